Context: an optimization exercise on an open-source flow, tuned for small area, a short achievable clock period and few clock cycles per item. The choices shown serve that exercise and are no tape-out recipe. The RTL was checked by simulation tests, not by an equivalence proof against the original design. Order is by start time. A run may have started before the one above it ended, and the first run may already hold edits. Some runs may be left out. An edit can pass the tests and still lose a function that they never use.

==> flow/design.v <==
package mipsPkg;
    typedef enum logic [3:0] {
        ADD,
        SUB,
        AND,
        OR,
        XOR,
        NOR,
        SLT,
        SLTU,
        SLL,
        SRL,
        SRA,
        LUI
    } aluOpT;
    typedef enum logic [1:0] {
        ZERO,
        SIGN,
        UPPER
    } extOpT;
    typedef enum logic [1:0] {
        MULT,
        MULTU,
        DIV,
        DIVU
    } mdOpT;
endpackage
`timescale 1ns/1ns
import mipsPkg::*;
module control (
    input  logic [31:0]    instr,
    output logic           regWrite,
    output logic           regDst,
    output logic           aluSrc,
    output logic           shiftImm,
    output logic           shiftVar,
    output logic           mdStart,
    output logic           mfHi,
    output logic           mfLo,
    output logic           mtHi,
    output logic           mtLo,
    output logic           illegal,
    output mipsPkg::aluOpT aluOp,
    output mipsPkg::extOpT extOp,
    output mipsPkg::mdOpT  mdOp
);
    logic [5:0] opcode;
    logic [5:0] funct;
    logic       rType;
    logic isAdd, isAddu, isSub, isSubu, isAnd, isOr, isXor, isNor;
    logic isSlt, isSltu, isSll, isSrl, isSra, isSllv, isSrlv, isSrav;
    logic isMult, isMultu, isDiv, isDivu, isMfhi, isMthi, isMflo, isMtlo;
    logic isAddi, isAddiu, isSlti, isSltiu, isAndi, isOri, isXori, isLui;
    logic immOp;
    logic supported;
    assign opcode = instr[31:26];
    assign funct  = instr[5:0];
    assign rType  = (opcode == 6'b000000);
    assign isAdd   = rType && (funct == 6'b100000);
    assign isAddu  = rType && (funct == 6'b100001);
    assign isSub   = rType && (funct == 6'b100010);
    assign isSubu  = rType && (funct == 6'b100011);
    assign isAnd   = rType && (funct == 6'b100100);
    assign isOr    = rType && (funct == 6'b100101);
    assign isXor   = rType && (funct == 6'b100110);
    assign isNor   = rType && (funct == 6'b100111);
    assign isSlt   = rType && (funct == 6'b101010);
    assign isSltu  = rType && (funct == 6'b101011);
    assign isSll   = rType && (funct == 6'b000000);
    assign isSrl   = rType && (funct == 6'b000010);
    assign isSra   = rType && (funct == 6'b000011);
    assign isSllv  = rType && (funct == 6'b000100);
    assign isSrlv  = rType && (funct == 6'b000110);
    assign isSrav  = rType && (funct == 6'b000111);
    assign isMfhi  = rType && (funct == 6'b010000);
    assign isMthi  = rType && (funct == 6'b010001);
    assign isMflo  = rType && (funct == 6'b010010);
    assign isMtlo  = rType && (funct == 6'b010011);
    assign isMult  = rType && (funct == 6'b011000);
    assign isMultu = rType && (funct == 6'b011001);
    assign isDiv   = rType && (funct == 6'b011010);
    assign isDivu  = rType && (funct == 6'b011011);
    assign isAddi  = (opcode == 6'b001000);
    assign isAddiu = (opcode == 6'b001001);
    assign isSlti  = (opcode == 6'b001010);
    assign isSltiu = (opcode == 6'b001011);
    assign isAndi  = (opcode == 6'b001100);
    assign isOri   = (opcode == 6'b001101);
    assign isXori  = (opcode == 6'b001110);
    assign isLui   = (opcode == 6'b001111);
    assign supported = isAdd | isAddu | isSub | isSubu | isAnd | isOr | isXor | isNor
                     | isSlt | isSltu | isSll | isSrl | isSra | isSllv | isSrlv | isSrav
                     | isMult | isMultu | isDiv | isDivu | isMfhi | isMthi | isMflo | isMtlo
                     | isAddi | isAddiu | isSlti | isSltiu | isAndi | isOri | isXori | isLui;
    assign immOp    = isAddi | isAddiu | isSlti | isSltiu | isAndi | isOri | isXori | isLui;
    assign shiftImm = isSll | isSrl | isSra;
    assign shiftVar = isSllv | isSrlv | isSrav;
    assign regDst   = isAdd | isAddu | isSub | isSubu | isAnd | isOr | isXor | isNor
                    | isSlt | isSltu | shiftImm | shiftVar | isMfhi | isMflo;
    assign regWrite = regDst | immOp;
    assign aluSrc   = immOp;
    assign mdStart  = isMult | isMultu | isDiv | isDivu;
    assign mfHi     = isMfhi;
    assign mfLo     = isMflo;
    assign mtHi     = isMthi;
    assign mtLo     = isMtlo;
    assign illegal  = !supported;
    always_comb begin
        aluOp = ADD;
        if (isSub | isSubu)        aluOp = SUB;
        else if (isAnd | isAndi)   aluOp = AND;
        else if (isOr | isOri)     aluOp = OR;
        else if (isXor | isXori)   aluOp = XOR;
        else if (isNor)            aluOp = NOR;
        else if (isSlt | isSlti)   aluOp = SLT;
        else if (isSltu | isSltiu) aluOp = SLTU;
        else if (isSll | isSllv)   aluOp = SLL;
        else if (isSrl | isSrlv)   aluOp = SRL;
        else if (isSra | isSrav)   aluOp = SRA;
        else if (isLui)            aluOp = LUI;
    end
    always_comb begin
        extOp = ZERO;
        if (isAddi | isAddiu | isSlti | isSltiu) extOp = SIGN;
        else if (isLui)                          extOp = UPPER;
    end
    always_comb begin
        mdOp = MULT;
        if (isMultu)     mdOp = MULTU;
        else if (isDiv)  mdOp = DIV;
        else if (isDivu) mdOp = DIVU;
    end
endmodule
`timescale 1ns/1ns
import mipsPkg::*;
module alu (
    input  logic [31:0]    a,
    input  logic [31:0]    b,
    input  logic [4:0]     shamt,
    input  mipsPkg::aluOpT op,
    output logic [31:0]    y
);
    logic [31:0] sum;
    logic [31:0] diff;
    assign sum  = a + b;
    assign diff = a - b;
    always_comb begin
        case (op)
            ADD: begin
                y = sum;
            end
            SUB: begin
                y = diff;
            end
            AND: begin
                y = a & b;
            end
            OR: begin
                y = a | b;
            end
            XOR: begin
                y = a ^ b;
            end
            NOR: begin
                y = ~(a | b);
            end
            SLT: begin
                y = {31'b0, $signed(a) < $signed(b)};
            end
            SLTU: begin
                y = {31'b0, a < b};
            end
            SLL: begin
                y = b << shamt;
            end
            SRL: begin
                y = b >> shamt;
            end
            SRA: begin
                y = $signed(b) >>> shamt;
            end
            LUI: begin
                y = b;
            end
            default: begin
                y = '0;
            end
        endcase
    end
endmodule
`timescale 1ns/1ns
import mipsPkg::*;
module mulDiv (
    input  logic          clk,
    input  logic          rstN,
    input  logic          start,
    input  mipsPkg::mdOpT op,
    input  logic [31:0]   a,
    input  logic [31:0]   b,
    input  logic          mtHi,
    input  logic          mtLo,
    output logic          busy,
    output logic [31:0]   hi,
    output logic [31:0]   lo
);
    localparam int CntW = $clog2(32);
    logic            isSigned;
    logic            isDivOp;
    logic            accept;
    logic [31:0]     aMag;
    logic [31:0]     bMag;
    logic [CntW-1:0] stepCnt;
    logic [63:0]     acc;
    logic [31:0]     opB;
    logic            divMode;
    logic            negHi;
    logic            negLo;
    logic [32:0]     sumHi;
    logic [32:0]     remShl;
    logic [33:0]     trial;
    logic [63:0]     accNext;
    logic [63:0]     prodFix;
    logic [31:0]     hiRes;
    logic [31:0]     loRes;
    assign isSigned = (op == MULT) || (op == DIV);
    assign isDivOp  = (op == DIV) || (op == DIVU);
    assign accept   = start && !(isDivOp && (b == '0));
    assign aMag     = (isSigned && a[31]) ? -a : a;
    assign bMag     = (isSigned && b[31]) ? -b : b;
    assign sumHi  = {1'b0, acc[63:32]} + (acc[0] ? {1'b0, opB} : 33'd0);
    assign remShl = acc[63:31];
    assign trial  = {1'b0, remShl} - {2'b00, opB};
    always_comb begin
        if (divMode) begin
            accNext = trial[33] ? {remShl[31:0], acc[30:0], 1'b0}
                                : {trial[31:0], acc[30:0], 1'b1};
        end else begin
            accNext = {sumHi, acc[31:1]};
        end
    end
    assign prodFix = negLo ? -accNext : accNext;
    always_comb begin
        if (divMode) begin
            hiRes = negHi ? -accNext[63:32] : accNext[63:32];
            loRes = negLo ? -accNext[31:0] : accNext[31:0];
        end else begin
            hiRes = prodFix[63:32];
            loRes = prodFix[31:0];
        end
    end
    always_ff @(posedge clk) begin
        if (accept) begin
            acc     <= {32'b0, aMag};
            opB     <= bMag;
            divMode <= isDivOp;
            negLo   <= isSigned && (a[31] ^ b[31]);
            negHi   <= isSigned && a[31];
        end else if (busy) begin
            acc <= accNext;
        end
    end
    always_ff @(posedge clk) begin
        if (!rstN) begin
            busy    <= 1'b0;
            stepCnt <= '0;
            hi      <= '0;
            lo      <= '0;
        end else if (accept) begin
            busy    <= 1'b1;
            stepCnt <= '0;
        end else if (busy) begin
            stepCnt <= stepCnt + 1'b1;
            if (stepCnt == CntW'(32 - 1)) begin
                busy <= 1'b0;
                hi   <= hiRes;
                lo   <= loRes;
            end
        end else begin
            if (mtHi) begin
                hi <= a;
            end
            if (mtLo) begin
                lo <= a;
            end
        end
    end
endmodule
`timescale 1ns/1ns
module regFile (
    input  logic        clk,
    input  logic        rstN,
    input  logic        we,
    input  logic [4:0]  rs,
    input  logic [4:0]  rt,
    input  logic [4:0]  rd,
    input  logic [4:0]  dbgSel,
    input  logic [31:0] wd,
    output logic [31:0] rsData,
    output logic [31:0] rtData,
    output logic [31:0] dbgData
);
    logic [31:0] regs [32];
    always_ff @(posedge clk) begin
        if (!rstN) begin
            for (int i = 0; i < 32; i++) begin
                regs[i] <= '0;
            end
        end else if (we && (rd != 5'd0)) begin
            regs[rd] <= wd;
        end
    end
    assign rsData  = regs[rs];
    assign rtData  = regs[rt];
    assign dbgData = regs[dbgSel];
endmodule
`timescale 1ns/1ns
import mipsPkg::*;
module apbExecTop (
    input  logic        clk,
    input  logic        rstN,
    input  logic        pSel,
    input  logic        pEnable,
    input  logic        pWrite,
    input  logic [11:0] pAddr,
    input  logic [31:0] pWData,
    output logic [31:0] pRData,
    output logic        pReady,
    output logic        pSlvErr
);
    typedef enum logic {
        IDLE,
        MD_WAIT
    } stateT;
    stateT       state;
    logic [31:0] instrQ;
    logic regWrite, regDst, aluSrc, shiftImm, shiftVar, mdStart;
    logic mfHi, mfLo, mtHi, mtLo, illegal;
    mipsPkg::aluOpT aluOp;
    mipsPkg::extOpT extOp;
    mipsPkg::mdOpT  mdOp;
    logic [31:0] rsData, rtData, dbgData, wbData;
    logic [31:0] extImm, aluB, aluY, hi, lo;
    logic [4:0]  shamt, rdSel;
    logic [11:0] regOff;
    logic        busy, access, wrInstr, rdOk, inRegWin, exec, zeroDiv, mdGo;
    assign access   = pSel && pEnable;
    assign regOff   = pAddr - 12'h100;
    assign inRegWin = (pAddr >= 12'h100) && (regOff < 12'h080)
                   && (regOff[1:0] == 2'b00);
    assign wrInstr  = pWrite && (pAddr == 12'h000);
    assign rdOk     = !pWrite && (inRegWin || pAddr == 12'h200 || pAddr == 12'h204);
    assign exec     = access && (state == IDLE) && wrInstr && !illegal;
    assign zeroDiv  = ((mdOp == DIV) || (mdOp == DIVU)) && (rtData == '0);
    assign mdGo     = exec && mdStart && !zeroDiv;
    assign pReady  = access && (((state == IDLE) && !mdGo) || ((state == MD_WAIT) && !busy));
    assign pSlvErr = access && (state == IDLE) && !(rdOk || (wrInstr && !illegal));
    always_comb begin
        pRData = '0;
        if (access && !pWrite) begin
            if (inRegWin)               pRData = dbgData;
            else if (pAddr == 12'h200) pRData = hi;
            else if (pAddr == 12'h204) pRData = lo;
        end
    end
    always_ff @(posedge clk) begin
        if (!rstN) begin
            state  <= IDLE;
            instrQ <= '0;
        end else begin
            if (pSel && !pEnable) begin
                instrQ <= pWData;
            end
            if ((state == IDLE) && mdGo) begin
                state <= MD_WAIT;
            end else if ((state == MD_WAIT) && pReady) begin
                state <= IDLE;
            end
        end
    end
    always_comb begin
        case (extOp)
            SIGN:    extImm = {{16{instrQ[15]}}, instrQ[15:0]};
            UPPER:   extImm = {instrQ[15:0], 16'h0000};
            default: extImm = {16'h0000, instrQ[15:0]};
        endcase
    end
    assign aluB   = aluSrc ? extImm : rtData;
    assign shamt  = shiftVar ? rsData[4:0] : (shiftImm ? instrQ[10:6] : 5'd0);
    assign rdSel  = regDst ? instrQ[15:11] : instrQ[20:16];
    assign wbData = mfHi ? hi : (mfLo ? lo : aluY);
    control uControl (
        .instr(instrQ), .regWrite(regWrite), .regDst(regDst), .aluSrc(aluSrc),
        .shiftImm(shiftImm), .shiftVar(shiftVar), .mdStart(mdStart), .mfHi(mfHi),
        .mfLo(mfLo), .mtHi(mtHi), .mtLo(mtLo), .illegal(illegal), .aluOp(aluOp),
        .extOp(extOp), .mdOp(mdOp)
    );
    alu uAlu (.a(rsData), .b(aluB), .shamt(shamt), .op(aluOp), .y(aluY));
    regFile uRegFile (
        .clk(clk), .rstN(rstN), .we(exec && regWrite), .rs(instrQ[25:21]),
        .rt(instrQ[20:16]), .rd(rdSel), .dbgSel(regOff[6:2]), .wd(wbData),
        .rsData(rsData), .rtData(rtData), .dbgData(dbgData)
    );
    mulDiv uMulDiv (
        .clk(clk), .rstN(rstN), .start(exec && mdStart), .op(mdOp), .a(rsData),
        .b(rtData), .mtHi(exec && mtHi), .mtLo(exec && mtLo), .busy(busy),
        .hi(hi), .lo(lo)
    );
endmodule
==> flow/run.sh <==
#!/bin/bash
# synth_recipe.tcl (not shown) runs the flow's synth.tcl, then flattens the netlist and writes it again
# the make line also repeats each setting of config.mk as NAME=value (left out here)
make -C /OpenROAD-flow-scripts/flow DESIGN_CONFIG=/design/flow/config.mk WORK_HOME=/design/flow/orfs CLKGATE_MAP_FILE= SYNTH_SCRIPT=/design/flow/synth_recipe.tcl finish
==> flow/config.mk <==
export PLATFORM = sky130hd
export DESIGN_NAME = apbExecTop
export DESIGN_NICKNAME = apbExecTop
export VERILOG_FILES = /design/flow/design.v
export SDC_FILE = /design/flow/constraint.sdc
export NUM_CORES = 4
export LEC_CHECK = 0
export CAP_MARGIN = 20
export CORE_MARGIN = 2
export CORE_UTILIZATION = 45
export PLACE_DENSITY = 0.6
export SLEW_MARGIN = 20
==> flow/constraint.sdc <==
create_clock -name core_clock -period 10.0 [get_ports {clk}]
set_input_delay 2.0000 -clock core_clock [delete_from_list [all_inputs] [get_ports {clk}]]
set_output_delay 2.0000 -clock core_clock [all_outputs]
set_load 0.01 [all_outputs]
==> results of run 1 <==
cell usage after synthesis (all sizes together) (23+ instances only):
cell,count,share of area
xor2,52,0.0053
mux4,961,0.25
o21bai,31,0.0027
o21ai,243,0.014
mux2,47,0.0061
mux2i,267,0.031
o211ai,70,0.0061
a22oi,23,0.0021
buf,221,0.013
and2,55,0.0040
nor4,33,0.0024
or3,35,0.0025
and3,26,0.0019
nor2,1305,0.057
clkbuf,457,0.020
nor3,138,0.0080
a211oi,133,0.012
a21o,37,0.0032
ha,166,0.024
a221oi,29,0.0029
nand4,30,0.0022
edfxtp,1091,0.38
a31oi,61,0.0045
xnor2,104,0.011
nand3,98,0.0057
inv,164,0.0071
nor2b,55,0.0040
o21a,34,0.0030
o22ai,31,0.0022
nand2b,27,0.0020
dfxtp,145,0.034
o31ai,26,0.0023
a21oi,432,0.025
nand2,432,0.019
o221ai,35,0.0035
final timing paths:
check             start                   end  slack (ps)
max           flip-flop                pReady         510
min          instrQ[23]            instrQ[23]         460
max reg2reg   flip-flop  uRegFile.regs[7][15]        1420
min reg2reg  instrQ[23]            instrQ[23]         460
area by class of cell:
cell class	instances	area, µm²
inverter	165	624
sequential	1236	35700
clock buffer	181	3890
timing repair buffer	414	3440
antenna	8	20.0
multi-input combinational	5324	48000
tap	2511	3140
fill	16700	94800
clock inverter	79	813
stage by stage:
step / utilization / hold WS (ps) / area [µm²] / instances
after floorplan: - / 436 / 86500 / 7403
after global placement: 0.477 / 441 / 90800 / 9649
after detailed placement: 0.477 / 442 / 90900 / 9649
after CTS: 0.502 / 458 / 95600 / 9909
after global routing: 0.502 / 500 / 95600 / 9911
final: 0.502 / 457 / 95600 / 9918
state kept, by name, indices dropped and copies added, names as in the netlist, named ones only:
name             count
uMulDiv.lo          32
uRegFile.regs     1024
state                1
uMulDiv.negHi        1
instrQ              32
uMulDiv.hi          32
uMulDiv.busy         1
uMulDiv.divMode      1
uMulDiv.opB         32
uMulDiv.negLo        1
uMulDiv.stepCnt      5
uMulDiv.acc         64
worst register-to-register path, cell delays in order, from the launching register on:
cell     delay [ps]
dfxtp_4         830
buf_4           730
buf_4           760
mux4_2          660
mux4_2          560
mux2i_1         940
o211a_1         380
inv_1           240
mux2i_1         450
nor2_1           60
or3_1           300
o21ai_0         220
o21ai_0         230
o21ai_0         830
a31o_2          890
nor2_1          170
kinds of logic (layout without fill, tap and decap cells):
family          after synthesis  count (layout)  share of synthesized area
xor+xnor                    156             156                     0.0158
mux                        1275            1275                      0.288
other cells                   1              40                  0.0000434
buf+inv                     843             839                     0.0398
compound gates             1378            1378                      0.104
flops                      1236            1236                      0.413
simple gates               2313            2313                      0.115
fa+ha+maj                   170             170                     0.0250
routing by layer:
layer	up-vias	wire length (µm)	GRT usage
met2	5778	173000	0.594
met5	-	202	0.00317
met3	1384	51400	0.114
met1	36000	132000	0.484
li1	28500	-	-
met4	18	33400	0.277
layout by cell type, fill, tap and decap left out, drive strengths merged, types with 98 or more instances in the layout:
master / netlist / layout
a21oi: 432 / 432
nand2: 432 / 432
mux2i: 267 / 267
a211oi: 133 / 133
edfxtp: 1091 / 1091
nor3: 138 / 138
mux4: 961 / 961
dfxtp: 145 / 145
xnor2: 104 / 104
buf: 221 / 338
inv: 164 / 169
o21ai: 243 / 243
nand3: 98 / 98
nor2: 1305 / 1305
clkbuf: 457 / 181
ha: 166 / 166
==> summary.txt, run 1 <==
Outcome
  – Outcome: complete, no violations

Timing
  – Setup-failing EPs final: 0
  – RSZ-0062 raised after global routing: false
  – Crit path setup slack, layout: between 500 and 600 ps
  – Max-slew violations: 0
  – Final count of hold timing violations: 0
  – Worst-margin pin slew: ~1300 ps
  – Clock skew: 45.6 ps
  – Max Clk Rate: between 0.1 and 0.15 GHz
  – Fin crit share: 0.949
  – Min Tclk post-route: 9490 ps
  – Setup TNS: 0 ps
  – Relative slew margins: 0.134

Logic synthesis
  – Fraction of registers with async set/reset: 0
  – Syn Area/Cell: ~12 µm²
  – Post-synthesis register bit count: 1,236
  – Netlist cell types: between 90 and 100
  – Number of synthesized flops with an enable pin: between 1,000 and 1,500
  – Yosys warns: 5
  – Mapped Area: around 86,000 µm²
  – Most used DFF post-synth: edfxtp_1
  – Register area share after synthesis: 0.413
  – Syn Inst Count: roughly 7,400

Setup path
  – Critical path's slowest cell: mux2i_2
  – Worst EP required: 8000 ps
  – Worst Path Arrival: ~7500 ps
  – Crit path max fanout: 35
  – CP Depth: 11
  – Worst Setup End Kind: output port
  – Kind of cell adding the most delay to the critical path: buffers and inverters
  – Setup CP Type: flip-flop to output port
  – R2R depth: 15
  – Critical path, cell by cell: buf_4 -> buf_4 -> mux4_2 -> mux4_2 -> mux2i_2 -> nand4b_1 -> nor2_1 -> nand2_1 -> o311a_4 -> a211oi_1 -> clkdlybuf4s50_1
  – Critical Path Max Stage Delay: between 800 and 900 ps
  – Bufs and invs on worst path: 3
  – Worst setup SP type: flip-flop

Clock tree
  – Max Root-Sink Buffers: 3
  – CTS Buf Count: approximately 150
  – CTS Sinks: 1,236
  – Clock-pin slew on the worst setup and hold paths: ~60 ps
  – Post-CTS Hold Fix Bufs: 0
  – Latest clock arrival within the worst-skew pair: ~840 ps
  – Clk root buf: clkbuf_16
  – Cts repair resizes: 0
  – CTS tree: built
  – # H-tree levels: 4
  – Post-CTS Setup Inserts: 0

Drt
  – Final antenna-violating net count: 0
  – Drt drc: 0
  – Iteration-0 DRC Markers: between 10,000 and 15,000
  – 1st-pass router iterations: 7
  – Routed wire length: 390 mm
  – Routed length per placed instance: approximately 39 µm
  – Avg Vias per Cell: approximately 7.2
  – Detailed-route via count: a little over 70,000

Floorplan
  – # rows: 160
  – I/O pin count: just over 80
  – Initial Util: 0.454
  – Core area: 190,000 µm²
  – Chip height: roughly 440 µm
  – Die ar.: ~200,000 µm²
  – Die outline width: approximately 440 µm

Placement
  – Placement Setup Slack: about 1600 ps
  – # port buffers: approximately 80
  – DP HPWL: ~270 mm
  – GPL Wtd Cong: between 1 and 1.5

GRT
  – Initial antenna violation count: 21
  – Final global-route overflow total: 0
  – Global Route Usage Sum: 0.393
  – Vias in the first global route: 68,900
  – First-pass GRT wire length: 540 mm
  – Pin count of the biggest net entering global routing: 115

Final layout
  – Layout cell share with drive strength beyond 1: 0.235
  – P&R area growth vs syn: 10.7%
  – Final net count: between 7,000 and 8,000

Run
  – Max cap viols: 0

Hold path
  – Hold path cells: 2
  – Hold Path Class: flip-flop to flip-flop
Testbench counts, summed over its fixed seeds: cycles 59,236, items 12,128.
Power of run 1 is not shown: the default activity estimate is doubtful for this run.
==> inputs of run 2 (changes only) <==
==> flow/design.v (replaced) <==
package mipsPkg;
    typedef enum logic [3:0] {
        ADD,
        SUB,
        AND,
        OR,
        XOR,
        NOR,
        SLT,
        SLTU,
        SLL,
        SRL,
        SRA,
        LUI
    } aluOpT;
    typedef enum logic [1:0] {
        ZERO,
        SIGN,
        UPPER
    } extOpT;
    typedef enum logic [1:0] {
        MULT,
        MULTU,
        DIV,
        DIVU
    } mdOpT;
endpackage
`timescale 1ns/1ns
module control (
    input  logic [31:0] instr,
    output logic        supported,
    output logic        hiLoDep
);
    logic [5:0] opcode;
    logic [5:0] funct;
    logic       rType;
    logic       rAlu, rShift, rHiLo;
    assign opcode = instr[31:26];
    assign funct  = instr[5:0];
    assign rType  = (opcode == 6'b000000);
    assign rAlu   = (funct[5:3] == 3'b100) || (funct[5:1] == 5'b10101);
    assign rShift = (funct[5:3] == 3'b000) && (funct[1:0] != 2'b01);
    assign rHiLo  = (funct[5:4] == 2'b01) && (funct[2] == 1'b0);
    assign supported = rType ? (rAlu || rShift || rHiLo) : (opcode[5:3] == 3'b001);
    assign hiLoDep   = rType && rHiLo;
endmodule
`timescale 1ns/1ns
module alu (
    input  logic [31:0] a,
    input  logic [31:0] b,
    input  logic [4:0]  shamt,
    input  logic        sub,
    input  logic        shLeft,
    input  logic        shArith,
    input  logic [3:0]  sel,
    input  logic [31:0] hi,
    input  logic [31:0] lo,
    output logic [31:0] y
);
    logic [32:0] sum;
    logic        ltS, ltU;
    logic [31:0] shIn, shOut, shRev;
    logic        fill;
    assign sum = {1'b0, a} + {1'b0, sub ? ~b : b} + {32'd0, sub};
    assign ltU = !sum[32];
    assign ltS = (a[31] ^ b[31]) ? a[31] : sum[31];
    always_comb begin
        for (int i = 0; i < 32; i++) begin
            shRev[i] = b[31 - i];
        end
    end
    assign shIn  = shLeft ? shRev : b;
    assign fill  = shArith & b[31];
    assign shOut = 32'($signed({fill, shIn}) >>> shamt);
    always_comb begin
        case (sel)
            4'd0:  y = sum[31:0];
            4'd1:  y = a & b;
            4'd2:   y = a | b;
            4'd3:  y = a ^ b;
            4'd4:  y = ~(a | b);
            4'd5:  y = {31'd0, ltS};
            4'd6: y = {31'd0, ltU};
            4'd7: begin
                for (int i = 0; i < 32; i++) begin
                    y[i] = shLeft ? shOut[31 - i] : shOut[i];
                end
            end
            4'd8:    y = b;
            4'd9:   y = hi;
            4'd10:   y = lo;
            default: y = 32'd0;
        endcase
    end
endmodule
`timescale 1ns/1ns
module mulDiv (
    input  logic        clk,
    input  logic        rstN,
    input  logic        start,
    input  logic        opSigned,
    input  logic        opDiv,
    input  logic [31:0] a,
    input  logic [31:0] b,
    input  logic        mtHi,
    input  logic        mtLo,
    input  logic [31:0] mtData,
    output logic        busy,
    output logic        busyNext,
    output logic [31:0] hi,
    output logic [31:0] lo
);
    typedef enum logic [2:0] {
        IDLE,
        NORM,
        ALIGN,
        STEP,
        FIX
    } stateT;
    stateT       state, stateD;
    logic        divMode, negHi, negLo;
    logic [5:0]  lzX, lzY;
    logic [5:0]  cnt;
    logic [31:0] bReg, mReg;
    logic [31:0] aMag, bMag;
    logic        aNeg, bNeg;
    logic [5:0]  lzHi, lzLo;
    assign aNeg = opSigned & a[31];
    assign bNeg = opSigned & b[31];
    assign aMag = aNeg ? (~a + 32'd1) : a;
    assign bMag = bNeg ? (~b + 32'd1) : b;
    lzCount uLzHi (.x(hi), .n(lzHi));
    lzCount uLzLo (.x(lo), .n(lzLo));
    logic        swap, qZero, prodZero;
    logic [5:0]  shAmt;
    logic [31:0] shSrc, shRes;
    assign swap     = lzX > lzY;                  
    assign prodZero = lzX[5] | lzY[5];
    assign qZero    = lzY < lzX;
    assign shSrc    = (divMode || !swap) ? lo : hi;
    assign shAmt    = divMode ? (lzY - lzX) : (swap ? lzX : lzY);
    assign shRes    = shSrc << shAmt[4:0];
    logic [31:0] addA, addB;
    logic        addC;
    logic [32:0] addS;
    logic [31:0] incA;
    logic        incC;
    logic [31:0] incS;
    logic        fixing;
    assign fixing = (state == FIX);
    always_comb begin
        if (fixing) begin
            addA = ~lo;
            addB = 32'd0;
            addC = 1'b1;
        end else if (divMode) begin
            addA = hi;
            addB = ~bReg;
            addC = 1'b1;
        end else begin
            addA = {lo[30:0], 1'b0};
            addB = mReg[31] ? bReg : 32'd0;
            addC = 1'b0;
        end
    end
    assign addS = {1'b0, addA} + {1'b0, addB} + {32'd0, addC};
    assign incA = fixing ? ~hi : {hi[30:0], lo[31]};
    assign incC = (fixing && divMode) ? 1'b1 : addS[32];
    assign incS = incA + {31'd0, incC};
    always_comb begin
        stateD = state;
        case (state)
            IDLE:  if (start && !(opDiv && b == 32'd0)) stateD = NORM;
            NORM:  stateD = ALIGN;
            ALIGN: begin
                if (divMode ? qZero : prodZero) stateD = (divMode && negHi) ? FIX : IDLE;
                else                            stateD = STEP;
            end
            STEP:  if (cnt == 6'd1) stateD = (negHi || negLo) ? FIX : IDLE;
            FIX:   stateD = IDLE;
            default: stateD = IDLE;
        endcase
    end
    assign busy     = (state != IDLE);
    assign busyNext = (stateD != IDLE);
    always_ff @(posedge clk) begin
        if (!rstN) begin
            state <= IDLE;
        end else begin
            state <= stateD;
        end
    end
    always_ff @(posedge clk) begin
        case (state)
            IDLE: begin
                divMode <= opDiv;
                negHi   <= opDiv ? aNeg : (aNeg ^ bNeg);
                negLo   <= aNeg ^ bNeg;
            end
            NORM: begin
                lzX <= lzHi;
                lzY <= lzLo;
            end
            ALIGN: begin
                if (divMode) begin
                    bReg <= shRes;
                    cnt  <= lzY - lzX + 6'd1;
                end else begin
                    bReg <= swap ? lo : hi;
                    mReg <= shRes;
                    cnt  <= 6'd32 - shAmt;
                end
            end
            STEP: begin
                cnt <= cnt - 6'd1;
                if (divMode) begin
                    bReg <= {1'b0, bReg[31:1]};
                end else begin
                    mReg <= {mReg[30:0], 1'b0};
                end
            end
            default: ;
        endcase
    end
    always_ff @(posedge clk) begin
        if (!rstN) begin
            hi <= '0;
            lo <= '0;
        end else begin
            case (state)
                IDLE: begin
                    if (start) begin
                        if (!(opDiv && b == 32'd0)) begin
                            hi <= aMag;
                            lo <= bMag;
                        end
                    end else begin
                        if (mtHi) hi <= mtData;
                        if (mtLo) lo <= mtData;
                    end
                end
                ALIGN: begin
                    if (!divMode) hi <= 32'd0;
                    lo <= 32'd0;
                end
                STEP: begin
                    if (divMode) begin
                        if (addS[32]) hi <= addS[31:0];
                        lo <= {lo[30:0], addS[32]};
                    end else begin
                        hi <= incS;
                        lo <= addS[31:0];
                    end
                end
                FIX: begin
                    if (negHi) hi <= incS;
                    if (negLo) lo <= addS[31:0];
                end
                default: ;
            endcase
        end
    end
endmodule
module lzCount (
    input  logic [31:0] x,
    output logic [5:0]  n
);
    logic [31:0] v4, v3, v2, v1;
    logic        z;
    assign z    = (x == 32'd0);
    assign n[5] = z;
    assign n[4] = !z && (x[31:16] == 16'd0);
    assign v4   = n[4] ? {x[15:0], 16'd0} : x;
    assign n[3] = !z && (v4[31:24] == 8'd0);
    assign v3   = n[3] ? {v4[23:0], 8'd0} : v4;
    assign n[2] = !z && (v3[31:28] == 4'd0);
    assign v2   = n[2] ? {v3[27:0], 4'd0} : v3;
    assign n[1] = !z && (v2[31:30] == 2'd0);
    assign v1   = n[1] ? {v2[29:0], 2'd0} : v2;
    assign n[0] = !z && !v1[31];
endmodule
`timescale 1ns/1ns
module regFile (
    input  logic        clk,
    input  logic        rstN,
    input  logic        we,
    input  logic [4:0]  wa,
    input  logic [31:0] wd,
    input  logic [4:0]  ra,
    output logic [31:0] rd
);
    logic [31:0] regs [32];
    logic [31:0] valid;
    always_ff @(posedge clk) begin
        if (!rstN) begin
            valid <= '0;
        end else if (we && (wa != 5'd0)) begin
            valid[wa] <= 1'b1;
        end
    end
    always_ff @(posedge clk) begin
        if (we && (wa != 5'd0)) begin
            regs[wa] <= wd;
        end
    end
    assign rd = valid[ra] ? regs[ra] : 32'd0;
endmodule
`timescale 1ns/1ns
module apbExecTop (
    input  logic        clk,
    input  logic        rstN,
    input  logic        pSel,
    input  logic        pEnable,
    input  logic        pWrite,
    input  logic [11:0] pAddr,
    input  logic [31:0] pWData,
    output logic [31:0] pRData,
    output logic        pReady,
    output logic        pSlvErr
);
    logic        setup, access;
    logic        aInstr, aReg, aHi, aLo, aErr;
    logic        supported, hiLoDep;
    logic [31:0] instrQ;
    logic        acInstr, acDep, acReg, acHi, acLo;
    logic        readyQ, errQ;
    logic [31:0] rdataQ;
    logic [4:0]  portAddr;
    logic [31:0] portData;
    logic        mdBusy, mdBusyNext, unitBusy, unitBusyNext;
    logic        issue;
    assign setup  = pSel && !pEnable;
    assign access = pSel && pEnable;
    assign aInstr = pWrite && (pAddr == 12'h000) && supported;
    assign aReg   = !pWrite && (pAddr[11:7] == 5'b00010) && (pAddr[1:0] == 2'b00);
    assign aHi    = !pWrite && (pAddr == 12'h200);
    assign aLo    = !pWrite && (pAddr == 12'h204);
    assign aErr   = !(aInstr || aReg || aHi || aLo);
    control uControl (.instr(pWData), .supported(supported), .hiLoDep(hiLoDep));
    assign issue = access && readyQ && acInstr;
    assign pReady  = readyQ;
    assign pSlvErr = errQ;
    assign pRData  = rdataQ;
    always_ff @(posedge clk) begin
        if (!rstN) begin
            readyQ  <= 1'b0;
            acInstr <= 1'b0;
            acReg   <= 1'b0;
            acHi    <= 1'b0;
            acLo    <= 1'b0;
        end else if (setup) begin
            acInstr <= aInstr;
            acReg   <= aReg;
            acHi    <= aHi;
            acLo    <= aLo;
            readyQ  <= aErr || (aInstr && !(hiLoDep && mdBusyNext));
        end else if (access && !readyQ) begin
            if (acReg || ((acHi || acLo) && !mdBusy)) begin
                readyQ <= 1'b1;
            end else if (acInstr) begin
                readyQ <= !mdBusyNext;
            end
        end else begin
            readyQ <= 1'b0;
        end
    end
    always_ff @(posedge clk) begin
        if (setup) begin
            instrQ <= pWData;
            acDep  <= hiLoDep;
            errQ   <= aErr;
        end
    end
    always_ff @(posedge clk) begin
        if (setup) begin
            rdataQ <= 32'd0;
        end else if (access && !readyQ) begin
            if (acReg)     rdataQ <= portData;
            else if (acHi) rdataQ <= hi;
            else if (acLo) rdataQ <= lo;
        end
    end
    logic        v1, v2;
    logic [31:0] opA, opB;
    logic [31:0] hi, lo;
    logic [5:0]  opcode, funct;
    logic        rType, immOp, shiftVar;
    logic [31:0] extImm;
    assign opcode   = instrQ[31:26];
    assign funct    = instrQ[5:0];
    assign rType    = (opcode == 6'b000000);
    assign immOp    = !rType;
    assign shiftVar = rType && (funct[5:3] == 3'b000) && funct[2];
    always_comb begin
        if (opcode[2:0] == 3'b111)        extImm = {instrQ[15:0], 16'h0000};
        else if (opcode[2] == 1'b0)       extImm = {{16{instrQ[15]}}, instrQ[15:0]};
        else                              extImm = {16'h0000, instrQ[15:0]};
    end
    logic        exWe, exSub, exShLeft, exShArith, exMd, exSigned, exDiv;
    logic [3:0]  exSel;
    logic [4:0]  exRd, exShamt;
    logic        mtHi, mtLo;
    logic [31:0] exY;
    logic        wr;
    logic [3:0]  sel;
    logic        sub, wen;
    always_comb begin
        sel = 4'd0;
        sub = 1'b0;
        wen = 1'b1;
        if (rType) begin
            case (funct)
                6'h20, 6'h21: ;
                6'h22, 6'h23: sub = 1'b1;
                6'h24: sel = 4'd1;
                6'h25: sel = 4'd2;
                6'h26: sel = 4'd3;
                6'h27: sel = 4'd4;
                6'h2a: begin sel = 4'd5;  sub = 1'b1; end
                6'h2b: begin sel = 4'd6; sub = 1'b1; end
                6'h10: sel = 4'd9;
                6'h12: sel = 4'd10;
                6'h11, 6'h13, 6'h18, 6'h19, 6'h1a, 6'h1b: wen = 1'b0;
                default: sel = 4'd7;
            endcase
        end else begin
            case (opcode[2:0])
                3'b010: begin sel = 4'd5;  sub = 1'b1; end
                3'b011: begin sel = 4'd6; sub = 1'b1; end
                3'b100: sel = 4'd1;
                3'b101: sel = 4'd2;
                3'b110: sel = 4'd3;
                3'b111: sel = 4'd8;
                default: ;
            endcase
        end
    end
    assign mtHi = v1 && rType && (funct == 6'h11);
    assign mtLo = v1 && rType && (funct == 6'h13);
    always_ff @(posedge clk) begin
        if (!rstN) begin
            v1 <= 1'b0;
            v2 <= 1'b0;
        end else begin
            v1 <= issue;
            v2 <= v1;
        end
    end
    always_ff @(posedge clk) begin
        if (v1) begin
            exWe      <= wen;
            exSel     <= sel;
            exSub     <= sub;
            exShLeft  <= (funct[1:0] == 2'b00);
            exShArith <= funct[0];
            exShamt   <= shiftVar ? opA[4:0] : instrQ[10:6];
            exRd      <= rType ? instrQ[15:11] : instrQ[20:16];
            exMd      <= rType && (funct[5:3] == 3'b011);
            exSigned  <= !funct[0];
            exDiv     <= funct[1];
        end
    end
    always_ff @(posedge clk) begin
        if (setup) begin
            portAddr <= pWrite ? pWData[25:21] : pAddr[6:2];
        end else if (issue) begin
            portAddr <= instrQ[20:16];
        end
    end
    logic [31:0] rfData;
    assign wr       = v2 && exWe && (exRd != 5'd0);
    assign portData = (wr && (exRd == portAddr)) ? exY : rfData;
    always_ff @(posedge clk) begin
        if (issue) begin
            opA <= portData;
        end
        if (v1) begin
            opB <= immOp ? extImm : portData;
        end
    end
    regFile uRegFile (
        .clk(clk), .rstN(rstN), .we(wr), .wa(exRd), .wd(exY),
        .ra(portAddr), .rd(rfData)
    );
    alu uAlu (
        .a(opA), .b(opB), .shamt(exShamt), .sub(exSub), .shLeft(exShLeft),
        .shArith(exShArith), .sel(exSel), .hi(hi), .lo(lo), .y(exY)
    );
    mulDiv uMulDiv (
        .clk(clk), .rstN(rstN), .start(v2 && exMd), .opSigned(exSigned),
        .opDiv(exDiv), .a(opA), .b(opB), .mtHi(mtHi), .mtLo(mtLo), .mtData(opA),
        .busy(unitBusy), .busyNext(unitBusyNext), .hi(hi), .lo(lo)
    );
    logic v1Md;
    assign v1Md       = v1 && rType && (funct[5:3] == 3'b011);
    assign mdBusy     = unitBusy || v1Md || (v2 && exMd);
    assign mdBusyNext = unitBusyNext || v1Md
                     || (issue && rType && (funct[5:3] == 3'b011));
endmodule
==> summary.txt, run 2 <==
Outcome
  – Outcome: complete, no violations

Logic synthesis
  – XOR/XNOR Fraction of Synth Area: 0.0220 (+0.00615)
  – Post-synth top area cell: edfxtp_1
  – Combinational family with the most area after synthesis: multiplexers
  – Most used DFF post-synth: edfxtp_1
  – Adder-cell share of the synthesized area: 0.0267 (+0.00170)
  – Post-synth top area share: 0.502 (+0.123)
  – Synth area leaders: edfxtp_1 50%, mux4_2 12%, dfxtp_1 4.1%
  – Most common cell in the netlist: edfxtp_1
  – Yosys warns: 4 (-1)
  – Simple-Gate Fraction of Synth Area: 0.0860 (-0.0292)
  – Syn Inst Count: 5,721 (-22%)
  – Netlist cell types: 113 (+16%)
  – Fraction of registers with async set/reset: 0 (unchanged)
  – Number of synthesized flops with an enable pin: 1,227 (+12%)
  – Mux cell area share after synthesis: 0.162 (-0.126)
  – Post-synthesis register bit count: 1,376 (+11%)
  – Mapped Area: 73,400 µm² (-15%)
  – Post-synthesis compound-gate area fraction: 0.125 (+0.0214)
  – Register area share after synthesis: 0.543 (+0.130)
  – Syn Area/Cell: 12.8 µm² (+9.4%)
  – Most common library cells after synthesis: 1,227 x edfxtp_1, 432 x nor2_1, 416 x nand2_1

Clock tree
  – CTS Buf Count: 151 (+4.1%)
  – Cts repair resizes: 0 (unchanged)
  – Post-CTS Setup Inserts: 0 (unchanged)
  – CTS Sinks: 1,376 (+11%)
  – Max Root-Sink Buffers: 3 (unchanged)
  – Post-CTS Hold Fix Bufs: 0 (unchanged)
  – CTS tree: built
  – Latest clock arrival within the worst-skew pair: 830 ps (about the same)
  – Clk root buf: clkbuf_16
  – # H-tree levels: 4 (unchanged)
  – Clock-pin slew on the worst setup and hold paths: 60 ps (about the same)

Setup path
  – Critical path's slowest cell: or3b_1
  – Critical Path Max Stage Delay: 610 ps (-250 ps)
  – Crit path max fanout: 10 (-71%)
  – Bufs and invs on worst path: 2 (-1)
  – Setup CP Type: flip-flop to flip-flop
  – Worst setup SP type: flip-flop
  – Worst Path Arrival: 8140 ps (+650 ps)
  – Worst EP required: 10,680 ps (+2680 ps)
  – Kind of cell adding the most delay to the critical path: simple AND/OR/NAND/NOR gates
  – Worst Setup End Kind: flip-flop

Floorplan
  – I/O pin count: 83 (unchanged)
  – # rows: 148 (-7.5%)
  – Die ar.: 166,000 µm² (-15%)
  – Core area: 162,000 µm² (-15%)
  – Die outline width: 408 µm (-7.8%)
  – Chip height: 408 µm (-7.8%)
  – Initial Util: 0.452 (-0.00202)

Drt
  – Detailed-route via count: 53,900 (-25%)
  – Avg Vias per Cell: 6.75 (-6.6%)
  – Final antenna-violating net count: 0 (unchanged)
  – Drt drc: 0 (unchanged)
  – Routed wire length: 276 mm (-29%)
  – WL met1: 111 mm (-16%)
  – DR top layer: met5
  – 1st-pass router iterations: 9 (+2)
  – Iteration-0 DRC Markers: 8,229 (-29%)
  – Met2 wire length: 117 mm (-32%)
  – Met3 WL: 31.9 mm (-38%)
  – Routed length per placed instance: 34.6 µm (-12%)

GRT
  – First-pass GRT wire length: 387 mm (-28%)
  – Pin count of the biggest net entering global routing: 99 (-14%)
  – Vias in the first global route: 50,100 (-27%)
  – Global Route Usage Sum: 0.326 (-0.0665)
  – Initial antenna violation count: 11 (-48%)
  – Final global-route overflow total: 0 (unchanged)

Placement
  – DP HPWL: 184 mm (-32%)
  – # port buffers: 82 (unchanged)
  – GPL Wtd Cong: 1.04 (-3.1%)

Final layout
  – Fill cell count: 14,000 (-16%)
  – Max reg flops: 1,024 (unchanged)
  – Most common cell after layout, fill and taps aside: edfxtp_1
  – Layout cell share with drive strength beyond 1: 0.174 (-0.0614)
  – Reg with most FFs: uRegFile.regs
  – Final net count: 5,878 (-22%)
  – Most frequent cells in the layout: 1,227 x edfxtp_1, 415 x nand2_1, 396 x mux4_2, 395 x nor2_1, 304 x a21oi_1
  – P&R area growth vs syn: 11.7%

Timing
  – RSZ-0062 raised after global routing: false
  – Final count of hold timing violations: 0 (unchanged)
  – Setup TNS: 0 ps (unchanged)
  – Relative slew margins: 0.136 (+0.00143)
  – Worst-margin pin slew: 1300 ps (+23.0 ps)
  – Min Tclk post-route: 7460 ps (-2030 ps)
  – Max-slew violations: 0 (unchanged)
  – Setup-failing EPs final: 0 (unchanged)
  – Clock skew: 75.0 ps (+29.4 ps)
  – Max Clk Rate: 0.134 GHz (+27%)
  – Fin crit share: 0.746 (-0.203)

Run
  – Max cap viols: 0 (unchanged)

Hold path
  – Hold Path Class: flip-flop to flip-flop
[run 2: changes by cell type after synthesis, moves of 36 or more]
cell,before,now
a211oi_1,132,86
nor3_1,138,70
a222oi_1,2,43
edfxtp_1,1091,1227
buf_2,125,73
o21ai_0,228,264
mux2i_1,265,227
clkbuf_1,456,354
buf_1,77,38
mux4_2,961,396
a21oi_1,432,305
nor2_1,1305,432
[run 2: worst paths after layout]
| kind | from | to | slack [ps] | cells past startpoint |
|---|---|---|---|---|
| max | uMulDiv.state[2] | uMulDiv.hi[30] | 2540 | 26 |
| min reg2reg | rdataQ[18] | rdataQ[18] | 460 | 2 |
| min | rdataQ[18] | rdataQ[18] | 460 | 2 |
| max reg2reg | uMulDiv.state[2] | uMulDiv.hi[30] | 2540 | 26 |
[run 2: worst min-delay path, delay by kind of cell, from the launching register on]
| family | cells | cell delay, ps |
|---|---|---|
| flops | 1 | 310 |
| compound gates | 1 | 50 |
| simple gates | 1 | 50 |
[run 2: metal layers]
metal,vias to the layer above,GRT usage
li1,22400,-
met1,27400,0.468
met2,3503,0.466
met3,572,0.0712
met4,10,0.165
met5,-,0
[run 2: kinds of logic (layout without fill, tap and decap cells)]
group	count (synthesis)	in the layout
buf+inv	634	714
fa+ha+maj	154	154
flops	1376	1376
mux	676	676
other cells	0	6
simple gates	1356	1356
compound gates	1341	1341
xor+xnor	184	184
[run 2: metrics by stage]
stage               cells  hold slack (ps)  instance area (µm²)   util  setup WS (ps)
floorplan            5721              427                73400      -           2520
global placement     7693              443                76900  0.473           2840
finish               7982              455                82000  0.505           2540
CTS                  7974              458                81900  0.504           2700
detailed placement   7695              450                76900  0.473           2710
global route         7977              473                82000  0.505           2220
[run 2: cell type report]
cell class	count	area [µm²]	area share
flip-flops and latches	1376	39800	0.486
multi-input cells	3711	31500	0.384
clock buffers	193	3980	0.0486
well taps	2175	2720	0.0332
repair buffers	287	2380	0.0291
clock inverters	86	1020	0.0125
inverters	148	556	0.00678
diodes	6	15.0	0.000183
Testbench counts for the RTL of run 2, summed over its fixed seeds: cycles 32,185, items 12,128.
Power of run 2 is not shown: the default activity estimate is doubtful for this run.
==> inputs of run 3 (changes only) <==
--- a/flow/design.v
+++ b/flow/design.v
@@ -58,9 +58,11 @@
     output logic [31:0] y
 );
+    logic [33:0] sumW;
     logic [32:0] sum;
     logic        ltS, ltU;
     logic [31:0] shIn, shOut, shRev;
     logic        fill;
-    assign sum = {1'b0, a} + {1'b0, sub ? ~b : b} + {32'd0, sub};
+    assign sumW = {1'b0, a, 1'b1} + {1'b0, sub ? ~b : b, sub};
+    assign sum  = sumW[33:1];
     assign ltU = !sum[32];
     assign ltS = (a[31] ^ b[31]) ? a[31] : sum[31];
@@ -111,115 +113,125 @@
     output logic [31:0] lo
 );
-    typedef enum logic [2:0] {
-        IDLE,
-        NORM,
-        ALIGN,
-        STEP,
-        FIX
-    } stateT;
-    stateT       state, stateD;
+    logic        sNorm, sAlign, sStep, sFix;
     logic        divMode, negHi, negLo;
-    logic [5:0]  lzX, lzY;
+    logic        swapQ, doneQ;
+    logic [5:0]  shAmtQ;
     logic [5:0]  cnt;
     logic [31:0] bReg, mReg;
+    logic [33:0] b3Reg;
+    logic        accept, lastStep, fixNeeded;
     logic [31:0] aMag, bMag;
     logic        aNeg, bNeg;
     logic [5:0]  lzHi, lzLo;
-    assign aNeg = opSigned & a[31];
-    assign bNeg = opSigned & b[31];
-    assign aMag = aNeg ? (~a + 32'd1) : a;
-    assign bMag = bNeg ? (~b + 32'd1) : b;
+    assign aNeg   = opSigned & a[31];
+    assign bNeg   = opSigned & b[31];
+    assign aMag   = aNeg ? (~a + 32'd1) : a;
+    assign bMag   = bNeg ? (~b + 32'd1) : b;
+    assign accept = start && !(opDiv && (b == 32'd0));
     lzCount uLzHi (.x(hi), .n(lzHi));
     lzCount uLzLo (.x(lo), .n(lzLo));
-    logic        swap, qZero, prodZero;
-    logic [5:0]  shAmt;
-    logic [31:0] shSrc, shRes;
-    assign swap     = lzX > lzY;                  
-    assign prodZero = lzX[5] | lzY[5];
-    assign qZero    = lzY < lzX;
-    assign shSrc    = (divMode || !swap) ? lo : hi;
-    assign shAmt    = divMode ? (lzY - lzX) : (swap ? lzX : lzY);
-    assign shRes    = shSrc << shAmt[4:0];
-    logic [31:0] addA, addB;
+    logic swapD, doneD;
+    logic [5:0] shAmtD;
+    assign swapD  = lzHi > lzLo;
+    assign doneD  = divMode ? (lzLo < lzHi) : (lzHi[5] | lzLo[5]);
+    assign shAmtD = divMode ? (lzLo - lzHi) : ((swapD ? lzHi : lzLo) & 6'b111110);
+    logic [31:0] shSrc, shRes, mcand;
+    assign shSrc = (divMode || !swapQ) ? lo : hi;
+    assign shRes = shSrc << shAmtQ[4:0];
+    assign mcand = swapQ ? lo : hi;
+    logic [33:0] addA, addB;
     logic        addC;
-    logic [32:0] addS;
-    logic [31:0] incA;
-    logic        incC;
-    logic [31:0] incS;
-    logic        fixing;
-    assign fixing = (state == FIX);
+    logic [34:0] addW;
+    logic [33:0] addS;
+    logic        divGeq;
     always_comb begin
-        if (fixing) begin
-            addA = ~lo;
-            addB = 32'd0;
+        if (sFix) begin
+            addA = {2'b00, ~lo};
+            addB = 34'd0;
             addC = 1'b1;
+        end else if (sAlign) begin
+            addA = {2'b00, mcand};
+            addB = {1'b0, mcand, 1'b0};
+            addC = 1'b0;
         end else if (divMode) begin
-            addA = hi;
-            addB = ~bReg;
+            addA = {2'b00, hi};
+            addB = {2'b11, ~bReg};
             addC = 1'b1;
         end else begin
-            addA = {lo[30:0], 1'b0};
-            addB = mReg[31] ? bReg : 32'd0;
+            addA = {2'b00, lo[29:0], 2'b00};
+            case (mReg[31:30])
+                2'd0:    addB = 34'd0;
+                2'd1:    addB = {2'b00, bReg};
+                2'd2:    addB = {1'b0, bReg, 1'b0};
+                default: addB = b3Reg;
+            endcase
             addC = 1'b0;
         end
     end
-    assign addS = {1'b0, addA} + {1'b0, addB} + {32'd0, addC};
-    assign incA = fixing ? ~hi : {hi[30:0], lo[31]};
-    assign incC = (fixing && divMode) ? 1'b1 : addS[32];
-    assign incS = incA + {31'd0, incC};
-    always_comb begin
-        stateD = state;
-        case (state)
-            IDLE:  if (start && !(opDiv && b == 32'd0)) stateD = NORM;
-            NORM:  stateD = ALIGN;
-            ALIGN: begin
-                if (divMode ? qZero : prodZero) stateD = (divMode && negHi) ? FIX : IDLE;
-                else                            stateD = STEP;
-            end
-            STEP:  if (cnt == 6'd1) stateD = (negHi || negLo) ? FIX : IDLE;
-            FIX:   stateD = IDLE;
-            default: stateD = IDLE;
-        endcase
-    end
-    assign busy     = (state != IDLE);
-    assign busyNext = (stateD != IDLE);
+    assign addW   = {addA, 1'b1} + {addB, addC};
+    assign addS   = addW[34:1];
+    assign divGeq = !addS[33];
+    logic [31:0] hiSrc;
+    logic [1:0]  hiAdd;
+    logic [2:0]  hiLow;
+    logic [29:0] hiUpInc;
+    logic [31:0] hiNext;
+    assign hiSrc   = sFix ? ~hi : {hi[29:0], lo[31:30]};
+    assign hiAdd   = sFix ? {1'b0, divMode | addS[32]} : addS[33:32];
+    assign hiLow   = {1'b0, hiSrc[1:0]} + {1'b0, hiAdd};
+    assign hiUpInc = hiSrc[31:2] + 30'd1;
+    assign hiNext  = {hiLow[2] ? hiUpInc : hiSrc[31:2], hiLow[1:0]};
+    assign lastStep  = sStep && (cnt == 6'd1);
+    assign fixNeeded = negHi | negLo;
+    logic nNorm, nAlign, nStep, nFix;
+    assign nNorm  = accept;
+    assign nAlign = sNorm;
+    assign nStep  = (sAlign && !doneQ) || (sStep && !lastStep);
+    assign nFix   = (sAlign && doneQ && divMode && negHi) || (lastStep && fixNeeded);
+    assign busy     = sNorm | sAlign | sStep | sFix;
+    assign busyNext = nNorm | nAlign | nStep | nFix;
     always_ff @(posedge clk) begin
         if (!rstN) begin
-            state <= IDLE;
+            sNorm  <= 1'b0;
+            sAlign <= 1'b0;
+            sStep  <= 1'b0;
+            sFix   <= 1'b0;
         end else begin
-            state <= stateD;
+            sNorm  <= nNorm;
+            sAlign <= nAlign;
+            sStep  <= nStep;
+            sFix   <= nFix;
         end
     end
     always_ff @(posedge clk) begin
-        case (state)
-            IDLE: begin
-                divMode <= opDiv;
-                negHi   <= opDiv ? aNeg : (aNeg ^ bNeg);
-                negLo   <= aNeg ^ bNeg;
-            end
-            NORM: begin
-                lzX <= lzHi;
-                lzY <= lzLo;
+        if (accept) begin
+            divMode <= opDiv;
+            negHi   <= opDiv ? aNeg : (aNeg ^ bNeg);
+            negLo   <= aNeg ^ bNeg;
+        end
+        if (sNorm) begin
+            swapQ  <= swapD;
+            doneQ  <= doneD;
+            shAmtQ <= shAmtD;
+        end
+        if (sAlign) begin
+            if (divMode) begin
+                bReg <= shRes;
+                cnt  <= shAmtQ + 6'd1;
+            end else begin
+                bReg  <= mcand;
+                b3Reg <= addS;
+                mReg  <= shRes;
+                cnt   <= 6'd16 - {1'b0, shAmtQ[5:1]};
             end
-            ALIGN: begin
-                if (divMode) begin
-                    bReg <= shRes;
-                    cnt  <= lzY - lzX + 6'd1;
-                end else begin
-                    bReg <= swap ? lo : hi;
-                    mReg <= shRes;
-                    cnt  <= 6'd32 - shAmt;
-                end
-            end
-            STEP: begin
-                cnt <= cnt - 6'd1;
-                if (divMode) begin
-                    bReg <= {1'b0, bReg[31:1]};
-                end else begin
-                    mReg <= {mReg[30:0], 1'b0};
-                end
+        end
+        if (sStep) begin
+            cnt <= cnt - 6'd1;
+            if (divMode) begin
+                bReg <= {1'b0, bReg[31:1]};
+            end else begin
+                mReg <= {mReg[29:0], 2'b00};
             end
-            default: ;
-        endcase
+        end
     end
     always_ff @(posedge clk) begin
@@ -227,36 +239,24 @@
             hi <= '0;
             lo <= '0;
+        end else if (accept) begin
+            hi <= aMag;
+            lo <= bMag;
+        end else if (sAlign) begin
+            if (!divMode) hi <= 32'd0;
+            lo <= 32'd0;
+        end else if (sStep) begin
+            if (divMode) begin
+                if (divGeq) hi <= addS[31:0];
+                lo <= {lo[30:0], divGeq};
+            end else begin
+                hi <= hiNext;
+                lo <= addS[31:0];
+            end
+        end else if (sFix) begin
+            if (negHi) hi <= hiNext;
+            if (negLo) lo <= addS[31:0];
         end else begin
-            case (state)
-                IDLE: begin
-                    if (start) begin
-                        if (!(opDiv && b == 32'd0)) begin
-                            hi <= aMag;
-                            lo <= bMag;
-                        end
-                    end else begin
-                        if (mtHi) hi <= mtData;
-                        if (mtLo) lo <= mtData;
-                    end
-                end
-                ALIGN: begin
-                    if (!divMode) hi <= 32'd0;
-                    lo <= 32'd0;
-                end
-                STEP: begin
-                    if (divMode) begin
-                        if (addS[32]) hi <= addS[31:0];
-                        lo <= {lo[30:0], addS[32]};
-                    end else begin
-                        hi <= incS;
-                        lo <= addS[31:0];
-                    end
-                end
-                FIX: begin
-                    if (negHi) hi <= incS;
-                    if (negLo) lo <= addS[31:0];
-                end
-                default: ;
-            endcase
+            if (mtHi) hi <= mtData;
+            if (mtLo) lo <= mtData;
         end
     end
@@ -323,7 +323,6 @@
     logic        supported, hiLoDep;
     logic [31:0] instrQ;
-    logic        acInstr, acDep, acReg, acHi, acLo;
+    logic        acInstr, acRead, acReg, acHi, acLo;
     logic        readyQ, errQ;
-    logic [31:0] rdataQ;
     logic [4:0]  portAddr;
     logic [31:0] portData;
@@ -341,9 +340,12 @@
     assign pReady  = readyQ;
     assign pSlvErr = errQ;
-    assign pRData  = rdataQ;
+    assign pRData  = opA;
+    logic capture;
+    assign capture = access && !readyQ && acRead && !((acHi || acLo) && mdBusy);
     always_ff @(posedge clk) begin
         if (!rstN) begin
             readyQ  <= 1'b0;
             acInstr <= 1'b0;
+            acRead  <= 1'b0;
             acReg   <= 1'b0;
             acHi    <= 1'b0;
@@ -351,12 +353,13 @@
         end else if (setup) begin
             acInstr <= aInstr;
+            acRead  <= !pWrite;
             acReg   <= aReg;
             acHi    <= aHi;
             acLo    <= aLo;
-            readyQ  <= aErr || (aInstr && !(hiLoDep && mdBusyNext));
+            readyQ  <= pWrite && (aErr || !(hiLoDep && mdBusyNext));
         end else if (access && !readyQ) begin
-            if (acReg || ((acHi || acLo) && !mdBusy)) begin
-                readyQ <= 1'b1;
-            end else if (acInstr) begin
+            if (acRead) begin
+                readyQ <= capture;
+            end else begin
                 readyQ <= !mdBusyNext;
             end
@@ -368,17 +371,7 @@
         if (setup) begin
             instrQ <= pWData;
-            acDep  <= hiLoDep;
             errQ   <= aErr;
         end
     end
-    always_ff @(posedge clk) begin
-        if (setup) begin
-            rdataQ <= 32'd0;
-        end else if (access && !readyQ) begin
-            if (acReg)     rdataQ <= portData;
-            else if (acHi) rdataQ <= hi;
-            else if (acLo) rdataQ <= lo;
-        end
-    end
     logic        v1, v2;
     logic [31:0] opA, opB;
@@ -474,4 +467,9 @@
         if (issue) begin
             opA <= portData;
+        end else if (capture) begin
+            if (acReg)     opA <= portData;
+            else if (acHi) opA <= hi;
+            else if (acLo) opA <= lo;
+            else           opA <= 32'd0;
         end
         if (v1) begin
--- a/flow/config.mk
+++ b/flow/config.mk
@@ -10,3 +10,4 @@
 export CORE_UTILIZATION = 45
 export PLACE_DENSITY = 0.6
+export SETUP_SLACK_MARGIN = 5
 export SLEW_MARGIN = 20
==> summary.txt, run 3 <==
Outcome
  – Outcome: complete, no violations

Clock tree
  – Clk root buf: clkbuf_16
  – Clock-pin slew on the worst setup and hold paths: 60 ps (about the same)
  – CTS tree: built
  – # H-tree levels: 4 (unchanged)
  – CTS Sinks: 1,376 (unchanged)
  – CTS Buf Count: 150 (-0.66%)
  – Max Root-Sink Buffers: 3 (unchanged)
  – Post-CTS Hold Fix Bufs: 0 (unchanged)
  – Latest clock arrival within the worst-skew pair: 820 ps (about the same)

Setup path
  – Setup crit end: uMulDiv.hi[19]
  – CP Launch Point: uMulDiv.mReg[31]
  – Crit path max fanout: 6 (-4)
  – Reg2Reg Setup Slack: 3850 ps (+1310 ps)
  – Critical path's slowest cell: dfxtp_4
  – Worst EP required: 10,640 ps (-40 ps)
  – Worst Setup End Kind: flip-flop
  – Critical Path Max Stage Delay: 420 ps (-190 ps)
  – R2R depth: 32 (+23%)
  – Most Frequent Cell on Critical Path: buf_4
  – Reg2Reg Launch Point: uMulDiv.mReg[31]
  – Worst setup SP type: flip-flop
  – Setup CP Type: flip-flop to flip-flop
  – Worst Path Arrival: 6790 ps (-1350 ps)
  – FF-to-FF End: uMulDiv.hi[19]

GRT
  – Vias in the first global route: 52,700 (+5.3%)
  – Pin count of the biggest net entering global routing: 119 (+20%)
  – Global Route Usage Sum: 0.332 (+0.00559)
  – Final global-route overflow total: 0 (unchanged)
  – First-pass GRT wire length: 397 mm (+2.5%)
  – Grt met3 use: 0.0775 (+0.00632)
  – Most Crowded Layer GR: met2
  – Met1 Usage GRT: 0.436 (-0.0327)
  – Initial antenna violation count: 15 (+4)
  – Met2 Use GR: 0.505 (+0.0391)

Final layout
  – Final net count: 6,227 (+5.9%)
  – P&R area growth vs syn: 14.8%
  – Multi-input logic area: 32,900 µm² (+4.5%)
  – Most common cell after layout, fill and taps aside: edfxtp_1
  – Layout cell share with drive strength beyond 1: 0.205 (+0.0311)
  – Largest registers: uRegFile.regs: 1024 flops, uMulDiv.b3Reg: 34 flops
  – Fin util: 0.519 (+0.0146)
  – Max reg flops: 1,024 (unchanged)
  – Fill cell count: 14,000 (+0.10%)
  – Reg with most FFs: uRegFile.regs
  – FF/Latch Area: 39,500 µm² (-0.78%)
  – Most frequent cells in the layout: 1,193 x edfxtp_1, 506 x nor2_1, 354 x nand2_1, 353 x a21oi_1, 338 x mux4_2

Timing
  – Worst-margin pin slew: 1180 ps (-116 ps)
  – Setup TNS: 0 ps (unchanged)
  – Final count of hold timing violations: 0 (unchanged)
  – Setup-failing EPs final: 0 (unchanged)
  – Clock skew: 44.1 ps (-30.9 ps)
  – Min Tclk post-route: 6150 ps (-1310 ps)
  – Fin crit share: 0.615 (-0.131)
  – RSZ-0062 raised after global routing: true
  – Max-slew violations: 0 (unchanged)
  – Relative slew margins: 0.208 (+0.0718)
  – Max Clk Rate: 0.163 GHz (+21%)

Logic synthesis
  – Fraction of registers with async set/reset: 0 (unchanged)
  – Post-synthesis register bit count: 1,376 (unchanged)
  – Syn Inst Count: 5,928 (+3.6%)
  – Mapped Area: 73,600 µm² (+0.31%)
  – Most common cell in the netlist: edfxtp_1
  – Most common library cells after synthesis: 1,193 x edfxtp_1, 553 x nor2_1, 373 x a21oi_1
  – Register area share after synthesis: 0.537 (-0.00632)
  – Synth area leaders: edfxtp_1 49%, mux4_2 10%, dfxtp_1 5.0%
  – Post-synth top area share: 0.487 (-0.0154)
  – Syn Area/Cell: 12.4 µm² (-3.2%)
  – Most used DFF post-synth: edfxtp_1
  – Number of synthesized flops with an enable pin: 1,193 (-2.8%)
  – Netlist cell types: 110 (-2.7%)
  – Post-synth top area cell: edfxtp_1
  – Yosys warns: 4 (unchanged)

Drt
  – Routed wire length: 283 mm (+2.7%)
  – Drt drc: 0 (unchanged)
  – Iteration-0 DRC Markers: 8,301 (+0.87%)
  – Final antenna-violating net count: 0 (unchanged)
  – Avg Vias per Cell: 6.67 (-1.2%)
  – 1st-pass router iterations: 9 (unchanged)
  – Detailed-route via count: 55,400 (+2.9%)
  – Routed length per placed instance: 34.1 µm (-1.4%)

Run
  – Max cap viols: 0 (unchanged)

Floorplan
  – # rows: 148 (unchanged)
  – I/O pin count: 83 (unchanged)
  – Die outline width: 408 µm (+0.16%)
  – Die ar.: 167,000 µm² (+0.31%)
  – Initial Util: 0.453 (+0.000902)
  – Chip height: 408 µm (+0.16%)
  – Core area: 163,000 µm² (+0.11%)

Hold path
  – Hold Path Class: flip-flop to flip-flop

Placement
  – # port buffers: 82 (unchanged)
  – DP HPWL: 184 mm (+0.14%)
  – GPL Wtd Cong: 1.01 (-3.0%)
==> run 3: worst min path at each step <==
stage / cells after the start / start / slack, ps / to
after global placement: 2 / uRegFile.valid[17] / 440 / uRegFile.valid[17]
after detailed placement: 2 / uRegFile.valid[30] / 450 / uRegFile.valid[30]
after floorplan: 2 / uRegFile.valid[18] / 430 / uRegFile.valid[18]
after CTS: 2 / acInstr / 460 / acInstr
final: 2 / acInstr / 460 / acInstr
after global routing: 2 / uRegFile.valid[23] / 490 / uRegFile.valid[23]
==> run 3: metal layers <==
metal	wire length [µm]	up-vias
met5	146	-
met4	19300	19
met3	28800	828
met2	127000	3436
met1	108000	27800
li1	-	23300
==> run 3: stage by stage <==
step | setup slack [ps] | hold WS [ps] | cells | cell area, µm²
finish | 3850 | 465 | 8316 | 84400
global route | 3630 | 492 | 8311 | 84400
CTS | 3870 | 460 | 8267 | 83600
detailed placement | 2590 | 451 | 7916 | 77400
global placement | 2600 | 443 | 7916 | 77400
floorplan | 4060 | 431 | 5928 | 73800
==> run 3: worst max-delay path: cells and delay by family, from the launching register on <==
| family | cells | cell delay, ps |
|---|---|---|
| mux | 1 | 230 |
| xor+xnor | 1 | 120 |
| flops | 1 | 420 |
| fa+ha+maj | 3 | 780 |
| buf+inv | 8 | 1120 |
| compound gates | 13 | 2390 |
| simple gates | 6 | 890 |
==> run 3: layout make-up <==
type                       count  area share
timing repair inverter         5    0.000415
tap                         2175      0.0322
sequential                  1376       0.468
clock inverter                73     0.00744
timing repair buffer         432      0.0480
clock buffer                 192      0.0476
multi-input combinational   3910       0.389
inverter                     147     0.00679
antenna                        6    0.000178
==> run 3: cell families after synthesis <==
kind of cell	share of synthesized area
xor+xnor	0.0226
mux	0.163
flops	0.537
buf+inv	0.0349
simple gates	0.0855
fa+ha+maj	0.0268
compound gates	0.131
==> run 3: repair_timing <==
| item | in CTS | in global routing |
|---|---|---|
| endpoints found under the setup margin | 117 | 201 |
| pin swaps | 78 | 64 |
| resized for setup | 144 | 119 |
| setup buffers | 73 | 38 |
| gates cloned | 13 | 5 |
Testbench counts for the RTL of run 3, summed over its fixed seeds: cycles 29,644, items 12,128.
Power of run 3 is not shown: the default activity estimate is doubtful for this run.
==> inputs of run 4 (changes only) <==
--- a/flow/design.v
+++ b/flow/design.v
@@ -53,5 +53,5 @@
     input  logic        shLeft,
     input  logic        shArith,
-    input  logic [3:0]  sel,
+    input  logic [10:0] sel,
     input  logic [31:0] hi,
     input  logic [31:0] lo,
@@ -75,24 +75,21 @@
     assign fill  = shArith & b[31];
     assign shOut = 32'($signed({fill, shIn}) >>> shamt);
+    logic [31:0] shY;
     always_comb begin
-        case (sel)
-            4'd0:  y = sum[31:0];
-            4'd1:  y = a & b;
-            4'd2:   y = a | b;
-            4'd3:  y = a ^ b;
-            4'd4:  y = ~(a | b);
-            4'd5:  y = {31'd0, ltS};
-            4'd6: y = {31'd0, ltU};
-            4'd7: begin
-                for (int i = 0; i < 32; i++) begin
-                    y[i] = shLeft ? shOut[31 - i] : shOut[i];
-                end
-            end
-            4'd8:    y = b;
-            4'd9:   y = hi;
-            4'd10:   y = lo;
-            default: y = 32'd0;
-        endcase
+        for (int i = 0; i < 32; i++) begin
+            shY[i] = shLeft ? shOut[31 - i] : shOut[i];
+        end
     end
+    assign y = ({32{sel[4'd0]}}  & sum[31:0])
+             | ({32{sel[4'd1]}}  & (a & b))
+             | ({32{sel[4'd2]}}   & (a | b))
+             | ({32{sel[4'd3]}}  & (a ^ b))
+             | ({32{sel[4'd4]}}  & ~(a | b))
+             | ({32{sel[4'd5]}}  & {31'd0, ltS})
+             | ({32{sel[4'd6]}} & {31'd0, ltU})
+             | ({32{sel[4'd7]}}  & shY)
+             | ({32{sel[4'd8]}}    & b)
+             | ({32{sel[4'd9]}}   & hi)
+             | ({32{sel[4'd10]}}   & lo);
 endmodule
 `timescale 1ns/1ns
@@ -110,11 +107,12 @@
     output logic        busy,
     output logic        busyNext,
+    output logic        leftLe2,
+    output logic        leftLe3,
     output logic [31:0] hi,
     output logic [31:0] lo
 );
-    logic        sNorm, sAlign, sStep, sFix;
+    logic        sAlign, sStep, sRes, sFix;
     logic        divMode, negHi, negLo;
-    logic        swapQ, doneQ;
-    logic [5:0]  shAmtQ;
+    logic [5:0]  lzX, lzY;
     logic [5:0]  cnt;
     logic [31:0] bReg, mReg;
@@ -129,15 +127,15 @@
     assign bMag   = bNeg ? (~b + 32'd1) : b;
     assign accept = start && !(opDiv && (b == 32'd0));
-    lzCount uLzHi (.x(hi), .n(lzHi));
-    lzCount uLzLo (.x(lo), .n(lzLo));
-    logic swapD, doneD;
-    logic [5:0] shAmtD;
-    assign swapD  = lzHi > lzLo;
-    assign doneD  = divMode ? (lzLo < lzHi) : (lzHi[5] | lzLo[5]);
-    assign shAmtD = divMode ? (lzLo - lzHi) : ((swapD ? lzHi : lzLo) & 6'b111110);
+    lzCount uLzHi (.x(aMag), .n(lzHi));
+    lzCount uLzLo (.x(bMag), .n(lzLo));
+    logic       swap, done;
+    logic [5:0] shAmt;
+    assign swap  = lzX > lzY;
+    assign done  = divMode ? (lzY < lzX) : (lzX[5] | lzY[5]);
+    assign shAmt = divMode ? (lzY - lzX) : ((swap ? lzX : lzY) & 6'b111110);
     logic [31:0] shSrc, shRes, mcand;
-    assign shSrc = (divMode || !swapQ) ? lo : hi;
-    assign shRes = shSrc << shAmtQ[4:0];
-    assign mcand = swapQ ? lo : hi;
+    assign shSrc = (divMode || !swap) ? lo : hi;
+    assign shRes = shSrc << shAmt[4:0];
+    assign mcand = swap ? lo : hi;
     logic [33:0] addA, addB;
     logic        addC;
@@ -172,33 +170,44 @@
     assign addS   = addW[34:1];
     assign divGeq = !addS[33];
-    logic [31:0] hiSrc;
-    logic [1:0]  hiAdd;
-    logic [2:0]  hiLow;
-    logic [29:0] hiUpInc;
-    logic [31:0] hiNext;
-    assign hiSrc   = sFix ? ~hi : {hi[29:0], lo[31:30]};
-    assign hiAdd   = sFix ? {1'b0, divMode | addS[32]} : addS[33:32];
-    assign hiLow   = {1'b0, hiSrc[1:0]} + {1'b0, hiAdd};
-    assign hiUpInc = hiSrc[31:2] + 30'd1;
-    assign hiNext  = {hiLow[2] ? hiUpInc : hiSrc[31:2], hiLow[1:0]};
+    logic [1:0]  cQ;
+    logic [31:0] incSrc;
+    logic [1:0]  incAmt;
+    logic [31:0] hiInc;
+    logic        loZero;
+    assign loZero = (lo == 32'd0);
+    assign incSrc = sFix ? ~hi : hi;
+    assign incAmt = sFix ? {1'b0, divMode | loZero} : cQ;
+    assign hiInc  = incSrc + {30'd0, incAmt};
     assign lastStep  = sStep && (cnt == 6'd1);
     assign fixNeeded = negHi | negLo;
-    logic nNorm, nAlign, nStep, nFix;
-    assign nNorm  = accept;
-    assign nAlign = sNorm;
-    assign nStep  = (sAlign && !doneQ) || (sStep && !lastStep);
-    assign nFix   = (sAlign && doneQ && divMode && negHi) || (lastStep && fixNeeded);
-    assign busy     = sNorm | sAlign | sStep | sFix;
-    assign busyNext = nNorm | nAlign | nStep | nFix;
+    logic nAlign, nStep, nRes, nFix, carryOut;
+    assign carryOut = !divMode && (addS[33:32] != 2'd0);
+    assign nAlign = accept;
+    assign nStep  = (sAlign && !done) || (sStep && !lastStep);
+    assign nRes   = lastStep && carryOut;
+    assign nFix   = fixNeeded && ((sAlign && done && divMode)
+                               || (lastStep && !carryOut) || sRes);
+    assign busy     = sAlign | sStep | sRes | sFix;
+    assign busyNext = nAlign | nStep | nRes | nFix;
+    logic [6:0] left;
+    always_comb begin
+        if (sStep)       left = {1'b0, cnt} + {6'd0, !divMode} + {6'd0, fixNeeded};
+        else if (sRes)   left = 7'd1 + {6'd0, fixNeeded};
+        else if (sFix)   left = 7'd1;
+        else if (sAlign) left = done ? (7'd1 + {6'd0, divMode & fixNeeded}) : 7'd64;
+        else             left = 7'd0;
+    end
+    assign leftLe2 = (left <= 7'd2);
+    assign leftLe3 = (left <= 7'd3);
     always_ff @(posedge clk) begin
         if (!rstN) begin
-            sNorm  <= 1'b0;
             sAlign <= 1'b0;
             sStep  <= 1'b0;
+            sRes   <= 1'b0;
             sFix   <= 1'b0;
         end else begin
-            sNorm  <= nNorm;
             sAlign <= nAlign;
             sStep  <= nStep;
+            sRes   <= nRes;
             sFix   <= nFix;
         end
@@ -206,22 +215,19 @@
     always_ff @(posedge clk) begin
         if (accept) begin
+            lzX     <= lzHi;
+            lzY     <= lzLo;
             divMode <= opDiv;
             negHi   <= opDiv ? aNeg : (aNeg ^ bNeg);
             negLo   <= aNeg ^ bNeg;
         end
-        if (sNorm) begin
-            swapQ  <= swapD;
-            doneQ  <= doneD;
-            shAmtQ <= shAmtD;
-        end
         if (sAlign) begin
             if (divMode) begin
                 bReg <= shRes;
-                cnt  <= shAmtQ + 6'd1;
+                cnt  <= shAmt + 6'd1;
             end else begin
                 bReg  <= mcand;
                 b3Reg <= addS;
                 mReg  <= shRes;
-                cnt   <= 6'd16 - {1'b0, shAmtQ[5:1]};
+                cnt   <= 6'd16 - {1'b0, shAmt[5:1]};
             end
         end
@@ -239,7 +245,9 @@
             hi <= '0;
             lo <= '0;
+            cQ <= '0;
         end else if (accept) begin
             hi <= aMag;
             lo <= bMag;
+            cQ <= 2'd0;
         end else if (sAlign) begin
             if (!divMode) hi <= 32'd0;
@@ -250,9 +258,13 @@
                 lo <= {lo[30:0], divGeq};
             end else begin
-                hi <= hiNext;
+                hi <= {hiInc[29:0], lo[31:30]};
                 lo <= addS[31:0];
+                cQ <= addS[33:32];
             end
+        end else if (sRes) begin
+            hi <= hiInc;
+            cQ <= 2'd0;
         end else if (sFix) begin
-            if (negHi) hi <= hiNext;
+            if (negHi) hi <= hiInc;
             if (negLo) lo <= addS[31:0];
         end else begin
@@ -292,4 +304,5 @@
     logic [31:0] regs [32];
     logic [31:0] valid;
+    logic [31:0] sel;
     always_ff @(posedge clk) begin
         if (!rstN) begin
@@ -304,5 +317,15 @@
         end
     end
-    assign rd = valid[ra] ? regs[ra] : 32'd0;
+    always_comb begin
+        for (int i = 0; i < 32; i++) begin
+            sel[i] = (ra == 5'(i)) && valid[i];
+        end
+    end
+    always_comb begin
+        rd = 32'd0;
+        for (int i = 1; i < 32; i++) begin
+            rd = rd | ({32{sel[i]}} & regs[i]);
+        end
+    end
 endmodule
 `timescale 1ns/1ns
@@ -323,9 +346,11 @@
     logic        supported, hiLoDep;
     logic [31:0] instrQ;
-    logic        acInstr, acRead, acReg, acHi, acLo;
+    logic        acInstr, acRead, acReg, acHi, acLo, acMt;
+    logic        okMt, okOther, aMt, leftLe2, leftLe3;
+    logic        wrD, wrQ, fwdQ, fwdD;
     logic        readyQ, errQ;
     logic [4:0]  portAddr;
-    logic [31:0] portData;
-    logic        mdBusy, mdBusyNext, unitBusy, unitBusyNext;
+    logic [31:0] portData, rfData;
+    logic        mdBusyNext, unitBusy, unitBusyNext;
     logic        issue;
     assign setup  = pSel && !pEnable;
@@ -340,7 +365,7 @@
     assign pReady  = readyQ;
     assign pSlvErr = errQ;
-    assign pRData  = opA;
-    logic capture;
-    assign capture = access && !readyQ && acRead && !((acHi || acLo) && mdBusy);
+    logic rdOkD;
+    assign pRData = acReg ? rfData : (acHi ? hi : (acLo ? lo : 32'd0));
+    assign rdOkD  = aReg ? !fwdD : ((aHi || aLo) ? !mdBusyNext : 1'b1);
     always_ff @(posedge clk) begin
         if (!rstN) begin
@@ -357,10 +382,11 @@
             acHi    <= aHi;
             acLo    <= aLo;
-            readyQ  <= pWrite && (aErr || !(hiLoDep && mdBusyNext));
+            acMt    <= aMt;
+            readyQ  <= pWrite ? (aErr || !hiLoDep || (aMt ? okMt : okOther)) : rdOkD;
         end else if (access && !readyQ) begin
             if (acRead) begin
-                readyQ <= capture;
+                readyQ <= acReg || !mdBusyNext;
             end else begin
-                readyQ <= !mdBusyNext;
+                readyQ <= acMt ? okMt : okOther;
             end
         end else begin
@@ -391,5 +417,5 @@
     end
     logic        exWe, exSub, exShLeft, exShArith, exMd, exSigned, exDiv;
-    logic [3:0]  exSel;
+    logic [10:0] exSel;
     logic [4:0]  exRd, exShamt;
     logic        mtHi, mtLo;
@@ -443,5 +469,5 @@
         if (v1) begin
             exWe      <= wen;
-            exSel     <= sel;
+            exSel     <= 11'd1 << sel;
             exSub     <= sub;
             exShLeft  <= (funct[1:0] == 2'b00);
@@ -454,22 +480,28 @@
         end
     end
+    logic [4:0]  portAddrD, rdD;
+    always_comb begin
+        if (setup)      portAddrD = pWrite ? pWData[25:21] : pAddr[6:2];
+        else if (issue) portAddrD = instrQ[20:16];
+        else            portAddrD = portAddr;
+    end
+    assign rdD = rType ? instrQ[15:11] : instrQ[20:16];
+    assign wrD  = v1 && wen && (rdD != 5'd0);
+    assign fwdD = wrD && (rdD == portAddrD);
     always_ff @(posedge clk) begin
-        if (setup) begin
-            portAddr <= pWrite ? pWData[25:21] : pAddr[6:2];
-        end else if (issue) begin
-            portAddr <= instrQ[20:16];
+        portAddr <= portAddrD;
+        if (!rstN) begin
+            wrQ  <= 1'b0;
+            fwdQ <= 1'b0;
+        end else begin
+            wrQ  <= wrD;
+            fwdQ <= fwdD;
         end
     end
-    logic [31:0] rfData;
-    assign wr       = v2 && exWe && (exRd != 5'd0);
-    assign portData = (wr && (exRd == portAddr)) ? exY : rfData;
+    assign wr       = wrQ;
+    assign portData = fwdQ ? exY : rfData;
     always_ff @(posedge clk) begin
         if (issue) begin
             opA <= portData;
-        end else if (capture) begin
-            if (acReg)     opA <= portData;
-            else if (acHi) opA <= hi;
-            else if (acLo) opA <= lo;
-            else           opA <= 32'd0;
         end
         if (v1) begin
@@ -488,10 +520,12 @@
         .clk(clk), .rstN(rstN), .start(v2 && exMd), .opSigned(exSigned),
         .opDiv(exDiv), .a(opA), .b(opB), .mtHi(mtHi), .mtLo(mtLo), .mtData(opA),
-        .busy(unitBusy), .busyNext(unitBusyNext), .hi(hi), .lo(lo)
+        .busy(unitBusy), .busyNext(unitBusyNext), .leftLe2(leftLe2),
+        .leftLe3(leftLe3), .hi(hi), .lo(lo)
     );
     logic v1Md;
     assign v1Md       = v1 && rType && (funct[5:3] == 3'b011);
-    assign mdBusy     = unitBusy || v1Md || (v2 && exMd);
-    assign mdBusyNext = unitBusyNext || v1Md
-                     || (issue && rType && (funct[5:3] == 3'b011));
+    assign mdBusyNext = unitBusyNext || v1Md;
+    assign aMt     = (pWData[5:0] == 6'h11) || (pWData[5:0] == 6'h13);
+    assign okMt    = !v1Md && !(v2 && exMd) && leftLe2;
+    assign okOther = !v1Md && !(v2 && exMd) && leftLe3;
 endmodule
==> summary.txt, run 4 <==
Timing
  – Setup-failing EPs final: 0 (unchanged)
  – Max Clk Rate: 0.176 GHz (+8.4%)
  – Min Tclk post-route: 5670 ps (-477 ps)
  – RSZ-0062 raised after global routing: true
  – Worst-margin pin slew: 1170 ps (-10.2 ps)
  – Relative slew margins: 0.220 (+0.0121)
  – Crit path setup slack, layout: 4330 ps (+477 ps)
  – Final count of hold timing violations: 0 (unchanged)
  – Fin crit share: 0.567 (-0.0477)
  – Max-slew violations: 0 (unchanged)
  – Setup TNS: 0 ps (unchanged)
  – Clock skew: 66.7 ps (+22.6 ps)

Final layout
  – Layout cell share with drive strength beyond 1: 0.216 (+0.0116)
  – Max reg flops: 992 (-3.1%)
  – Largest registers: uRegFile.regs: 992 flops, uMulDiv.b3Reg: 34 flops
  – P&R area growth vs syn: 20.6%
  – Most frequent cells in the layout: 1,167 x edfxtp_1, 492 x nor2_1, 390 x nand2_1, 365 x buf_4, 321 x a21oi_1
  – Final net count: 6,772 (+8.8%)
  – FF/Latch Area: 38,800 µm² (-1.9%)
  – Multi-input logic area: 32,800 µm² (-0.30%)
  – Fin util: 0.548 (+0.0282)
  – Fin cells: 8,747 (+5.2%)
  – Reg with most FFs: uRegFile.regs
  – Fill cell count: 13,100 (-6.2%)
  – Most common cell after layout, fill and taps aside: edfxtp_1

Logic synthesis
  – Most used DFF post-synth: edfxtp_1
  – Post-synth top area cell: edfxtp_1
  – Mapped Area: 71,100 µm² (-3.4%)
  – Combinational family with the most area after synthesis: compound AO/OA/AOI/OAI gates
  – Post-synth top area share: 0.493 (+0.00607)
  – XOR/XNOR Fraction of Synth Area: 0.0250 (+0.00239)
  – Fraction of registers with async set/reset: 0 (unchanged)
  – Register area share after synthesis: 0.545 (+0.00865)
  – Most common library cells after synthesis: 1,167 x edfxtp_1, 553 x nor2_1, 440 x clkbuf_1
  – Yosys warns: 4 (unchanged)
  – Netlist cell types: 111 (+0.91%)
  – Post-synthesis compound-gate area fraction: 0.188 (+0.0572)
  – Mux cell area share after synthesis: 0.0660 (-0.0966)
  – Syn Area/Cell: 11.2 µm² (-10%)
  – Most common cell in the netlist: edfxtp_1
  – Syn Inst Count: 6,365 (+7.4%)
  – Post-synthesis register bit count: 1,353 (-1.7%)
  – Simple-Gate Fraction of Synth Area: 0.109 (+0.0239)
  – Number of synthesized flops with an enable pin: 1,167 (-2.2%)
  – Synth area leaders: edfxtp_1 49%, dfxtp_1 5.2%, mux2i_1 3.6%
  – Adder-cell share of the synthesized area: 0.0284 (+0.00157)

Setup path
  – Critical path's slowest cell: or3_4
  – Crit path max fanout: 11 (+5)
  – Kind of cell adding the most delay to the critical path: simple AND/OR/NAND/NOR gates
  – Bufs and invs on worst path: 4 (-4)
  – Worst Path Arrival: 3670 ps (-3120 ps)
  – Setup CP Type: flip-flop to output port
  – Worst EP required: 8000 ps (-2640 ps)
  – Worst Setup End Kind: output port
  – Critical Path Max Stage Delay: 490 ps (+70 ps)
  – Worst setup SP type: flip-flop
  – Critical path, cell by cell: buf_6 -> and3b_2 -> and3_4 -> buf_16 -> buf_12 -> a22o_1 -> a221oi_2 -> nand4_1 -> or3_4 -> nor2_2 -> nor2_1 -> buf_2

Hold path
  – Hold Path Class: flip-flop to flip-flop

Run
  – Max cap viols: 0 (unchanged)

GRT
  – Vias in the first global route: 56,600 (+7.3%)
  – Initial antenna violation count: 23 (+8)
  – First-pass GRT wire length: 460 mm (+16%)
  – Global Route Usage Sum: 0.406 (+0.0746)
  – Pin count of the biggest net entering global routing: 89 (-25%)
  – Final global-route overflow total: 0 (unchanged)

Clock tree
  – Latest clock arrival within the worst-skew pair: 820 ps (about the same)
  – CTS Sinks: 1,353 (-1.7%)
  – CTS Buf Count: 146 (-2.7%)
  – Clock-pin slew on the worst setup and hold paths: 60 ps (about the same)
  – # H-tree levels: 4 (unchanged)
  – CTS tree: built
  – Max Root-Sink Buffers: 3 (unchanged)
  – Clk root buf: clkbuf_16

Drt
  – Avg Vias per Cell: 7.20 (+8.0%)
  – Routed wire length: 341 mm (+20%)
  – Final antenna-violating net count: 0 (unchanged)
  – Drt drc: 0 (unchanged)
  – Routed length per placed instance: 38.9 µm (+14%)
  – Iteration-0 DRC Markers: 12,300 (+48%)
  – 1st-pass router iterations: 7 (-2)
  – Detailed-route via count: 62,900 (+14%)

Floorplan
  – Chip height: 401 µm (-1.7%)
  – Die ar.: 161,000 µm² (-3.4%)
  – # rows: 145 (-2.0%)
  – Die outline width: 401 µm (-1.7%)
  – Core area: 157,000 µm² (-3.7%)
  – I/O pin count: 83 (unchanged)
  – Initial Util: 0.454 (+0.00149)

Placement
  – Placed cell count: 8,192 (+3.5%)
  – DP HPWL: 201 mm (+9.4%)
  – Placement Setup Slack: 3510 ps (+913 ps)
  – GPL Wtd Cong: 1.04 (+2.5%)
  – # port buffers: 82 (unchanged)

Outcome
  – Outcome: complete, no violations
## run 4: cell types whose count changed after synthesis, sizes merged, moves of 77 or more
cell,delta
a221oi,+123
a22o,+151
clkbuf,+83
mux4,-313
nand3,+77
a22oi,+150
## run 4: cell families (layout without fill, tap and decap cells)
family | count (synthesis) | count (layout)
AOI/OAI and AO/OA | 1897 | 1897
xor gates and xnor gates | 203 | 203
adders and majority gates | 159 | 159
buffers and inverters | 706 | 1019
DFF | 1353 | 1353
muxes | 407 | 407
other | 0 | 9
and+or+nand+nor | 1640 | 1642
## run 4: worst paths after layout
kind	start	endpoint	slack (ps)	cells past startpoint
worst min-delay path	acInstr	acInstr	460	2
worst max-delay path	portAddr[1]	pRData[24]	4330	12
worst max register to register	uMulDiv.lzY[0]	uMulDiv.hi[2]	4490	30
worst min register to register	acInstr	acInstr	460	2
## run 4: area by class of cell
cell class,instances,area share
multi-input cells,4308,0.382
repair buffers,585,0.0719
flip-flops and latches,1353,0.453
clock buffers,186,0.0454
clock inverters,78,0.0100
diodes,9,0.000263
inverters,170,0.00768
well taps,2058,0.0300
## run 4: timing repair
action,in CTS,in global routing
setup endpoints to repair,135,137
hold buffers,0,0
cloned,32,4
setup buffers,149,97
pin swaps,217,155
gates resized for setup,673,224
## run 4: routing by layer
layer,share of wire,global-route usage,vias up,routed length [µm]
met5,0.0018,0.0187,-,600
met4,0.057,0.193,28,19300
met3,0.17,0.162,1117,58300
met2,0.40,0.549,5447,135000
met1,0.37,0.562,31200,128000
li1,-,-,25100,-
## run 4: worst min-delay path, delay by kind of cell, from the launching register on
family           cells  cell delay [ps]
flip-flops           1              310
AND/OR/NAND/NOR      1               50
AO/OA/AOI/OAI        1               50
## run 4: per-stage QoR
| stage | hold WS (ps) | cell area (µm²) |
|---|---|---|
| final | 461 | 85700 |
| after global routing | 490 | 85700 |
| after CTS | 461 | 83800 |
| after detailed placement | 450 | 74600 |
| after global placement | 441 | 74600 |
| after floorplan | 432 | 71200 |
Testbench counts for the RTL of run 4, summed over its fixed seeds: cycles 27,539, items 12,128.
Power of run 4 is not shown: the default activity estimate is doubtful for this run.
==> inputs of run 5 (changes only) <==
--- a/flow/design.v
+++ b/flow/design.v
@@ -114,7 +114,7 @@
     logic        sAlign, sStep, sRes, sFix;
     logic        divMode, negHi, negLo;
-    logic [5:0]  lzX, lzY;
     logic [5:0]  cnt;
-    logic [31:0] bReg, mReg;
+    logic [33:0] bReg;
+    logic [31:0] mReg;
     logic [33:0] b3Reg;
     logic        accept, lastStep, fixNeeded;
@@ -127,60 +127,83 @@
     assign bMag   = bNeg ? (~b + 32'd1) : b;
     assign accept = start && !(opDiv && (b == 32'd0));
-    lzCount uLzHi (.x(aMag), .n(lzHi));
-    lzCount uLzLo (.x(bMag), .n(lzLo));
-    logic       swap, done;
-    logic [5:0] shAmt;
-    assign swap  = lzX > lzY;
-    assign done  = divMode ? (lzY < lzX) : (lzX[5] | lzY[5]);
-    assign shAmt = divMode ? (lzY - lzX) : ((swap ? lzX : lzY) & 6'b111110);
-    logic [31:0] shSrc, shRes, mcand;
+    lzCount uLzHi (.x(aNeg ? ~a : a), .n(lzHi));
+    lzCount uLzLo (.x(bNeg ? ~b : b), .n(lzLo));
+    logic       swap, done, doneD, swapD;
+    logic [5:0] shAmt, shAmtD;
+    logic [6:0] lzAe, lzBe, divUp;
+    assign lzAe   = {1'b0, lzHi} - {6'd0, aNeg};
+    assign lzBe   = {1'b0, lzLo} - {6'd0, bNeg};
+    assign divUp  = {1'b0, lzLo} + {6'd0, aNeg};
+    assign swapD  = lzAe > lzBe;
+    assign shAmtD = opDiv ? 6'(divUp - {1'b0, lzHi})
+                          : ((swapD ? lzAe[5:0] : lzBe[5:0]) & 6'b111100);
+    assign doneD  = opDiv ? (divUp < {1'b0, lzHi}) : ((a == 32'd0) || (b == 32'd0));
+    logic [31:0] shSrc, mcand;
+    logic [33:0] shRes;
     assign shSrc = (divMode || !swap) ? lo : hi;
-    assign shRes = shSrc << shAmt[4:0];
+    assign shRes = {2'b00, shSrc} << shAmt;
     assign mcand = swap ? lo : hi;
-    logic [33:0] addA, addB;
+    logic [33:0] pp1, pp0;
+    logic [35:0] csX, csY, csZ, csS, csC;
+    always_comb begin
+        case (mReg[31:30])
+            2'd0:    pp1 = 34'd0;
+            2'd1:    pp1 = {2'b00, bReg[31:0]};
+            2'd2:    pp1 = {1'b0, bReg[31:0], 1'b0};
+            default: pp1 = b3Reg;
+        endcase
+        case (mReg[29:28])
+            2'd0:    pp0 = 34'd0;
+            2'd1:    pp0 = {2'b00, bReg[31:0]};
+            2'd2:    pp0 = {1'b0, bReg[31:0], 1'b0};
+            default: pp0 = b3Reg;
+        endcase
+    end
+    assign csX = {4'd0, lo[27:0], 4'd0};
+    assign csY = {pp1, 2'b00};
+    assign csZ = {2'b00, pp0};
+    assign csS = csX ^ csY ^ csZ;
+    assign csC = {((csX[34:0] & csY[34:0]) | (csX[34:0] & csZ[34:0])
+                 | (csY[34:0] & csZ[34:0])), 1'b0};
+    logic [35:0] addA, addB;
     logic        addC;
-    logic [34:0] addW;
-    logic [33:0] addS;
+    logic [36:0] addW;
+    logic [35:0] addS;
     logic        divGeq;
     always_comb begin
         if (sFix) begin
-            addA = {2'b00, ~lo};
-            addB = 34'd0;
+            addA = {4'd0, ~lo};
+            addB = 36'd0;
             addC = 1'b1;
         end else if (sAlign) begin
-            addA = {2'b00, mcand};
-            addB = {1'b0, mcand, 1'b0};
+            addA = {4'd0, mcand};
+            addB = {3'd0, mcand, 1'b0};
             addC = 1'b0;
         end else if (divMode) begin
-            addA = {2'b00, hi};
+            addA = {4'd0, hi};
             addB = {2'b11, ~bReg};
             addC = 1'b1;
         end else begin
-            addA = {2'b00, lo[29:0], 2'b00};
-            case (mReg[31:30])
-                2'd0:    addB = 34'd0;
-                2'd1:    addB = {2'b00, bReg};
-                2'd2:    addB = {1'b0, bReg, 1'b0};
-                default: addB = b3Reg;
-            endcase
+            addA = csS;
+            addB = csC;
             addC = 1'b0;
         end
     end
     assign addW   = {addA, 1'b1} + {addB, addC};
-    assign addS   = addW[34:1];
-    assign divGeq = !addS[33];
-    logic [1:0]  cQ;
+    assign addS   = addW[36:1];
+    assign divGeq = !addS[35];
+    logic [3:0]  cQ;
     logic [31:0] incSrc;
-    logic [1:0]  incAmt;
+    logic [3:0]  incAmt;
     logic [31:0] hiInc;
     logic        loZero;
     assign loZero = (lo == 32'd0);
     assign incSrc = sFix ? ~hi : hi;
-    assign incAmt = sFix ? {1'b0, divMode | loZero} : cQ;
-    assign hiInc  = incSrc + {30'd0, incAmt};
+    assign incAmt = sFix ? {3'd0, divMode | loZero} : cQ;
+    assign hiInc  = incSrc + {28'd0, incAmt};
     assign lastStep  = sStep && (cnt == 6'd1);
     assign fixNeeded = negHi | negLo;
     logic nAlign, nStep, nRes, nFix, carryOut;
-    assign carryOut = !divMode && (addS[33:32] != 2'd0);
+    assign carryOut = !divMode && (addS[35:32] != 4'd0);
     assign nAlign = accept;
     assign nStep  = (sAlign && !done) || (sStep && !lastStep);
@@ -189,5 +212,6 @@
                                || (lastStep && !carryOut) || sRes);
     assign busy     = sAlign | sStep | sRes | sFix;
-    assign busyNext = nAlign | nStep | nRes | nFix;
+    assign busyNext = nAlign | nStep | (lastStep && (!divMode || fixNeeded))
+                    | (fixNeeded && ((sAlign && done && divMode) || sRes));
     logic [6:0] left;
     always_comb begin
@@ -215,6 +239,7 @@
     always_ff @(posedge clk) begin
         if (accept) begin
-            lzX     <= lzHi;
-            lzY     <= lzLo;
+            swap    <= swapD;
+            shAmt   <= shAmtD;
+            done    <= doneD;
             divMode <= opDiv;
             negHi   <= opDiv ? aNeg : (aNeg ^ bNeg);
@@ -226,8 +251,8 @@
                 cnt  <= shAmt + 6'd1;
             end else begin
-                bReg  <= mcand;
-                b3Reg <= addS;
-                mReg  <= shRes;
-                cnt   <= 6'd16 - {1'b0, shAmt[5:1]};
+                bReg  <= {2'b00, mcand};
+                b3Reg <= addS[33:0];
+                mReg  <= shRes[31:0];
+                cnt   <= 6'd8 - {2'b00, shAmt[5:2]};
             end
         end
@@ -235,7 +260,7 @@
             cnt <= cnt - 6'd1;
             if (divMode) begin
-                bReg <= {1'b0, bReg[31:1]};
+                bReg <= {1'b0, bReg[33:1]};
             end else begin
-                mReg <= {mReg[29:0], 2'b00};
+                mReg <= {mReg[27:0], 4'b0000};
             end
         end
@@ -249,5 +274,5 @@
             hi <= aMag;
             lo <= bMag;
-            cQ <= 2'd0;
+            cQ <= 4'd0;
         end else if (sAlign) begin
             if (!divMode) hi <= 32'd0;
@@ -258,11 +283,11 @@
                 lo <= {lo[30:0], divGeq};
             end else begin
-                hi <= {hiInc[29:0], lo[31:30]};
+                hi <= {hiInc[27:0], lo[31:28]};
                 lo <= addS[31:0];
-                cQ <= addS[33:32];
+                cQ <= addS[35:32];
             end
         end else if (sRes) begin
             hi <= hiInc;
-            cQ <= 2'd0;
+            cQ <= 4'd0;
         end else if (sFix) begin
             if (negHi) hi <= hiInc;
@@ -300,4 +325,5 @@
     input  logic [31:0] wd,
     input  logic [4:0]  ra,
+    input  logic        re,
     output logic [31:0] rd
 );
@@ -319,5 +345,5 @@
     always_comb begin
         for (int i = 0; i < 32; i++) begin
-            sel[i] = (ra == 5'(i)) && valid[i];
+            sel[i] = (ra == 5'(i)) && valid[i] && re;
         end
     end
@@ -352,5 +378,5 @@
     logic [4:0]  portAddr;
     logic [31:0] portData, rfData;
-    logic        mdBusyNext, unitBusy, unitBusyNext;
+    logic        mdBusy, unitBusy, unitBusyNext;
     logic        issue;
     assign setup  = pSel && !pEnable;
@@ -365,7 +391,7 @@
     assign pReady  = readyQ;
     assign pSlvErr = errQ;
-    logic rdOkD;
-    assign pRData = acReg ? rfData : (acHi ? hi : (acLo ? lo : 32'd0));
-    assign rdOkD  = aReg ? !fwdD : ((aHi || aLo) ? !mdBusyNext : 1'b1);
+    assign pRData = opA;
+    logic capture;
+    assign capture = access && !readyQ && acRead && !((acHi || acLo) && mdBusy);
     always_ff @(posedge clk) begin
         if (!rstN) begin
@@ -383,8 +409,8 @@
             acLo    <= aLo;
             acMt    <= aMt;
-            readyQ  <= pWrite ? (aErr || !hiLoDep || (aMt ? okMt : okOther)) : rdOkD;
+            readyQ  <= pWrite && (aErr || !hiLoDep || (aMt ? okMt : okOther));
         end else if (access && !readyQ) begin
             if (acRead) begin
-                readyQ <= acReg || !mdBusyNext;
+                readyQ <= capture;
             end else begin
                 readyQ <= acMt ? okMt : okOther;
@@ -504,4 +530,9 @@
         if (issue) begin
             opA <= portData;
+        end else if (capture) begin
+            if (acReg)     opA <= portData;
+            else if (acHi) opA <= hi;
+            else if (acLo) opA <= lo;
+            else           opA <= 32'd0;
         end
         if (v1) begin
@@ -511,5 +542,5 @@
     regFile uRegFile (
         .clk(clk), .rstN(rstN), .we(wr), .wa(exRd), .wd(exY),
-        .ra(portAddr), .rd(rfData)
+        .ra(portAddr), .re(1'b1), .rd(rfData)
     );
     alu uAlu (
@@ -525,5 +556,5 @@
     logic v1Md;
     assign v1Md       = v1 && rType && (funct[5:3] == 3'b011);
-    assign mdBusyNext = unitBusyNext || v1Md;
+    assign mdBusy     = unitBusy || v1Md || (v2 && exMd);
     assign aMt     = (pWData[5:0] == 6'h11) || (pWData[5:0] == 6'h13);
     assign okMt    = !v1Md && !(v2 && exMd) && leftLe2;
--- a/flow/config.mk
+++ b/flow/config.mk
@@ -8,6 +8,6 @@
 export CAP_MARGIN = 20
 export CORE_MARGIN = 2
-export CORE_UTILIZATION = 45
-export PLACE_DENSITY = 0.6
+export CORE_UTILIZATION = 50
+export PLACE_DENSITY = 0.64
 export SETUP_SLACK_MARGIN = 5
 export SLEW_MARGIN = 20
==> summary.txt, run 5 <==
Outcome
  – Outcome: complete, no violations

Drt
  – Drt drc: 0 (unchanged)
  – Routed length per placed instance: 38.2 µm (-2.0%)
  – Avg Vias per Cell: 7.38 (+2.6%)
  – 1st-pass router iterations: 12 (+5)
  – Iteration-0 DRC Markers: 11,600 (-5.8%)
  – Routed wire length: 332 mm (-2.5%)
  – Final antenna-violating net count: 0 (unchanged)
  – Detailed-route via count: 64,200 (+2.0%)

Final layout
  – Fill cell count: 11,900 (-9.2%)
  – Final net count: 6,906 (+2.0%)
  – Fin cells: 8,703 (-0.50%)
  – Reg with most FFs: uRegFile.regs
  – Multi-input logic area: 33,300 µm² (+1.6%)
  – P&R area growth vs syn: 16.1%
  – Max reg flops: 992 (unchanged)
  – Most common cell after layout, fill and taps aside: edfxtp_1
  – Most frequent cells in the layout: 1,163 x edfxtp_1, 484 x nor2_1, 424 x buf_4, 345 x nand2_1, 340 x a21oi_1
  – Fin util: 0.584 (+0.0368)
  – Largest registers: uRegFile.regs: 992 flops, uMulDiv.b3Reg: 34 flops, uMulDiv.bReg: 34 flops
  – Layout cell share with drive strength beyond 1: 0.181 (-0.0351)
  – FF/Latch Area: 38,800 µm² (-0.13%)

Floorplan
  – Initial Util: 0.503 (+0.0490)
  – I/O pin count: 83 (unchanged)
  – Die ar.: 150,000 µm² (-7.2%)
  – Die outline width: 387 µm (-3.7%)
  – Core area: 146,000 µm² (-7.0%)
  – Chip height: 387 µm (-3.7%)
  – # rows: 140 (-3.4%)

Timing
  – Relative slew margins: 0.155 (-0.0645)
  – Final count of hold timing violations: 0 (unchanged)
  – Max Clk Rate: 0.187 GHz (+6.0%)
  – Setup-failing EPs final: 0 (unchanged)
  – Fin crit share: 0.535 (-0.0320)
  – Min Tclk post-route: 5350 ps (-320 ps)
  – Worst-margin pin slew: 1260 ps (+92.9 ps)
  – Max-slew violations: 0 (unchanged)
  – RSZ-0062 raised after global routing: true
  – Clock skew: 94.8 ps (+28.0 ps)
  – Setup TNS: 0 ps (unchanged)

Clock tree
  – CTS Sinks: 1,353 (unchanged)
  – Max Root-Sink Buffers: 3 (unchanged)
  – CTS tree: built
  – Latest clock arrival within the worst-skew pair: 850 ps (+30 ps)
  – Clock-pin slew on the worst setup and hold paths: 70 ps (about the same)
  – Clk root buf: clkbuf_16
  – # H-tree levels: 4 (unchanged)
  – CTS Buf Count: 149 (+2.1%)
  – Post-CTS Hold Fix Bufs: 0 (unchanged)

Logic synthesis
  – Netlist cell types: 108 (-2.7%)
  – Adder-cell share of the synthesized area: 0.0388 (+0.0104)
  – Post-synthesis compound-gate area fraction: 0.195 (+0.00654)
  – Most common library cells after synthesis: 1,163 x edfxtp_1, 523 x nor2_1, 465 x clkbuf_1
  – Syn Inst Count: 6,503 (+2.2%)
  – Mux cell area share after synthesis: 0.0701 (+0.00409)
  – Post-synthesis register bit count: 1,353 (unchanged)
  – Post-synth top area share: 0.477 (-0.0160)
  – Most used DFF post-synth: edfxtp_1
  – Post-synth top area cell: edfxtp_1
  – Simple-Gate Fraction of Synth Area: 0.102 (-0.00724)
  – Combinational family with the most area after synthesis: compound AO/OA/AOI/OAI gates
  – Mapped Area: 73,200 µm² (+3.0%)
  – Register area share after synthesis: 0.529 (-0.0164)
  – XOR/XNOR Fraction of Synth Area: 0.0268 (+0.00178)
  – Yosys warns: 4 (unchanged)
  – Number of synthesized flops with an enable pin: 1,163 (-0.34%)
  – Syn Area/Cell: 11.3 µm² (+0.82%)
  – Synth area leaders: edfxtp_1 48%, dfxtp_1 5.2%, ha_1 3.0%
  – Fraction of registers with async set/reset: 0 (unchanged)
  – Most common cell in the netlist: edfxtp_1

Setup path
  – Crit path max fanout: 9 (-2)
  – Critical path, cell by cell: or4_4 -> nor4_4 -> buf_4 -> o21a_4 -> buf_6 -> o211ai_1 -> a2bb2o_1 -> a22oi_2 -> nand2b_4 -> a21o_1 -> nand3_1 -> ha_4 -> nand3b_1 -> xnor2_2 -> ha_1 -> a21oi_2 -> nor2b_1 -> o21ai_1 -> nand2_1 -> o21ai_2 -> nand2b_1 -> inv_1 -> a22oi_1 -> o21a_1
  – Worst Setup End Kind: flip-flop
  – Critical path's slowest cell: or4_4
  – Worst Path Arrival: 5900 ps (+2230 ps)
  – Critical Path Max Stage Delay: 630 ps (+140 ps)
  – Worst EP required: 10,550 ps (+2550 ps)
  – Worst setup SP type: flip-flop
  – Setup CP Type: flip-flop to flip-flop

Run
  – Max cap viols: 0 (unchanged)

GRT
  – Initial antenna violation count: 17 (-26%)
  – Global Route Usage Sum: 0.427 (+0.0206)
  – Final global-route overflow total: 0 (unchanged)
  – Vias in the first global route: 58,400 (+3.2%)
  – First-pass GRT wire length: 454 mm (-1.2%)
  – Pin count of the biggest net entering global routing: 77 (-13%)

Placement
  – DP HPWL: 209 mm (+3.6%)
  – GPL Wtd Cong: 1.01 (-2.3%)
  – # port buffers: 82 (unchanged)
  – Placed cell count: 8,184 (-0.098%)

Hold path
  – Hold Path Class: flip-flop to flip-flop
==> run 5: changes by cell type in the layout (fill, tap and decap cells not counted), moves of 32 or more <==
cell	before	now
a211oi_1	76	144
a221oi_2	74	6
buf_4	365	424
a22o_1	157	207
nand2_1	390	345
mux4_2	38	77
buf_12	48	13
buf_6	55	22
clkdlybuf4s50_1	50	82
==> run 5: final cells by class <==
cell class | count | area share
clock inverter | 99 | 0.0127
inverter | 160 | 0.00737
clock buffer | 180 | 0.0453
timing repair inverter | 1 | 0.0000883
multi-input combinational | 4418 | 0.391
tap | 1917 | 0.0282
sequential | 1353 | 0.456
antenna | 9 | 0.000265
timing repair buffer | 566 | 0.0592
==> run 5: what timing repair did <==
item,CTS,global route
endpoints found under the setup margin,160,128
setup buffers,131,84
pin swaps,37,93
gates cloned,8,7
gates resized for setup,197,156
==> run 5: stage by stage <==
| step | worst slack [ps] | cell area [µm²] | hold WS (ps) |
|---|---|---|---|
| 2_1_floorplan | 5000 | 73300 | 424 |
| 3_3_place_gp | 3550 | 76600 | 439 |
| 3_5_place_dp | 3440 | 76600 | 448 |
| 4_1_cts | 4810 | 83600 | 463 |
| 5_1_grt | 4430 | 85000 | 479 |
| 6_report | 4650 | 85100 | 458 |
==> run 5: kinds of logic (layout without fill, tap and decap cells) <==
| group | after synthesis | after routing |
|---|---|---|
| compound gates | 2020 | 2020 |
| simple gates | 1560 | 1563 |
| flops | 1353 | 1353 |
| buf+inv | 735 | 1006 |
| mux | 403 | 403 |
| xor+xnor | 224 | 224 |
| fa+ha+maj | 208 | 208 |
| other cells | 0 | 9 |
==> run 5: final timing paths <==
kind / startpoint / depth (start not counted) / to / slack, ps
max: opA[18] / 24 / uMulDiv.shAmt[2] / 4650
min: uMulDiv.mReg[17] / 2 / uMulDiv.mReg[17] / 460
max reg2reg: opA[18] / 24 / uMulDiv.shAmt[2] / 4650
min reg2reg: uMulDiv.mReg[17] / 2 / uMulDiv.mReg[17] / 460
==> run 5: worst max-delay path, delay by kind of cell, from the launching register on <==
family,cells,cell delay (ps)
fa+ha+maj,2,590
xor+xnor,1,100
compound gates,10,1620
flops,1,580
buf+inv,3,400
simple gates,8,1780
==> run 5: routing by layer <==
metal,vias up,routed length [µm],global-route usage
met3,1190,51800,0.146
met1,31700,119000,0.564
met4,20,22800,0.236
li1,25700,-,-
met5,-,132,0
met2,5676,138000,0.615
Testbench counts for the RTL of run 5, summed over its fixed seeds: cycles 27,794, items 12,128.
Power of run 5 is not shown: the default activity estimate is doubtful for this run.
==> inputs of run 6 (changes only) <==
--- a/flow/design.v
+++ b/flow/design.v
@@ -130,5 +130,6 @@
     lzCount uLzLo (.x(bNeg ? ~b : b), .n(lzLo));
     logic       swap, done, doneD, swapD;
-    logic [5:0] shAmt, shAmtD;
+    logic [5:0] shAmt, lzA, lzB;
+    logic       aNegQ, bNegQ;
     logic [6:0] lzAe, lzBe, divUp;
     assign lzAe   = {1'b0, lzHi} - {6'd0, aNeg};
@@ -136,11 +137,15 @@
     assign divUp  = {1'b0, lzLo} + {6'd0, aNeg};
     assign swapD  = lzAe > lzBe;
-    assign shAmtD = opDiv ? 6'(divUp - {1'b0, lzHi})
-                          : ((swapD ? lzAe[5:0] : lzBe[5:0]) & 6'b111100);
     assign doneD  = opDiv ? (divUp < {1'b0, lzHi}) : ((a == 32'd0) || (b == 32'd0));
     logic [31:0] shSrc, mcand;
     logic [33:0] shRes;
     assign shSrc = (divMode || !swap) ? lo : hi;
-    assign shRes = {2'b00, shSrc} << shAmt;
+    logic [6:0] lzAeQ, lzBeQ, divUpQ;
+    assign lzAeQ  = {1'b0, lzA} - {6'd0, aNegQ};
+    assign lzBeQ  = {1'b0, lzB} - {6'd0, bNegQ};
+    assign divUpQ = {1'b0, lzB} + {6'd0, aNegQ};
+    assign shAmt  = divMode ? 6'(divUpQ - {1'b0, lzA})
+                            : ((swap ? lzAeQ[5:0] : lzBeQ[5:0]) & 6'b111100);
+    assign shRes  = {2'b00, shSrc} << shAmt;
     assign mcand = swap ? lo : hi;
     logic [33:0] pp1, pp0;
@@ -240,5 +245,8 @@
         if (accept) begin
             swap    <= swapD;
-            shAmt   <= shAmtD;
+            lzA     <= lzHi;
+            lzB     <= lzLo;
+            aNegQ   <= aNeg;
+            bNegQ   <= bNeg;
             done    <= doneD;
             divMode <= opDiv;
@@ -378,5 +386,5 @@
     logic [4:0]  portAddr;
     logic [31:0] portData, rfData;
-    logic        mdBusy, unitBusy, unitBusyNext;
+    logic        mdBusyNext, unitBusy, unitBusyNext;
     logic        issue;
     assign setup  = pSel && !pEnable;
@@ -391,7 +399,7 @@
     assign pReady  = readyQ;
     assign pSlvErr = errQ;
-    assign pRData = opA;
+    assign pRData = (acHi || acLo) ? (acHi ? hi : lo) : opA;
     logic capture;
-    assign capture = access && !readyQ && acRead && !((acHi || acLo) && mdBusy);
+    assign capture = access && !readyQ && acRead && !(acHi || acLo);
     always_ff @(posedge clk) begin
         if (!rstN) begin
@@ -409,8 +417,9 @@
             acLo    <= aLo;
             acMt    <= aMt;
-            readyQ  <= pWrite && (aErr || !hiLoDep || (aMt ? okMt : okOther));
+            readyQ  <= pWrite ? (aErr || !hiLoDep || (aMt ? okMt : okOther))
+                              : ((aHi || aLo) && !mdBusyNext);
         end else if (access && !readyQ) begin
             if (acRead) begin
-                readyQ <= capture;
+                readyQ <= capture || ((acHi || acLo) && !mdBusyNext);
             end else begin
                 readyQ <= acMt ? okMt : okOther;
@@ -531,8 +540,5 @@
             opA <= portData;
         end else if (capture) begin
-            if (acReg)     opA <= portData;
-            else if (acHi) opA <= hi;
-            else if (acLo) opA <= lo;
-            else           opA <= 32'd0;
+            opA <= acReg ? portData : 32'd0;
         end
         if (v1) begin
@@ -556,5 +562,5 @@
     logic v1Md;
     assign v1Md       = v1 && rType && (funct[5:3] == 3'b011);
-    assign mdBusy     = unitBusy || v1Md || (v2 && exMd);
+    assign mdBusyNext = unitBusyNext || v1Md;
     assign aMt     = (pWData[5:0] == 6'h11) || (pWData[5:0] == 6'h13);
     assign okMt    = !v1Md && !(v2 && exMd) && leftLe2;
==> summary.txt, run 6 <==
Timing
  – Worst-margin pin slew: 1240 ps (-19.3 ps)
  – Max-slew violations: 0 (unchanged)
  – Setup-failing EPs final: 0 (unchanged)
  – Final count of hold timing violations: 0 (unchanged)
  – Max Clk Rate: 0.193 GHz (+3.3%)
  – Fin crit share: 0.518 (-0.0169)
  – Min Tclk post-route: 5180 ps (-169 ps)
  – Relative slew margins: 0.170 (+0.0146)
  – Clock skew: 63.4 ps (-31.4 ps)
  – RSZ-0062 raised after global routing: true
  – Setup TNS: 0 ps (unchanged)
  – Crit path setup slack, layout: 4820 ps (+169 ps)

Logic synthesis
  – Most used DFF post-synth: edfxtp_1
  – Post-synth top area share: 0.476 (-0.000875)
  – Number of synthesized flops with an enable pin: 1,171 (+0.69%)
  – XOR/XNOR Fraction of Synth Area: 0.0265 (-0.000249)
  – Most common cell in the netlist: edfxtp_1
  – Mapped Area: 73,900 µm² (+0.87%)
  – Yosys warns: 4 (unchanged)
  – Post-synth top area cell: edfxtp_1
  – Register area share after synthesis: 0.527 (-0.00132)
  – Adder-cell share of the synthesized area: 0.0398 (+0.00102)
  – Simple-Gate Fraction of Synth Area: 0.108 (+0.00572)
  – Post-synthesis register bit count: 1,361 (+0.59%)
  – Syn Inst Count: 6,696 (+3.0%)
  – Post-synthesis compound-gate area fraction: 0.192 (-0.00257)
  – Netlist cell types: 103 (-4.6%)
  – Syn Area/Cell: 11.0 µm² (-2.0%)
  – Combinational family with the most area after synthesis: compound AO/OA/AOI/OAI gates
  – Fraction of registers with async set/reset: 0 (unchanged)
  – Mux cell area share after synthesis: 0.0672 (-0.00286)
  – Most common library cells after synthesis: 1,171 x edfxtp_1, 550 x nor2_1, 470 x clkbuf_1
  – Synth area leaders: edfxtp_1 48%, dfxtp_1 5.1%, mux2i_1 3.3%

Drt
  – Iteration-0 DRC Markers: 11,100 (-4.2%)
  – Routed length per placed instance: 37.9 µm (-0.62%)
  – Routed wire length: 336 mm (+1.1%)
  – Final antenna-violating net count: 0 (unchanged)
  – Detailed-route via count: 64,900 (+1.0%)
  – 1st-pass router iterations: 12 (unchanged)
  – Drt drc: 0 (unchanged)
  – Avg Vias per Cell: 7.33 (-0.66%)

Setup path
  – Setup CP Type: flip-flop to flip-flop
  – Kind of cell adding the most delay to the critical path: compound AO/OA/AOI/OAI gates
  – Critical path's slowest cell: or4_4
  – Critical Path Max Stage Delay: 440 ps (-190 ps)
  – Most Frequent Cell on Critical Path: a21o_1
  – Setup crit end: uMulDiv.done
  – FF-to-FF End: uMulDiv.done
  – Reg2Reg Launch Point: opB[9]
  – Reg2Reg Setup Slack: 4820 ps (+170 ps)
  – Worst Setup End Kind: flip-flop
  – Worst setup SP type: flip-flop
  – Worst Path Arrival: 5820 ps (-80 ps)
  – Critical path, cell by cell: buf_4 -> nor3_1 -> and4_1 -> a41oi_2 -> o21ai_4 -> inv_4 -> a2111o_1 -> a21o_1 -> or3_1 -> a31oi_2 -> o221a_1 -> ha_2 -> ha_4 -> nand3_4 -> xnor2_2 -> ha_1 -> a21o_1 -> nand2_1 -> nand3b_1 -> or4_4 -> o21ai_2
  – Worst EP required: 10,640 ps (+90 ps)
  – Crit path max fanout: 18 (+9)
  – R2R depth: 21 (-13%)
  – Bufs and invs on worst path: 2 (-1)
  – CP Depth: 21 (-13%)
  – CP Launch Point: opB[9]

Placement
  – DP Area: 77,200 µm² (+0.78%)
  – DP HPWL: 212 mm (+1.4%)
  – Placement Setup Slack: 3620 ps (+180 ps)
  – # port buffers: 82 (unchanged)
  – GPL Wtd Cong: 1.06 (+4.7%)

Outcome
  – Outcome: complete, no violations

Final layout
  – Reg with most FFs: uRegFile.regs
  – Layout cell share with drive strength beyond 1: 0.169 (-0.0123)
  – Fin area: 85,300 µm² (+0.32%)
  – P&R area growth vs syn: 15.5%
  – Largest registers: uRegFile.regs: 992 flops, uMulDiv.b3Reg: 34 flops, uMulDiv.bReg: 34 flops
  – Most common cell after layout, fill and taps aside: edfxtp_1
  – Max reg flops: 992 (unchanged)
  – Final net count: 7,059 (+2.2%)
  – Most frequent cells in the layout: 1,171 x edfxtp_1, 510 x nor2_1, 401 x a21oi_1, 393 x buf_4, 385 x nand2_1

Clock tree
  – Max Root-Sink Buffers: 3 (unchanged)
  – CTS Sinks: 1,361 (+0.59%)
  – Clock-pin slew on the worst setup and hold paths: 60 ps (about the same)
  – Latest clock arrival within the worst-skew pair: 830 ps (-20 ps)
  – Post-CTS Hold Fix Bufs: 0 (unchanged)
  – Clk root buf: clkbuf_16
  – # H-tree levels: 4 (unchanged)
  – CTS tree: built
  – CTS Buf Count: 148 (-0.67%)

Floorplan
  – # rows: 141 (+0.71%)
  – Die ar.: 151,000 µm² (+0.86%)
  – Die outline width: 388 µm (+0.43%)
  – Initial Util: 0.502 (-0.00102)
  – Chip height: 388 µm (+0.43%)
  – I/O pin count: 83 (unchanged)
  – Core area: 147,000 µm² (+1.1%)

Run
  – Max cap viols: 0 (unchanged)

Hold path
  – Hold Path Class: flip-flop to flip-flop

GRT
  – Initial antenna violation count: 23 (+6)
  – Vias in the first global route: 59,100 (+1.3%)
  – Global Route Usage Sum: 0.431 (+0.00412)
  – Final global-route overflow total: 0 (unchanged)
  – First-pass GRT wire length: 462 mm (+1.7%)
  – Pin count of the biggest net entering global routing: 79 (+2.6%)
run 6: changes by cell type after synthesis, moves of 17 or more:
| cell | previous run | this run |
|---|---|---|
| buf_1 | 74 | 92 |
| mux2i_1 | 217 | 242 |
| nand2_1 | 362 | 396 |
| a211oi_1 | 155 | 95 |
| mux4_2 | 77 | 45 |
| o21ai_0 | 305 | 352 |
| nor3_1 | 83 | 119 |
| nor2_1 | 523 | 550 |
| a31oi_1 | 62 | 79 |
| a21oi_1 | 361 | 415 |
| mux2_2 | 109 | 136 |
run 6: repair_timing:
action                                  4_1_cts  5_1_grt
endpoints found under the setup margin      220      232
setup buffers                               110       80
cloned                                        8        7
pin swaps                                    31       73
resized for setup                           161      150
run 6: worst min path at each step:
stage / startpoint / depth (start not counted) / slack, ps / endpoint
5_1_grt: uMulDiv.mReg[17] / 2 / 480 / uMulDiv.mReg[17]
2_1_floorplan: uMulDiv.mReg[16] / 2 / 420 / uMulDiv.mReg[16]
3_3_place_gp: uMulDiv.mReg[17] / 2 / 440 / uMulDiv.mReg[17]
4_1_cts: uMulDiv.mReg[17] / 2 / 460 / uMulDiv.mReg[17]
3_5_place_dp: uMulDiv.mReg[17] / 2 / 440 / uMulDiv.mReg[17]
6_report: uMulDiv.mReg[17] / 2 / 470 / uMulDiv.mReg[17]
run 6: per-layer routing:
layer / vias to the layer above / wire (µm) / global-route usage
met5: - / 272 / 0.00478
met4: 26 / 23000 / 0.241
met3: 1241 / 49500 / 0.133
met2: 5512 / 141000 / 0.623
met1: 31900 / 122000 / 0.575
li1: 26200 / - / -
run 6: logic make-up after synthesis:
logic type,count (synthesis)
flops,1361
simple gates,1674
buf+inv,752
xor+xnor,223
compound gates,2047
mux,423
fa+ha+maj,216
run 6: area by class of cell:
| type | instances | area (µm²) |
|---|---|---|
| fill | 12300 | 61800 |
| sequential | 1361 | 39000 |
| multi-input combinational | 4588 | 33500 |
| timing repair buffer | 527 | 4680 |
| clock buffer | 183 | 3960 |
| tap | 1930 | 2410 |
| clock inverter | 84 | 1060 |
| inverter | 165 | 659 |
| antenna | 9 | 22.5 |
| timing repair inverter | 3 | 18.8 |
run 6: metrics by stage:
step                utilization  instances  hold slack (ps)
global placement          0.524       8367              437
detailed placement        0.525       8368              444
finish                    0.580       8850              466
floorplan                     -       6696              424
CTS                       0.570       8753              456
global route              0.580       8844              481
run 6: tightest hold or removal path, delay by kind of cell, from the launching register on:
| kind | cells | cell delay (ps) |
|---|---|---|
| AOI/OAI and AO/OA | 1 | 50 |
| and+or+nand+nor | 1 | 50 |
| DFF | 1 | 330 |
Testbench counts for the RTL of run 6, summed over its fixed seeds: cycles 27,453, items 12,128.
Power of run 6 is not shown: the default activity estimate is doubtful for this run.
==> inputs of run 7 (changes only) <==
--- a/flow/config.mk
+++ b/flow/config.mk
@@ -8,6 +8,6 @@
 export CAP_MARGIN = 20
 export CORE_MARGIN = 2
-export CORE_UTILIZATION = 50
-export PLACE_DENSITY = 0.64
+export CORE_UTILIZATION = 45
+export PLACE_DENSITY = 0.6
 export SETUP_SLACK_MARGIN = 5
 export SLEW_MARGIN = 20
==> summary.txt, run 7 <==
Drt
  – Iteration-0 DRC Markers: 11,200 (+1.0%)
  – WL met1: 133 mm (+9.1%)
  – Avg Vias per Cell: 7.10 (-3.1%)
  – Routed length per placed instance: 38.1 µm (+0.34%)
  – Met3 WL: 46.5 mm (-6.0%)
  – Routed wire length: 348 mm (+3.5%)
  – Detailed-route via count: 64,800 (-0.057%)
  – Drt drc: 0 (unchanged)
  – Met2 wire length: 145 mm (+3.2%)
  – DR top layer: met5
  – Final antenna-violating net count: 0 (unchanged)
  – 1st-pass router iterations: 10 (-2)

Clock tree
  – Clk root buf: clkbuf_16
  – CTS tree: built
  – Clock-pin slew on the worst setup and hold paths: 70 ps (about the same)
  – CTS Sinks: 1,361 (unchanged)
  – # H-tree levels: 4 (unchanged)
  – Latest clock arrival within the worst-skew pair: 870 ps (+40 ps)
  – CTS Buf Count: 150 (+1.4%)
  – Max Root-Sink Buffers: 3 (unchanged)

Logic synthesis
  – Post-synth top area cell: edfxtp_1
  – Post-synthesis register bit count: 1,361 (unchanged)
  – Most common cell in the netlist: edfxtp_1
  – Mapped Area: 73,900 µm² (unchanged)
  – Syn Area/Cell: 11.0 µm² (unchanged)
  – Syn Inst Count: 6,696 (unchanged)
  – Yosys warns: 4 (unchanged)
  – Number of synthesized flops with an enable pin: 1,171 (unchanged)
  – Adder-cell share of the synthesized area: 0.0398 (unchanged)
  – Most used DFF post-synth: edfxtp_1
  – Register area share after synthesis: 0.527 (unchanged)
  – Post-synth top area share: 0.476 (unchanged)
  – Netlist cell types: 103 (unchanged)
  – Combinational family with the most area after synthesis: compound AO/OA/AOI/OAI gates
  – XOR/XNOR Fraction of Synth Area: 0.0265 (unchanged)
  – Mux cell area share after synthesis: 0.0672 (unchanged)
  – Most common library cells after synthesis: 1,171 x edfxtp_1, 550 x nor2_1, 470 x clkbuf_1
  – Simple-Gate Fraction of Synth Area: 0.108 (unchanged)
  – Fraction of registers with async set/reset: 0 (unchanged)
  – Synth area leaders: edfxtp_1 48%, dfxtp_1 5.1%, mux2i_1 3.3%
  – Post-synthesis compound-gate area fraction: 0.192 (unchanged)

Timing
  – Fin crit share: 0.522 (+0.00398)
  – Clock skew: 88.9 ps (+25.5 ps)
  – Relative slew margins: 0.150 (-0.0195)
  – Min Tclk post-route: 5220 ps (+39.8 ps)
  – Worst-margin pin slew: 1270 ps (+26.7 ps)
  – Max Clk Rate: 0.192 GHz (-0.76%)
  – Setup TNS: 0 ps (unchanged)
  – RSZ-0062 raised after global routing: true
  – Hold_ws: 463 ps (-3.20 ps)
  – Final count of hold timing violations: 0 (unchanged)
  – Max-slew violations: 0 (unchanged)
  – Setup-failing EPs final: 0 (unchanged)

Setup path
  – Worst setup SP type: flip-flop
  – Setup CP Type: flip-flop to flip-flop
  – Worst Setup End Kind: flip-flop
  – Worst Path Arrival: 5870 ps (+50 ps)
  – Worst EP required: 10,650 ps (about the same)
  – Crit path max fanout: 6 (-12)

Final layout
  – FF/Latch Area: 39,000 µm² (about the same)
  – Fill cell count: 14,200 (+15%)
  – Final net count: 7,096 (+0.52%)
  – Fin cells: 9,130 (+3.2%)
  – P&R area growth vs syn: 16.9%
  – Most frequent cells in the layout: 1,171 x edfxtp_1, 504 x nor2_1, 413 x buf_4, 394 x a21oi_1, 383 x nand2_1
  – Most common cell after layout, fill and taps aside: edfxtp_1
  – Max reg flops: 992 (unchanged)
  – Fin util: 0.530 (-0.0500)
  – Multi-input logic area: 33,800 µm² (+0.85%)
  – Reg with most FFs: uRegFile.regs
  – Layout cell share with drive strength beyond 1: 0.178 (+0.00901)
  – Largest registers: uRegFile.regs: 992 flops, uMulDiv.b3Reg: 34 flops, uMulDiv.bReg: 34 flops

Outcome
  – Outcome: complete, no violations

Placement
  – DP HPWL: 218 mm (+2.9%)
  – Placed cell count: 8,623 (+3.0%)
  – GPL Wtd Cong: 1.01 (-4.8%)
  – # port buffers: 82 (unchanged)

GRT
  – Initial antenna violation count: 29 (+26%)
  – First-pass GRT wire length: 472 mm (+2.3%)
  – Vias in the first global route: 58,600 (-0.88%)
  – Pin count of the biggest net entering global routing: 163 (+110%)
  – Global Route Usage Sum: 0.399 (-0.0317)
  – Final global-route overflow total: 0 (unchanged)

Floorplan
  – I/O pin count: 83 (unchanged)
  – Die ar.: 167,000 µm² (+11%)
  – Die outline width: 409 µm (+5.4%)
  – Initial Util: 0.453 (-0.0488)
  – Chip height: 409 µm (+5.4%)
  – # rows: 148 (+5.0%)
  – Core area: 163,000 µm² (+11%)

Run
  – Max cap viols: 0 (unchanged)

Hold path
  – Hold Path Class: flip-flop to flip-flop
[run 7: cell counts after synthesis]
No cell type changed its count.
[run 7: worst max-delay path: stages (launching register included)]
cell and delay [ps]:
edfxtp_1 430, buf_6 150, buf_6 130, a21oi_2 270
a32o_1 220, o2111a_2 330, buf_6 130, o221ai_1 110
a32oi_2 310, buf_4 170, nor3_1 40, a211oi_1 260
o22ai_1 120, a31oi_2 210, o221a_1 260, ha_2 210
ha_4 150, nand3_4 70, xnor2_2 180, ha_1 260
a21o_1 180, nand2_1 50, nand3b_1 110, or4_1 500
o21ai_1 160
[run 7: layout make-up]
class | count | share of cell area
sequential | 1361 | 0.452
multi-input combinational | 4587 | 0.392
timing repair buffer | 564 | 0.0588
clock buffer | 191 | 0.0467
tap | 2175 | 0.0315
clock inverter | 79 | 0.0118
inverter | 165 | 0.00765
antenna | 6 | 0.000174
timing repair inverter | 2 | 0.000159
[run 7: metrics by stage]
stage | setup slack (ps) | area [µm²]
4_1_cts | 4760 | 84600
3_5_place_dp | 3110 | 77600
6_report | 4780 | 86400
3_3_place_gp | 3080 | 77600
5_1_grt | 4620 | 86300
2_1_floorplan | 5010 | 73900
[run 7: worst paths after layout]
path                            slack [ps]                end              start  cells after the start
worst max-delay path                  4780       uMulDiv.done           exSigned                     24
worst min register to register         460  uRegFile.valid[7]  uRegFile.valid[7]                      2
worst max register to register        4780       uMulDiv.done           exSigned                     24
worst min-delay path                   460  uRegFile.valid[7]  uRegFile.valid[7]                      2
[run 7: metal layers]
layer | vias up | GRT usage
met1 | 32400 | 0.547
met5 | - | 0
met4 | 34 | 0.208
met3 | 1119 | 0.111
li1 | 26200 | -
met2 | 5044 | 0.576
[run 7: cells by family after synthesis]
| kind of cell | Yosys count |
|---|---|
| adders and majority gates | 216 |
| xor gates and xnor gates | 223 |
| DFF | 1361 |
| muxes | 423 |
| AOI/OAI and AO/OA | 2047 |
| and+or+nand+nor | 1674 |
| buffers and inverters | 752 |
[run 7: timing repair]
item                                    CTS  global route
resized for setup                       191           199
setup buffers                           123            87
gates cloned                             13             7
hold buffers                              0             0
endpoints found under the setup margin  239           200
pin swaps                                56            85
Power of run 7 is not shown: the default activity estimate is doubtful for this run.

static timing again, ports no longer ideal:
In the flow no input, the clock included, has a driving cell. The finished layouts below were timed again as built, in two steps.
Step 1 assumes that a clkbuf_16 drives the clock port and a buf_2 every other input.
Step 2, shift: input delay + t, output delay - t, t = (earliest + latest rising clock arrival at the registers) / 2. This alone moves slack from input paths to output paths.
a / b / c = ideal ports / drivers / drivers and shift; a / b = the first two.
run	shift t [ns]	setup slack, ns	clock arrival spread, ns	worst slew at a driven data input, ns
run 1	0.897	0.513 / 0.429 / 1.326	0.045 / 0.046	0.07
run 2	0.887	2.544 / 2.544 / 2.544	0.093 / 0.093	0.10
run 3	0.881	3.852 / 3.852 / 3.852	0.051 / 0.052	0.17
run 4	0.868	4.330 / 4.251 / 4.160	0.068 / 0.068	0.14
run 5	0.889	4.650 / 4.650 / 4.345	0.095 / 0.095	0.08
run 6	0.888	4.818 / 4.818 / 4.818	0.065 / 0.066	0.20
run 7	0.910	4.779 / 4.779 / 4.779	0.089 / 0.089	0.18
After both steps setup and hold are still met in every run listed. For run 5, which loses most, drivers alone change the setup slack by 0.000 ns; drivers and shift together by -0.305 ns.
